This design comes from an exercise in tuning for small area and a short achievable clock period on the open sky130 flow, not from production work.
The RTL was checked by simulation tests, not by an equivalence proof against the original design.
Order is by start time. A run may have started before the one above it ended, and the first run may already hold edits.
Some runs may be left out. An edit can pass the tests and still lose a function that they never use.
No activity file was given, so power comes from the tool's default toggle rates.

==> flow/design.v <==
package vliwPkg;
	typedef logic [32-1:0] word_t;
	typedef logic [5-1:0] regIdx_t;
	typedef logic [32-1:0] instr_t;
	typedef logic [16-1:0] instrC_t;
	typedef enum logic [1:0]
	{
		aluAdd = 2'd0,
		aluAnd = 2'd1,
		aluSra = 2'd2,
		aluOr  = 2'd3
	} aluOp_e;
	typedef enum logic
	{
		cSrcMove = 1'b0,
		cSrcImm  = 1'b1
	} cSrc_e;
endpackage
module registerFile
(
	input  logic            clk,
	input  logic            reset,
	input  logic            wrEn,
	input  vliwPkg::regIdx_t wrIdx,
	input  vliwPkg::word_t   wrData,
	input  logic            wrEnC,
	input  vliwPkg::regIdx_t wrIdxC,
	input  vliwPkg::word_t   wrDataC,
	input  vliwPkg::regIdx_t rdIdxA,
	input  vliwPkg::regIdx_t rdIdxB,
	input  vliwPkg::regIdx_t rdIdxCA,
	output vliwPkg::word_t   rdDataA,
	output vliwPkg::word_t   rdDataB,
	output vliwPkg::word_t   rdDataCA
);
	vliwPkg::word_t mem [32];
	logic mainWins;
	assign mainWins = wrEn && !(wrEnC && (wrIdxC == wrIdx));
	always_ff @(posedge clk)
	begin
		if (reset)
		begin
			for (int i = 0; i < 32; i++)
			begin
				mem[i] <= '0;
			end
		end
		else
		begin
			if (mainWins)
			begin
				mem[wrIdx] <= wrData;
			end
			if (wrEnC)
			begin
				mem[wrIdxC] <= wrDataC;
			end
		end
	end
	assign rdDataA  = mem[rdIdxA];
	assign rdDataB  = mem[rdIdxB];
	assign rdDataCA = mem[rdIdxCA];
endmodule
module bundleDecoder
(
	input  logic             valid,
	input  vliwPkg::instr_t  instr,
	input  vliwPkg::instrC_t instrC,
	output vliwPkg::regIdx_t rs1,
	output vliwPkg::regIdx_t rs2,
	output vliwPkg::regIdx_t rd,
	output vliwPkg::aluOp_e  aluOp,
	output logic             useImm,
	output vliwPkg::word_t   imm,
	output logic             writeMain,
	output vliwPkg::regIdx_t rsC,
	output vliwPkg::regIdx_t rdC,
	output vliwPkg::cSrc_e   cSrc,
	output vliwPkg::word_t   immC,
	output logic             writeC
);
	logic [6:0] opcode;
	logic [2:0] funct3;
	logic [1:0] quadC;
	assign opcode = instr[6:0];
	assign funct3 = instr[14:12];
	assign quadC  = instrC[1:0];
	assign rs1 = instr[19:15];
	assign rs2 = instr[24:20];
	assign rd  = instr[11:7];
	assign rsC = instrC[6:2];
	assign rdC = instrC[11:7];
	always_comb
	begin
		aluOp     = vliwPkg::aluAdd;
		useImm    = 1'b0;
		imm       = '0;
		writeMain = 1'b0;
		if (opcode == 7'b0110011)
		begin
			writeMain = valid;
		end
		else if ((opcode == 7'b0010011) && (funct3 == 3'b110))
		begin
			aluOp     = vliwPkg::aluAnd;
			useImm    = 1'b1;
			imm       = {{(32-12){instr[31]}}, instr[31:20]};
			writeMain = valid;
		end
		else if ((opcode == 7'b0010011) && (funct3 == 3'b101))
		begin
			aluOp     = vliwPkg::aluSra;
			useImm    = 1'b1;
			imm       = {{(32-5){1'b0}}, instr[24:20]};
			writeMain = valid;
		end
	end
	assign immC = {{(32-6){instrC[12]}}, instrC[12], instrC[6:2]};
	always_comb
	begin
		cSrc   = vliwPkg::cSrcMove;
		writeC = 1'b0;
		case (quadC)
			2'b10:
			begin
				writeC = valid;
			end
			2'b01:
			begin
				cSrc   = vliwPkg::cSrcImm;
				writeC = valid;
			end
			default:
			begin
				writeC = 1'b0;
			end
		endcase
	end
endmodule
module operandForward
(
	input  vliwPkg::regIdx_t rs1,
	input  vliwPkg::regIdx_t rs2,
	input  vliwPkg::regIdx_t rsC,
	input  vliwPkg::word_t   regA,
	input  vliwPkg::word_t   regB,
	input  vliwPkg::word_t   regC,
	input  logic             fwdWrite,
	input  vliwPkg::regIdx_t fwdReg,
	input  vliwPkg::word_t   fwdData,
	input  logic             fwdWriteC,
	input  vliwPkg::regIdx_t fwdRegC,
	input  vliwPkg::word_t   fwdDataC,
	output vliwPkg::word_t   opA,
	output vliwPkg::word_t   opB,
	output vliwPkg::word_t   opC
);
	function automatic vliwPkg::word_t resolve(vliwPkg::regIdx_t src, vliwPkg::word_t regVal);
		vliwPkg::word_t val;
		if (fwdWriteC && (fwdRegC == src))
		begin
			val = fwdDataC;
		end
		else if (fwdWrite && (fwdReg == src))
		begin
			val = fwdData;
		end
		else
		begin
			val = regVal;
		end
		resolve = val;
	endfunction
	always_comb
	begin
		opA = resolve(rs1, regA);
		opB = resolve(rs2, regB);
		opC = resolve(rsC, regC);
	end
endmodule
module executeSlots
(
	input  logic             clk,
	input  logic             reset,
	input  logic             valid,
	input  vliwPkg::aluOp_e  aluOp,
	input  logic             useImm,
	input  vliwPkg::word_t   imm,
	input  vliwPkg::regIdx_t rd,
	input  logic             writeMain,
	input  vliwPkg::cSrc_e   cSrc,
	input  vliwPkg::word_t   immC,
	input  vliwPkg::regIdx_t rdC,
	input  logic             writeC,
	input  vliwPkg::word_t   opA,
	input  vliwPkg::word_t   opB,
	input  vliwPkg::word_t   opC,
	output logic             resultValid,
	output logic             wbWrite,
	output vliwPkg::regIdx_t wbReg,
	output vliwPkg::word_t   wbData,
	output logic             wbWriteC,
	output vliwPkg::regIdx_t wbRegC,
	output vliwPkg::word_t   wbDataC
);
	localparam int ShamtW = $clog2(32);
	vliwPkg::word_t aluB;
	vliwPkg::word_t aluResult;
	vliwPkg::word_t cResult;
	assign aluB = useImm ? imm : opB;
	always_comb
	begin
		case (aluOp)
			vliwPkg::aluAdd: aluResult = opA + aluB;
			vliwPkg::aluAnd: aluResult = opA & aluB;
			vliwPkg::aluSra: aluResult = vliwPkg::word_t'($signed(opA) >>> aluB[ShamtW-1:0]);
			default: aluResult = opA + aluB;
		endcase
	end
	assign cResult = (cSrc == vliwPkg::cSrcImm) ? immC : opC;
	always_ff @(posedge clk)
	begin
		if (reset)
		begin
			resultValid <= 1'b0;
			wbWrite     <= 1'b0;
			wbReg       <= '0;
			wbData      <= '0;
			wbWriteC    <= 1'b0;
			wbRegC      <= '0;
			wbDataC     <= '0;
		end
		else
		begin
			resultValid <= valid;
			wbWrite     <= writeMain;
			wbReg       <= rd;
			wbData      <= aluResult;
			wbWriteC    <= writeC;
			wbRegC      <= rdC;
			wbDataC     <= cResult;
		end
	end
endmodule
module vliwCore
(
	input  logic             clk,
	input  logic             reset,
	input  logic             bundleValid,
	input  vliwPkg::instr_t  instr,
	input  vliwPkg::instrC_t instrC,
	output logic             resultValid,
	output logic             wbWrite,
	output vliwPkg::regIdx_t wbReg,
	output vliwPkg::word_t   wbData,
	output logic             wbWriteC,
	output vliwPkg::regIdx_t wbRegC,
	output vliwPkg::word_t   wbDataC
);
	logic    validQ;
	vliwPkg::instr_t  instrQ;
	vliwPkg::instrC_t instrCQ;
	vliwPkg::regIdx_t rs1, rs2, rd, rsC, rdC;
	vliwPkg::aluOp_e  aluOp;
	vliwPkg::cSrc_e   cSrc;
	logic    useImm, writeMain, writeC;
	vliwPkg::word_t   imm, immC;
	vliwPkg::word_t   regA, regB, regC;
	vliwPkg::word_t   opA, opB, opC;
	always_ff @(posedge clk)
	begin
		if (reset)
		begin
			validQ  <= 1'b0;
			instrQ  <= '0;
			instrCQ <= '0;
		end
		else
		begin
			validQ  <= bundleValid;
			instrQ  <= instr;
			instrCQ <= instrC;
		end
	end
	bundleDecoder i_decoder (.valid(validQ), .instr(instrQ), .instrC(instrCQ),
		.rs1(rs1), .rs2(rs2), .rd(rd), .aluOp(aluOp), .useImm(useImm), .imm(imm),
		.writeMain(writeMain), .rsC(rsC), .rdC(rdC), .cSrc(cSrc), .immC(immC),
		.writeC(writeC));
	registerFile i_regFile (.clk(clk), .reset(reset),
		.wrEn(wbWrite), .wrIdx(wbReg), .wrData(wbData),
		.wrEnC(wbWriteC), .wrIdxC(wbRegC), .wrDataC(wbDataC),
		.rdIdxA(rs1), .rdIdxB(rs2), .rdIdxCA(rsC),
		.rdDataA(regA), .rdDataB(regB), .rdDataCA(regC));
	operandForward i_forward (.rs1(rs1), .rs2(rs2), .rsC(rsC),
		.regA(regA), .regB(regB), .regC(regC),
		.fwdWrite(wbWrite), .fwdReg(wbReg), .fwdData(wbData),
		.fwdWriteC(wbWriteC), .fwdRegC(wbRegC), .fwdDataC(wbDataC),
		.opA(opA), .opB(opB), .opC(opC));
	executeSlots i_execute (.clk(clk), .reset(reset), .valid(validQ),
		.aluOp(aluOp), .useImm(useImm), .imm(imm), .rd(rd), .writeMain(writeMain),
		.cSrc(cSrc), .immC(immC), .rdC(rdC), .writeC(writeC),
		.opA(opA), .opB(opB), .opC(opC),
		.resultValid(resultValid), .wbWrite(wbWrite), .wbReg(wbReg), .wbData(wbData),
		.wbWriteC(wbWriteC), .wbRegC(wbRegC), .wbDataC(wbDataC));
endmodule
==> flow/run.sh <==
#!/bin/bash
# synth_recipe.tcl (not shown) runs the flow's synth.tcl, then flattens the netlist and writes it again
# the make line also repeats each setting of config.mk as NAME=value (left out here)
make -C /OpenROAD-flow-scripts/flow DESIGN_CONFIG=/design/flow/config.mk WORK_HOME=/design/flow/orfs CLKGATE_MAP_FILE= SYNTH_SCRIPT=/design/flow/synth_recipe.tcl finish
==> flow/config.mk <==
export PLATFORM = sky130hd
export DESIGN_NAME = vliwCore
export DESIGN_NICKNAME = vliwCore
export VERILOG_FILES = /design/flow/design.v
export SDC_FILE = /design/flow/constraint.sdc
export NUM_CORES = 4
export LEC_CHECK = 0
export CAP_MARGIN = 20
export CORE_MARGIN = 2
export CORE_UTILIZATION = 30
export PLACE_DENSITY = 0.45
export SLEW_MARGIN = 20
==> flow/constraint.sdc <==
create_clock -name core_clock -period 6.0 [get_ports {clk}]
set_input_delay 1.2000 -clock core_clock [delete_from_list [all_inputs] [get_ports {clk}]]
set_output_delay 1.2000 -clock core_clock [all_outputs]
set_load 0.01 [all_outputs]
==> impl_metrics.tcl, run 1 <==
set metrics [dict create \
    p_clk_share_pct 37.7 \
    report.final.setup_viol 0 \
    synthTopCellsByArea "edfxtp_1 41%, mux4_2 26%, a22o_1 12%, dfxtp_1 3.3%, clkbuf_1 2.9%" \
    drv_slew 0 \
    detailedPlacementHpwl_um 249000 \
    area_growth_syn_to_layout_pct 16.3 \
    synth_top_cell_area_share_pct 40.7 \
    r2r_slack_ps 140 \
    finalClockSkew_ps 31.2 \
    power_frac_seq_pct 39.5 \
    start_util_pct 30.1 \
    cp_data_required_time_ps 6750 \
    synth_compound_area_share_pct 17.0 \
    power_frac_comb_pct 22.8 \
    synthXorXnorAreaFrac_pct 0.695 \
    route.detailed.vias_per_inst 7.00 \
    number_of_rows_created_at_floorplan 184 \
    netSwitchingPower_mw 7.84 \
    synth_seq_area_share_pct 43.9 \
    place.port_buffers 124 \
    boundaryPins 128 \
    power_per_cell_area_mw_per_mm2 273 \
    detailedRoute.firstIterationViolations 10400 \
    p_leak_nw 29.8 \
    synthFlopType "edfxtp_1" \
    synthArstFlopShare_pct 0 \
    netlist_area_sq_mm 0.0756 \
    grt_util_all_layers_pct 31.7 \
    crit_path_top_delay_cell "mux4_2" \
    layout-drive-gt1-share_pct 32.1 \
    period_minus_slack_ps 5860 \
    fp.dieArea_sq_mm 0.256 \
    muxShareOfSynthArea_pct 29.0 \
    average_size_of_a_mapped_cell_sq_um 13.9 \
    slew_headroom_pct 16.3 \
    cts_tree "built" \
    antenna_found_initial 29 \
    yosysWarningCount 5 \
    wirelength_um 416000 \
    worst_setup_path_type "reg -> reg" \
    via_count 62200 \
    post_synth_and_or_nand_nor_area_fraction_pct 4.32 \
    cap_violations 0 \
    power_switching_share_pct 32.7 \
    die_width_um 506 \
    critical_path.max_fanout 14 \
    ctsHtreeMaxLevel 4 \
    outcome "complete, no violations" \
    synth_fa_ha_area_share_pct 0.573 \
    finalHoldViolCount 0 \
    utilization_after_layout_pct 35.0 \
    crit_path_end_kind "register" \
    synth_enable_flop_cells 1024 \
    via_count_of_the_first_global_routing_pass 59100 \
    hold_path.class "reg -> reg" \
    peak_clock_frequency_supported_by_timing_mhz 171 \
    crit_chain "buf_12 -> buf_12 -> mux4_2 -> mux4_2 -> mux2i_4 -> buf_4 -> a211oi_1 -> a21oi_1 -> o21ai_0 -> ha_1 -> a21o_1 -> a221o_1 -> or2_2 -> a2111oi_1 -> buf_4 -> nor3_2 -> o21a_1 -> o21a_1 -> o21ai_0 -> or3b_1 -> a31oi_1" \
    worst_path_largest_cell_delay_ps 530 \
    internal_power_mw 16.1 \
    rsz0062_at_grt "no" \
    drtPass1Iterations 9 \
    core_area_sq_mm 0.251 \
    insertion_delay_ps 850 \
    route.detailed.wl_per_inst_um 46.9 \
    tritoncts_num_sinks 1147 \
    dominant_combinational_cell_family_by_area_after_synthesis "multiplexers" \
    highest_ir_drop_seen_on_vdd_uv 344 \
    setup_tns_ps 0 \
    cts.clk_slew.worst_paths_ps 60 \
    nets 5483 \
    synth-seq-cells 1147 \
    final_antenna_net_count 0 \
    grt_start_max_net_pins 77 \
    cts.repair_timing.setup_buffer_count 0 \
    num-fill-cells 24000 \
    worst_pin_slew_ps 1250 \
    drc_errors 0 \
    synth_cell_types 89 \
    grt-ovfl-total 0 \
    clock_path_buffers 3 \
    gp_routability_congestion 0.949 \
    period_share_pct 97.7 \
    arrival_ps 6610 \
    setup.worst_path.start_class "register" \
    numCtsBuffers 141 \
    synthesis.instances 5432 \
    die_y_um 506 \
    grt_pass1_wl_um 551000 \
    clock-root-buffer "clkbuf_16" \
    yosysTopAreaCell "edfxtp_1" \
]
-- routing by layer --
metal	wire (um)	track usage, %	share of wire, %	vias up
met2	174000	45.3	42	5451
met5	122	0.241	0.029	-
met3	58700	12.4	14	1189
met4	26900	17.3	6.5	12
met1	156000	41.0	38	32700
li1	-	-	-	22800
-- registers in the layout (all words and copies together), names as in the netlist --
name / cells
i_execute.resultValid: 1
validQ: 1
i_execute.wbData: 32
instrQ: 32
i_execute.wbWrite: 1
instrCQ: 13
i_execute.wbWriteC: 1
i_execute.wbReg: 5
i_execute.wbRegC: 5
i_execute.wbDataC: 32
i_regFile.mem: 1024
-- cell type report --
type	instances	area, sq um	area share (%)
multi-input cells	3439	39600	45.0
well taps	3348	4190	4.77
diodes	17	42.5	0.0484
inverters	44	166	0.189
clock buffers	201	4050	4.61
clock inverters	59	659	0.750
flip-flops and latches	1147	33300	37.8
repair buffers	625	5950	6.77
-- worst paths after layout --
path	from	end	cells after the start
worst max-delay path	instrQ[20]	i_execute.wbData[23]	21
worst min-delay path	instrQ[11]	i_execute.wbReg[4]	1
worst max register to register	instrQ[20]	i_execute.wbData[23]	21
worst min register to register	instrQ[11]	i_execute.wbReg[4]	1
-- cell usage in the layout, fill, tap and decap left out, types with 37 or more instances in the layout --
| cell | n |
|---|---|
| buf_4 | 425 |
| clkbuf_16 | 147 |
| a22oi_1 | 53 |
| a21oi_1 | 88 |
| clkbuf_1 | 37 |
| edfxtp_1 | 1024 |
| buf_12 | 76 |
| o22ai_1 | 39 |
| a211oi_1 | 95 |
| nand3_1 | 37 |
| clkdlybuf4s50_1 | 123 |
| nand2_1 | 98 |
| mux4_2 | 867 |
| nor2_1 | 205 |
| inv_1 | 38 |
| nor2_4 | 66 |
| nor2b_1 | 69 |
| mux2i_1 | 203 |
| a22o_1 | 1031 |
| o21ai_0 | 84 |
| dfxtp_1 | 108 |
-- kinds of logic (layout without fill, tap and decap cells) --
family                     count (synthesis)  in the layout
AOI/OAI and AO/OA                       1580           1580
buffers and inverters                    846            929
DFF                                     1147           1147
other                                      0             17
adders and majority gates                 34             34
xor gates and xnor gates                  60             60
and+or+nand+nor                          665            665
muxes                                   1100           1100
-- Yosys cell counts, types with 28 or more instances --
cell and instances:
a211oi_1 95, a21oi_1 89, a22o_1 1031, a22oi_1 53, a31oi_1 29, buf_1 110, buf_2 87, clkbuf_1 579
dfxtp_1 123, edfxtp_1 1024, ha_1 33, inv_1 38, mux2_2 28, mux2i_1 204, mux4_2 867, nand2_1 99
nand3_1 39, nor2_1 271, nor2b_1 70, nor3_1 31, o21ai_0 86, o22ai_1 39, or3_1 39, xnor2_1 28
xor2_1 32
-- stage by stage --
stage | cell area, sq um | total power [mW] | setup WS (ps) | instances | hold slack, ps
detailed placement | 83100 | 14.9 | -181 | 8603 | 430
global route | 87900 | 24.4 | 8.93 | 8866 | 461
global placement | 83100 | 14.9 | -258 | 8603 | 426
CTS | 87800 | 23.8 | 15.1 | 8863 | 444
finish | 87900 | 24.0 | 138 | 8880 | 439
floorplan | 75600 | 12.4 | 129 | 5432 | 414
-- worst max-delay path: cells and delay by family (launching register included) --
family / cells / cell delay [ps]
AO/OA/AOI/OAI: 10 / 2090
adder cells (fa/ha/maj): 1 / 340
AND/OR/NAND/NOR: 3 / 780
buffers and inverters: 4 / 810
multiplexers: 3 / 1290
flip-flops: 1 / 410
-- repair_timing --
| item | 4_1_cts | 5_1_grt |
|---|---|---|
| gates resized for setup | 3 | 7 |
| hold buffers | 0 | 0 |
| setup endpoints to repair | 5 | 8 |
-- power by group through the flow --
stage | Clock [mW] | Sequential (mW) | Combinational [mW]
2_1_floorplan | 0 | 9.37 | 3.07
3_3_place_gp | 0 | 9.61 | 5.28
3_5_place_dp | 0 | 9.62 | 5.28
4_1_cts | 9.09 | 9.46 | 5.30
5_1_grt | 9.35 | 9.50 | 5.60
6_report | 9.03 | 9.48 | 5.46
==> run 2: changes to the inputs <==
==> flow/design.v (replaced) <==
package vliwPkg;
	typedef logic [32-1:0] word_t;
	typedef logic [5-1:0] regIdx_t;
	typedef logic [32-1:0] instr_t;
	typedef logic [16-1:0] instrC_t;
	typedef enum logic [1:0]
	{
		aluAdd = 2'd0,
		aluAnd = 2'd1,
		aluSra = 2'd2,
		aluOr  = 2'd3
	} aluOp_e;
	typedef enum logic
	{
		cSrcMove = 1'b0,
		cSrcImm  = 1'b1
	} cSrc_e;
endpackage
module vliwCore
(
	input  logic             clk,
	input  logic             reset,
	input  logic             bundleValid,
	input  vliwPkg::instr_t  instr,
	input  vliwPkg::instrC_t instrC,
	output logic             resultValid,
	output logic             wbWrite,
	output vliwPkg::regIdx_t wbReg,
	output vliwPkg::word_t   wbData,
	output logic             wbWriteC,
	output vliwPkg::regIdx_t wbRegC,
	output vliwPkg::word_t   wbDataC
);
	vliwPkg::word_t mem [32];
	logic mainWins;
	assign mainWins = wbWrite && !(wbWriteC && (wbRegC == wbReg));
	always_ff @(posedge clk)
	begin
		if (reset)
		begin
			for (int r = 0; r < 32; r++)
			begin
				mem[r] <= '0;
			end
		end
		else
		begin
			if (mainWins)
			begin
				mem[wbReg] <= wbData;
			end
			if (wbWriteC)
			begin
				mem[wbRegC] <= wbDataC;
			end
		end
	end
	logic isAdd, isAnd, isSra, isMv, isLi;
	vliwPkg::regIdx_t rs1, rs2, rsC;
	assign isAdd = (instr[6:0] == 7'b0110011);
	assign isAnd = (instr[6:0] == 7'b0010011) && (instr[14:12] == 3'b110);
	assign isSra = (instr[6:0] == 7'b0010011) && (instr[14:12] == 3'b101);
	assign isMv  = (instrC[1:0] == 2'b10);
	assign isLi  = (instrC[1:0] == 2'b01);
	assign rs1 = instr[19:15];
	assign rs2 = instr[24:20];
	assign rsC = instrC[6:2];
	vliwPkg::word_t rawA, rawB, rawC;
	assign rawA = mem[rs1];
	assign rawB = mem[rs2];
	assign rawC = mem[rsC];
	function automatic vliwPkg::word_t bypass(vliwPkg::regIdx_t src, vliwPkg::word_t raw);
		if (wbWriteC && (wbRegC == src))
			bypass = wbDataC;
		else if (wbWrite && (wbReg == src))
			bypass = wbData;
		else
			bypass = raw;
	endfunction
	vliwPkg::word_t opA1, opB1, opC1;
	always_comb
	begin
		opA1 = bypass(rs1, rawA);
		opB1 = bypass(rs2, rawB);
		opC1 = bypass(rsC, rawC);
	end
	logic             validQ, writeQ, writeCQ;
	logic             andQ, sraQ;
	vliwPkg::regIdx_t rdQ, rdCQ;
	vliwPkg::word_t   aQ, bQ, cQ;
	logic             hitAC, hitAM, hitBC, hitBM, hitCC, hitCM;
	always_ff @(posedge clk)
	begin
		if (reset)
		begin
			validQ  <= 1'b0;
			writeQ  <= 1'b0;
			writeCQ <= 1'b0;
		end
		else
		begin
			validQ  <= bundleValid;
			writeQ  <= bundleValid && (isAdd || isAnd || isSra);
			writeCQ <= bundleValid && (isMv || isLi);
		end
	end
	always_ff @(posedge clk)
	begin
		andQ  <= isAnd;
		sraQ  <= isSra;
		rdQ   <= instr[11:7];
		rdCQ  <= instrC[11:7];
		aQ    <= opA1;
		bQ    <= isAdd ? opB1 : {{(32-12){instr[31]}}, instr[31:20]};
		cQ    <= isLi ? {{(32-6){instrC[12]}}, instrC[12], instrC[6:2]} : opC1;
		hitAC <= writeCQ && (rdCQ == rs1);
		hitAM <= writeQ && (rdQ == rs1) && !(writeCQ && (rdCQ == rs1));
		hitBC <= isAdd && writeCQ && (rdCQ == rs2);
		hitBM <= isAdd && writeQ && (rdQ == rs2) && !(writeCQ && (rdCQ == rs2));
		hitCC <= !isLi && writeCQ && (rdCQ == rsC);
		hitCM <= !isLi && writeQ && (rdQ == rsC) && !(writeCQ && (rdCQ == rsC));
	end
	vliwPkg::word_t opA, opB, opC, aluResult;
	always_comb
	begin
		opA = hitAC ? wbDataC : (hitAM ? wbData : aQ);
		opB = hitBC ? wbDataC : (hitBM ? wbData : bQ);
		opC = hitCC ? wbDataC : (hitCM ? wbData : cQ);
		if (sraQ)
			aluResult = vliwPkg::word_t'($signed(opA) >>> bQ[4:0]);
		else if (andQ)
			aluResult = opA & opB;
		else
			aluResult = opA + opB;
	end
	always_ff @(posedge clk)
	begin
		if (reset)
		begin
			resultValid <= 1'b0;
			wbWrite     <= 1'b0;
			wbWriteC    <= 1'b0;
		end
		else
		begin
			resultValid <= validQ;
			wbWrite     <= writeQ;
			wbWriteC    <= writeCQ;
		end
	end
	always_ff @(posedge clk)
	begin
		wbReg   <= rdQ;
		wbData  <= aluResult;
		wbRegC  <= rdCQ;
		wbDataC <= opC;
	end
endmodule
--- a/flow/config.mk
+++ b/flow/config.mk
@@ -8,5 +8,6 @@
 export CAP_MARGIN = 20
 export CORE_MARGIN = 2
-export CORE_UTILIZATION = 30
+export CORE_UTILIZATION = 35
 export PLACE_DENSITY = 0.45
+export SETUP_SLACK_MARGIN = 2.9
 export SLEW_MARGIN = 20
==> run 2 against run 1 <==
Net effect:
- worst setup slack improved by 2100 ps
- critical path depth fell by 5
- clock-buffer cell count fell by 5
- largest cell class unchanged
==> impl_metrics.tcl, run 2 <==
set metrics [dict create \
    outcome "complete, no violations" \
    detailedPlacementHpwl_um 223000 \
    fp.dieArea_sq_mm 0.229 \
    ctsHtreeMaxLevel 4 \
    core_area_sq_mm 0.224 \
    setup.worst_path.start_class "register" \
    finalHoldViolCount 0 \
    area_growth_syn_to_layout_pct 19.8 \
    average_size_of_a_mapped_cell_sq_um 14.3 \
    layout-drive-gt1-share_pct 37.4 \
    synthFlopType "edfxtp_1" \
    mostFrequentLayoutCell "edfxtp_1" \
    synth_seq_area_share_pct 44.3 \
    netlist_area_sq_mm 0.0788 \
    via_count_of_the_first_global_routing_pass 59000 \
    synthArstFlopShare_pct 0 \
    peak_clock_frequency_supported_by_timing_mhz 265 \
    wirelength_um 413000 \
    registers.top_by_ff_count "mem" \
    final_area_sq_mm 0.0945 \
    power_per_cell_area_mw_per_mm2 297 \
    yosysTopAreaCell "edfxtp_1" \
    crit-reg2reg-launch "hitAM" \
    nets 5589 \
    setup_tns_ps 0 \
    r2r_slack_ps 2220 \
    route.detailed.vias_per_inst 7.13 \
    via_count 61400 \
    drv_slew 0 \
    place.port_buffers 124 \
    grt-ovfl-total 0 \
    period_share_pct 63.0 \
    worst_setup_path_type "reg -> reg" \
    most-common-layout-cells "1056 x edfxtp_1, 1024 x a22o_1, 970 x mux4_2" \
    critical_path.max_fanout 10 \
    number_of_rows_created_at_floorplan 174 \
    r2r-end "wbData[30]" \
    insertion_delay_ps 840 \
    grt_pass1_wl_um 546000 \
    cap_violations 0 \
    clock_path_buffers 3 \
    drc_errors 0 \
    cts.clk_slew.worst_paths_ps 60 \
    crit_path_end_kind "register" \
    tritoncts_num_sinks 1218 \
    r2r.worst_path.cells 16 \
    slew_headroom_pct 25.5 \
    p_leak_nw 33.2 \
    timing.critical_path.from "hitAM" \
    netlist_top_cells_count "1056 x edfxtp_1, 1024 x a22o_1, 970 x mux4_2, 543 x clkbuf_1, 240 x mux2i_1" \
    synth-seq-cells 1218 \
    grt_util_all_layers_pct 35.2 \
    worst_hold_slack_ps 423 \
    final_antenna_net_count 0 \
    synth_cell_types 64 \
    utilization_after_layout_pct 42.1 \
    rsz0062_at_grt "yes" \
    hold_path.class "reg -> reg" \
    largest_register_ff_count 1024 \
    setup.worst_path.end "wbData[30]" \
    grt_start_max_net_pins 78 \
    boundaryPins 128 \
    drtPass1Iterations 6 \
    detailedRoute.firstIterationViolations 8724 \
    start_util_pct 35.1 \
    antenna_found_initial 10 \
    report.final.setup_viol 0 \
    finalClockSkew_ps 35.1 \
    highest_ir_drop_seen_on_vdd_uv 251 \
    die_y_um 479 \
    numCtsBuffers 150 \
    cts_tree "built" \
    route.detailed.wl_per_inst_um 47.9 \
    yosys.cell_count.top_type "edfxtp_1" \
    placed_cell_area_sq_mm 0.0837 \
    yosysWarningCount 1 \
    period_minus_slack_ps 3780 \
    cp_data_required_time_ps 6760 \
    arrival_ps 4540 \
    synthesis.instances 5499 \
    synth_enable_flop_cells 1056 \
    die_width_um 479 \
    clock-root-buffer "clkbuf_16" \
    synth_top_cell_area_share_pct 40.2 \
    worst_pin_slew_ps 1120 \
    gp_routability_congestion 0.905 \
    synthTopCellsByArea "edfxtp_1 40%, mux4_2 28%, a22o_1 11%, dfxtp_1 4.1%, mux2i_1 3.0%" \
]
==> run 2: changes by cell type after synthesis, moves of 53 or more <==
cell	delta
buf_1	-71
a211oi_1	-55
mux4_2	+103
nor2b_1	-59
buf_2	+110
nand2_1	+53
a21oi_1	+95
==> run 2: repair_timing <==
| item | CTS | global route |
|---|---|---|
| resized for setup | 496 | 109 |
| pin swaps | 25 | 23 |
| endpoints found under the setup margin | 2147 | 637 |
| cloned | 66 | 8 |
| setup buffers | 167 | 22 |
| hold buffers | 0 | 0 |
==> run 2: layout make-up <==
type	count	area, sq um
Fill cell	20200	130000
Multi-Input combinational cell	3419	41800
Sequential cell	1218	35100
Timing Repair Buffer	668	8890
Clock buffer	196	4070
Tap cell	2992	3740
Clock inverter	71	634
Inverter	47	179
Antenna cell	7	17.5
==> run 2: worst min path at each step <==
stage / cells past startpoint / to / from / slack, ps
after floorplan: 0 / wbRegC[1] / rdCQ[1] / 390
after global placement: 0 / wbRegC[3] / rdCQ[3] / 430
after detailed placement: 0 / wbRegC[4] / rdCQ[4] / 420
after CTS: 0 / wbRegC[3] / rdCQ[3] / 430
after global routing: 0 / wbReg[2] / rdQ[2] / 430
final: 0 / wbRegC[3] / rdCQ[3] / 420
==> run 2: critical path, cell delays in order, from the launching register on <==
cell and delay (ps):
dfxtp_4 420, buf_12 170, mux2i_2 220, nor2_1 80
a21oi_2 230, inv_2 90, fa_2 410, a211oi_4 250
o21ai_2 90, nand3_2 80, nand3b_1 150, nor3_4 330
o221a_4 300, a31oi_2 120, xnor2_2 180, a221oi_4 390
buf_4 170
==> run 2: layer usage <==
metal	vias to the layer above	GRT usage [%]	wire length, um
met4	2	24.3	33800
li1	23100	-	-
met3	1038	8.38	44200
met5	-	0	13
met1	32700	46.2	156000
met2	4525	51.5	179000
==> run 2: cells by family (layout without fill, tap and decap cells) <==
family                   Yosys count  after routing  synth area share, %
other                              0              7                    0
XOR/XNOR                          89             89                0.989
AO/OA/AOI/OAI                   1516           1516                 15.1
buffers and inverters            867            982                 4.72
adder cells (fa/ha/maj)           34             34                0.549
AND/OR/NAND/NOR                  523            528                 2.98
flip-flops                      1218           1218                 44.3
multiplexers                    1252           1252                 31.4
==> run 2: per-stage QoR <==
stage / cells / total power, mW / setup slack (ps)
global placement: 8081 / 16.3 / 745
finish: 8618 / 28.0 / 2220
detailed placement: 8081 / 16.3 / 776
CTS: 8581 / 27.8 / 2210
global route: 8611 / 28.5 / 2160
floorplan: 5499 / 13.6 / 2750
==> run 2: power breakdown <==
| group | switching (mW) | total (mW) | leakage [nW] | internal, mW |
|---|---|---|---|---|
| Combinational | 5.35 | 8.78 | 18.6 | 3.43 |
| Clock | 3.97 | 9.13 | 2.30 | 5.16 |
| Sequential | 0.415 | 10.1 | 12.3 | 9.69 |
==> run 3: changes to the inputs <==
--- a/flow/design.v
+++ b/flow/design.v
@@ -17,4 +17,95 @@
 	} cSrc_e;
 endpackage
+module bypassInv
+(
+	input  logic           selC,
+	input  logic           selM,
+	input  logic           selN,
+	input  vliwPkg::word_t dC,
+	input  vliwPkg::word_t dM,
+	input  vliwPkg::word_t dN,
+	output vliwPkg::word_t outN
+);
+	assign outN = ~(({32{selC}} & dC) | ({32{selM}} & dM) | ({32{selN}} & dN));
+endmodule
+module addProp
+(
+	input  vliwPkg::word_t aN,
+	input  vliwPkg::word_t bN,
+	output vliwPkg::word_t p
+);
+	assign p = aN ^ bN;
+endmodule
+module addGen
+(
+	input  vliwPkg::word_t aN,
+	input  vliwPkg::word_t bN,
+	output vliwPkg::word_t g
+);
+	assign g = ~(aN | bN);
+endmodule
+module addLevel #(parameter int D = 1)
+(
+	input  vliwPkg::word_t         gIn,
+	input  vliwPkg::word_t         pIn,
+	output logic [32-1:D]  gOut,
+	output logic [32-1:2*D] pOut
+);
+	for (genvar i = D; i < 32; i++)
+	begin : g_g
+		assign gOut[i] = gIn[i] | (pIn[i] & gIn[i-D]);
+	end
+	for (genvar i = 2 * D; i < 32; i++)
+	begin : g_p
+		assign pOut[i] = pIn[i] & pIn[i-D];
+	end
+endmodule
+module addLevelLast #(parameter int D = 16)
+(
+	input  vliwPkg::word_t         gIn,
+	input  vliwPkg::word_t         pIn,
+	output logic [32-1:D]  gOut
+);
+	for (genvar i = D; i < 32; i++)
+	begin : g_g
+		assign gOut[i] = gIn[i] | (pIn[i] & gIn[i-D]);
+	end
+endmodule
+module addSum
+(
+	input  vliwPkg::word_t p,
+	input  vliwPkg::word_t carry,
+	output vliwPkg::word_t s
+);
+	assign s = p ^ {carry[32-2:0], 1'b0};
+endmodule
+module ksAdd
+(
+	input  vliwPkg::word_t aN,
+	input  vliwPkg::word_t bN,
+	output vliwPkg::word_t g,
+	output vliwPkg::word_t s
+);
+	vliwPkg::word_t p;
+	vliwPkg::word_t g1, g2, g4, g8, g16;
+	vliwPkg::word_t p1, p2, p4, p8;
+	addProp i_prop (.aN(aN), .bN(bN), .p(p));
+	addGen  i_gen  (.aN(aN), .bN(bN), .g(g));
+	assign g1[0]     = g[0];
+	assign g2[1:0]   = g1[1:0];
+	assign g4[3:0]   = g2[3:0];
+	assign g8[7:0]   = g4[7:0];
+	assign g16[15:0] = g8[15:0];
+	assign p1[1:0]   = '0;
+	assign p2[3:0]   = '0;
+	assign p4[7:0]   = '0;
+	assign p8[15:0]  = '0;
+	addLevel #(.D(1))     i_l1  (.gIn(g),  .pIn(p),  .gOut(g1[31:1]),  .pOut(p1[31:2]));
+	addLevel #(.D(2))     i_l2  (.gIn(g1), .pIn(p1), .gOut(g2[31:2]),  .pOut(p2[31:4]));
+	addLevel #(.D(4))     i_l4  (.gIn(g2), .pIn(p2), .gOut(g4[31:4]),  .pOut(p4[31:8]));
+	addLevel #(.D(8))     i_l8  (.gIn(g4), .pIn(p4), .gOut(g8[31:8]),  .pOut(p8[31:16]));
+	addLevelLast #(.D(16)) i_l16 (.gIn(g8), .pIn(p8), .gOut(g16[31:16]));
+	addSum i_sum (.p(p), .carry(g16), .s(s));
+endmodule
 module vliwCore
 (
@@ -89,5 +180,5 @@
 	vliwPkg::regIdx_t rdQ, rdCQ;
 	vliwPkg::word_t   aQ, bQ, cQ;
-	logic             hitAC, hitAM, hitBC, hitBM, hitCC, hitCM;
+	logic             hitAC, hitAM, hitAN, hitBC, hitBM, hitBN, hitCC, hitCM;
 	always_ff @(posedge clk)
 	begin
@@ -118,19 +209,24 @@
 		hitBC <= isAdd && writeCQ && (rdCQ == rs2);
 		hitBM <= isAdd && writeQ && (rdQ == rs2) && !(writeCQ && (rdCQ == rs2));
+		hitAN <= !(writeCQ && (rdCQ == rs1)) && !(writeQ && (rdQ == rs1));
+		hitBN <= !(isAdd && writeCQ && (rdCQ == rs2)) && !(isAdd && writeQ && (rdQ == rs2));
 		hitCC <= !isLi && writeCQ && (rdCQ == rsC);
 		hitCM <= !isLi && writeQ && (rdQ == rsC) && !(writeCQ && (rdCQ == rsC));
 	end
-	vliwPkg::word_t opA, opB, opC, aluResult;
+	vliwPkg::word_t opAN, opBN, opC, andResult, sum, aluResult;
+	bypassInv i_bypA (.selC(hitAC), .selM(hitAM), .selN(hitAN),
+		.dC(wbDataC), .dM(wbData), .dN(aQ), .outN(opAN));
+	bypassInv i_bypB (.selC(hitBC), .selM(hitBM), .selN(hitBN),
+		.dC(wbDataC), .dM(wbData), .dN(bQ), .outN(opBN));
+	ksAdd i_add (.aN(opAN), .bN(opBN), .g(andResult), .s(sum));
 	always_comb
 	begin
-		opA = hitAC ? wbDataC : (hitAM ? wbData : aQ);
-		opB = hitBC ? wbDataC : (hitBM ? wbData : bQ);
 		opC = hitCC ? wbDataC : (hitCM ? wbData : cQ);
 		if (sraQ)
-			aluResult = vliwPkg::word_t'($signed(opA) >>> bQ[4:0]);
+			aluResult = vliwPkg::word_t'($signed(~opAN) >>> bQ[4:0]);
 		else if (andQ)
-			aluResult = opA & opB;
-		else
-			aluResult = opA + opB;
+			aluResult = andResult;
+		else
+			aluResult = sum;
 	end
 	always_ff @(posedge clk)
--- a/flow/config.mk
+++ b/flow/config.mk
@@ -12,2 +12,4 @@
 export SETUP_SLACK_MARGIN = 2.9
 export SLEW_MARGIN = 20
+export SYNTH_HIERARCHICAL = 1
+export TNS_END_PERCENT = 10
==> run 3 against run 2 <==
Net effect:
- largest cell class unchanged
- register-to-register slack improved by 490 ps
- utilization fell by 1.1 points
- sequential power barely moved
- clock skew grew 14 ps
- die area up 2.9%
==> impl_metrics.tcl, run 3 <==
set metrics [dict create \
    r2r-end "wbData[31]" \
    mostFrequentLayoutCell "edfxtp_1" \
    period_minus_slack_ps 3370 \
    grt_util_all_layers_pct 36.7 \
    clock-root-buffer "clkbuf_16" \
    num-fill-cells 21400 \
    tritoncts_num_sinks 1220 \
    worst_hold_slack_ps 432 \
    finalHoldViolCount 0 \
    cts.clk_slew.worst_paths_ps 60 \
    layout-drive-gt1-share_pct 28.4 \
    core_area_sq_mm 0.230 \
    via_count_of_the_first_global_routing_pass 67400 \
    netlist_area_sq_mm 0.0812 \
    final_antenna_net_count 0 \
    highest_ir_drop_seen_on_vdd_uv 363 \
    nets 6058 \
    area_growth_syn_to_layout_pct 16.4 \
    cap_violations 0 \
    outcome "complete, no violations" \
    number_of_rows_created_at_floorplan 176 \
    drtPass1Iterations 9 \
    slew_headroom_pct 19.1 \
    yosysWarningCount 7 \
    peak_clock_frequency_supported_by_timing_mhz 296 \
    place.port_buffers 124 \
    synthesis.instances 6153 \
    die_width_um 486 \
    insertion_delay_ps 870 \
    power_per_cell_area_mw_per_mm2 292 \
    fp.dieArea_sq_mm 0.236 \
    arrival_ps 4160 \
    start_util_pct 35.2 \
    via_count 72200 \
    final_cells 9178 \
    met3_usage_pct 13.1 \
    clock_path_buffers 3 \
    worst_pin_slew_ps 1210 \
    globalRouteMet2Util_pct 53.9 \
    timing.critical_path.from "instr[24]" \
    critical_path.max_fanout 14 \
    wirelength_um 461000 \
    grt_start_max_net_pins 149 \
    drc_errors 0 \
    regArea_sq_mm 0.0351 \
    route.detailed.vias_per_inst 7.86 \
    drv_slew 0 \
    cp_data_required_time_ps 6790 \
    die_y_um 486 \
    route.detailed.wl_per_inst_um 50.3 \
    numCtsBuffers 153 \
    largest_register_ff_count 1024 \
    combined_area_of_the_multi_input_logic_cells_sq_mm 0.0428 \
    worst_setup_path_type "in -> reg" \
    r2r.worst_path.cells 13 \
    crit_path_end_kind "register" \
    ctsHtreeMaxLevel 4 \
    average_size_of_a_mapped_cell_sq_um 13.2 \
    report.final.setup_viol 0 \
    rsz0062_at_grt "yes" \
    p_leak_nw 32.8 \
    use_met1_pct 46.4 \
    antenna_found_initial 33 \
    place_inst 8634 \
    boundaryPins 128 \
    grt_pass1_wl_um 598000 \
    crit-reg2reg-launch "hitAC" \
    cts_tree "built" \
    setup.worst_path.end "bQ[28]" \
    gp_routability_congestion 0.936 \
    detailedPlacementHpwl_um 262000 \
    hold_path.class "reg -> reg" \
    finalClockSkew_ps 49.0 \
    setup.worst_path.start_class "input pin" \
    registers.top_by_ff_count "mem" \
    period_share_pct 56.2 \
    grt-ovfl-total 0 \
    busiest_layer "met2" \
    cts_hold_repair.buffers 0 \
    r2r_slack_ps 2710 \
    setup_tns_ps 0 \
    detailedRoute.firstIterationViolations 13300 \
    most-common-layout-cells "1056 x edfxtp_1, 1025 x a32o_1, 644 x mux4_2" \
]
==> run 3: where the power goes <==
part	switching, mW	internal, mW
clock network	4.15	5.06
logic	5.41	2.77
registers	0.468	9.71
==> run 3: cell type report <==
class | instances | share of cell area [%]
Multi-Input combinational cell | 3918 | 45.3
Timing Repair Buffer | 683 | 8.38
Tap cell | 3026 | 4.01
Sequential cell | 1220 | 37.1
Clock inverter | 67 | 0.477
Clock buffer | 217 | 4.58
Antenna cell | 17 | 0.0450
Inverter | 30 | 0.122
==> run 3: stage by stage <==
| step | power [mW] | cell area [sq um] | utilization (%) | setup WS, ps |
|---|---|---|---|---|
| 2_1_floorplan | 13.6 | 81200 | - | 2700 |
| 3_3_place_gp | 16.5 | 85200 | 37.0 | 1190 |
| 3_5_place_dp | 16.5 | 85300 | 37.0 | 1140 |
| 4_1_cts | 26.3 | 92400 | 40.1 | 2620 |
| 5_1_grt | 27.9 | 94500 | 41.0 | 2690 |
| 6_report | 27.6 | 94500 | 41.0 | 2630 |
==> run 3: repair_timing <==
item / in CTS / in global routing
setup buffers: 129 / 77
pin swaps: 58 / 19
cloned: 8 / 28
setup endpoints to repair: 2162 / 1094
resized for setup: 199 / 170
==> run 3: routing by layer <==
layer  up-vias  wire (um)
li1      26300          -
met1     37500     165000
met2      6810     197000
met3      1558      67600
met4        10      31200
met5         -        450
==> run 3: how the worst min path moves through the flow <==
stage | cells after the start | slack (ps) | from | end
detailed placement | 0 | 430 | rdCQ[1] | wbRegC[1]
global placement | 0 | 420 | rdQ[0] | wbReg[0]
finish | 0 | 430 | rdCQ[1] | wbRegC[1]
global route | 0 | 440 | rdCQ[1] | wbRegC[1]
CTS | 0 | 440 | rdCQ[1] | wbRegC[1]
floorplan | 0 | 390 | rdCQ[0] | wbRegC[0]
==> run 3: worst max-delay path, stage by stage <==
cell	delay (ps)
clkbuf_4	350
nand3b_1	810
buf_4	420
o22ai_1	190
nor4_1	780
o221a_2	350
==> run 4: changes to the inputs <==
==> flow/flow/run.sh (new file) <==
#!/bin/bash
set -euo pipefail
bash standard.sh MATCH_CELL_FOOTPRINT=0 \
	'BUFFER_PORTS_ARGS=-buffer_cell sky130_fd_sc_hd__buf_4' \
	finish > standard.log 2>&1
==> flow/standard.sh (new file) <==
#!/bin/bash
# synth_recipe.tcl (not shown) runs the flow's synth.tcl, then flattens the netlist and writes it again
# the make line also repeats each setting of config.mk as NAME=value (left out here)
make -C /OpenROAD-flow-scripts/flow DESIGN_CONFIG=/design/flow/config.mk WORK_HOME=/design/flow/orfs CLKGATE_MAP_FILE= SYNTH_SCRIPT=/design/flow/synth_recipe.tcl "${@:-finish}"
removed: flow/run.sh
==> run 4 against run 3 <==
Net effect:
- hold slack improved by 4.6 ps
- combinational power fell by 19%
- utilization down 0.76 points
- sequential cell count did not move
- global-route usage down 0.87 points
- worst setup slack worse by 56 ps
- clock skew rose by 1.1 ps
- via count fell by 2.4%
- sequential power barely moved
- final cell count shrank 0.75%
- critical endpoint is now bQ[10]
- largest power group unchanged
==> impl_metrics.tcl, run 4 <==
set metrics [dict create \
    netlist_area_sq_mm 0.0812 \
    die_y_um 486 \
    worst_path_largest_cell_delay_ps 770 \
    synthesis.instances 6153 \
    utilization_after_layout_pct 40.3 \
    setup.worst_path.start_class "input pin" \
    detailedPlacementHpwl_um 265000 \
    finalHoldViolCount 0 \
    drtPass1Iterations 7 \
    grt-ovfl-total 0 \
    clock-root-buffer "clkbuf_16" \
    rsz0062_at_grt "yes" \
    grt_pass1_wl_um 586000 \
    nets 6006 \
    wirelength_um 439000 \
    cts.clk_slew.worst_paths_ps 60 \
    cts_tree "built" \
    r2r_slack_ps 2610 \
    cp_data_required_time_ps 6670 \
    boundaryPins 128 \
    r2r-end "mem[16][29]" \
    peak_clock_frequency_supported_by_timing_mhz 292 \
    layout-drive-gt1-share_pct 29.4 \
    hold_path_startpoint "validQ" \
    core_area_sq_mm 0.230 \
    insertion_delay_ps 870 \
    detailedRoute.firstIterationViolations 13000 \
    antenna_found_initial 24 \
    most-common-layout-cells "1056 x edfxtp_1, 1025 x a32o_1, 644 x mux4_2" \
    period_share_pct 57.1 \
    drv_slew 0 \
    outcome "complete, no violations" \
    setup_tns_ps 0 \
    gp_routability_congestion 0.934 \
    mostFrequentLayoutCell "edfxtp_1" \
    highest_ir_drop_seen_on_vdd_uv 339 \
    drc_errors 0 \
    area_growth_syn_to_layout_pct 14.3 \
    period_minus_slack_ps 3430 \
    place.port_buffers 124 \
    critical_path.max_fanout 63 \
    tritoncts_num_sinks 1220 \
    arrival_ps 4090 \
    numCtsBuffers 153 \
    via_count 70500 \
    final_antenna_net_count 0 \
    worst_setup_path_type "in -> reg" \
    critPathTopFamily "compound AO/OA/AOI/OAI gates" \
    largest_register_ff_count 1024 \
    route.detailed.wl_per_inst_um 48.2 \
    fp.dieArea_sq_mm 0.236 \
    crit_path_top_delay_cell "a21oi_1" \
    r2r.worst_path.cells 9 \
    p_leak_nw 32.0 \
    finalClockSkew_ps 50.1 \
    yosysWarningCount 7 \
    crit_chain "buf_8 -> buf_12 -> mux4_2 -> a22oi_1 -> a21oi_1 -> a21oi_1 -> o22ai_1" \
    grt_util_all_layers_pct 35.8 \
    crit_top_cell "a21oi_1" \
    ctsHtreeMaxLevel 4 \
    route.detailed.vias_per_inst 7.74 \
    worst_pin_slew_ps 1210 \
    registers.top_by_ff_count "mem" \
    cap_violations 0 \
    die_width_um 486 \
    timing.hold.worst_endpoint "resultValid" \
    clock_path_buffers 3 \
    start_util_pct 35.2 \
    report.final.setup_viol 0 \
    via_count_of_the_first_global_routing_pass 66500 \
    hold_depth 1 \
    total_buffers_and_inverters_traversed_by_the_critical_path 2 \
    power_per_cell_area_mw_per_mm2 286 \
    crit_path_end_kind "register" \
    number_of_rows_created_at_floorplan 176 \
    hold_path.class "reg -> reg" \
    slew_headroom_pct 18.7 \
    average_size_of_a_mapped_cell_sq_um 13.2 \
    grt_start_max_net_pins 120 \
    crit-reg2reg-launch "wbRegC[3]" \
]
-- run 4: metal layers --
| layer | routed length (um) | vias to the layer above | GRT usage, % |
|---|---|---|---|
| met5 | 213 | - | 0 |
| met4 | 27100 | 10 | 18.9 |
| met1 | 161000 | 36900 | 45.9 |
| met3 | 58400 | 1338 | 11.6 |
| met2 | 192000 | 6026 | 53.8 |
| li1 | - | 26200 | - |
-- run 4: worst max path at each step --
| stage | start | endpoint | cells after the start | slack [ps] |
|---|---|---|---|---|
| detailed placement | reset | mem[25][26] | 5 | 1470 |
| finish | instr[21] | bQ[10] | 7 | 2570 |
| global route | wbRegC[3] | mem[16][29] | 9 | 2630 |
| global placement | reset | mem[0][16] | 5 | 1440 |
| floorplan | reset | mem[16][0] | 5 | 2700 |
| CTS | wbDataC[5] | wbDataC[5] | 2 | 2690 |
-- run 4: layout make-up --
cell class                      instances  area (sq um)
Fill cell                           21600        138000
Multi-Input combinational cell       3920         42800
Sequential cell                      1220         35100
Timing Repair Buffer                  629          6000
Clock buffer                          202          4230
Tap cell                             3026          3790
Clock inverter                         74           734
Inverter                               30           113
Antenna cell                            8          20.0
-- run 4: worst register-to-register path, delay by kind of cell (launching register included) --
family | cells | cell delay [ps]
xor gates and xnor gates | 1 | 280
buffers and inverters | 5 | 1310
AOI/OAI and AO/OA | 2 | 1030
DFF | 1 | 310
and+or+nand+nor | 1 | 90
-- run 4: where the power goes --
| group | total [mW] | leakage, nW | internal [mW] | switching, mW |
|---|---|---|---|---|
| Clock | 9.58 | 2.43 | 5.48 | 4.10 |
| Sequential | 10.4 | 12.3 | 9.69 | 0.696 |
| Combinational | 6.60 | 17.3 | 2.10 | 4.50 |
| Total | 26.6 | 32.0 | 17.3 | 9.30 |
-- run 4: timing repair --
action                                   CTS  global route
resized for setup                        153            76
hold endpoints to repair                   0             0
hold buffers                               0             0
cloned                                     9             5
endpoints found under the setup margin  1926          1446
pin swaps                                 62            29
setup buffers                            106            45
-- run 4: stage by stage --
stage	setup WS (ps)	hold slack [ps]	area (sq um)	power (mW)	instances
after floorplan	2700	395	81200	13.6	6153
after global placement	1440	423	84900	16.4	8651
after detailed placement	1470	424	85000	16.4	8658
after CTS	2690	414	91800	26.2	9049
after global routing	2630	445	92700	27.0	9102
final	2570	437	92800	26.6	9109
==> run 5: changes to the inputs <==
--- a/flow/design.v
+++ b/flow/design.v
@@ -31,17 +31,17 @@
 module addProp
 (
-	input  vliwPkg::word_t aN,
-	input  vliwPkg::word_t bN,
+	input  vliwPkg::word_t a,
+	input  vliwPkg::word_t b,
 	output vliwPkg::word_t p
 );
-	assign p = aN ^ bN;
+	assign p = a ^ b;
 endmodule
 module addGen
 (
-	input  vliwPkg::word_t aN,
-	input  vliwPkg::word_t bN,
+	input  vliwPkg::word_t a,
+	input  vliwPkg::word_t b,
 	output vliwPkg::word_t g
 );
-	assign g = ~(aN | bN);
+	assign g = a & b;
 endmodule
 module addLevel #(parameter int D = 1)
@@ -82,6 +82,6 @@
 module ksAdd
 (
-	input  vliwPkg::word_t aN,
-	input  vliwPkg::word_t bN,
+	input  vliwPkg::word_t a,
+	input  vliwPkg::word_t b,
 	output vliwPkg::word_t g,
 	output vliwPkg::word_t s
@@ -90,6 +90,6 @@
 	vliwPkg::word_t g1, g2, g4, g8, g16;
 	vliwPkg::word_t p1, p2, p4, p8;
-	addProp i_prop (.aN(aN), .bN(bN), .p(p));
-	addGen  i_gen  (.aN(aN), .bN(bN), .g(g));
+	addProp i_prop (.a(a), .b(b), .p(p));
+	addGen  i_gen  (.a(a), .b(b), .g(g));
 	assign g1[0]     = g[0];
 	assign g2[1:0]   = g1[1:0];
@@ -124,4 +124,7 @@
 );
 	vliwPkg::word_t mem [32];
+	vliwPkg::word_t fwdN, fwdCN, fwd, fwdC;
+	assign fwd  = ~fwdN;
+	assign fwdC = ~fwdCN;
 	logic mainWins;
 	assign mainWins = wbWrite && !(wbWriteC && (wbRegC == wbReg));
@@ -139,9 +142,9 @@
 			if (mainWins)
 			begin
-				mem[wbReg] <= wbData;
+				mem[wbReg] <= fwd;
 			end
 			if (wbWriteC)
 			begin
-				mem[wbRegC] <= wbDataC;
+				mem[wbRegC] <= fwdC;
 			end
 		end
@@ -163,7 +166,7 @@
 	function automatic vliwPkg::word_t bypass(vliwPkg::regIdx_t src, vliwPkg::word_t raw);
 		if (wbWriteC && (wbRegC == src))
-			bypass = wbDataC;
+			bypass = fwdC;
 		else if (wbWrite && (wbReg == src))
-			bypass = wbData;
+			bypass = fwd;
 		else
 			bypass = raw;
@@ -179,5 +182,5 @@
 	logic             andQ, sraQ;
 	vliwPkg::regIdx_t rdQ, rdCQ;
-	vliwPkg::word_t   aQ, bQ, cQ;
+	vliwPkg::word_t   aQN, bQN, cQ;
 	logic             hitAC, hitAM, hitAN, hitBC, hitBM, hitBN, hitCC, hitCM;
 	always_ff @(posedge clk)
@@ -202,6 +205,6 @@
 		rdQ   <= instr[11:7];
 		rdCQ  <= instrC[11:7];
-		aQ    <= opA1;
-		bQ    <= isAdd ? opB1 : {{(32-12){instr[31]}}, instr[31:20]};
+		aQN   <= ~opA1;
+		bQN   <= ~(isAdd ? opB1 : {{(32-12){instr[31]}}, instr[31:20]});
 		cQ    <= isLi ? {{(32-6){instrC[12]}}, instrC[12], instrC[6:2]} : opC1;
 		hitAC <= writeCQ && (rdCQ == rs1);
@@ -214,15 +217,15 @@
 		hitCM <= !isLi && writeQ && (rdQ == rsC) && !(writeCQ && (rdCQ == rsC));
 	end
-	vliwPkg::word_t opAN, opBN, opC, andResult, sum, aluResult;
+	vliwPkg::word_t opA, opB, opC, andResult, sum, aluResult;
 	bypassInv i_bypA (.selC(hitAC), .selM(hitAM), .selN(hitAN),
-		.dC(wbDataC), .dM(wbData), .dN(aQ), .outN(opAN));
+		.dC(fwdCN), .dM(fwdN), .dN(aQN), .outN(opA));
 	bypassInv i_bypB (.selC(hitBC), .selM(hitBM), .selN(hitBN),
-		.dC(wbDataC), .dM(wbData), .dN(bQ), .outN(opBN));
-	ksAdd i_add (.aN(opAN), .bN(opBN), .g(andResult), .s(sum));
+		.dC(fwdCN), .dM(fwdN), .dN(bQN), .outN(opB));
+	ksAdd i_add (.a(opA), .b(opB), .g(andResult), .s(sum));
 	always_comb
 	begin
-		opC = hitCC ? wbDataC : (hitCM ? wbData : cQ);
+		opC = hitCC ? fwdC : (hitCM ? fwd : cQ);
 		if (sraQ)
-			aluResult = vliwPkg::word_t'($signed(~opAN) >>> bQ[4:0]);
+			aluResult = vliwPkg::word_t'($signed(opA) >>> ~bQN[4:0]);
 		else if (andQ)
 			aluResult = andResult;
@@ -251,4 +254,6 @@
 		wbRegC  <= rdCQ;
 		wbDataC <= opC;
-	end
-endmodule
+		fwdN    <= ~aluResult;
+		fwdCN   <= ~opC;
+	end
+endmodule
==> run 5 against run 4 <==
Net effect:
- still clean
- combinational power rose by about 10%
- clock power is essentially flat
- die area is 3.0% lower
- synthesized area is 3.1% lower
- clock-buffer cell count fell by 17
- clock skew shrank 17 ps
- sequential cell count grew 64
- synthesized cell count down 2.2%
- total power is 3.9% higher
- critical path type unchanged
- largest cell class unchanged
- largest power group unchanged
- highest routed layer unchanged
==> impl_metrics.tcl, run 5 <==
set metrics [dict create \
    arrival_ps 4380 \
    p_leak_nw 31.8 \
    finalClockSkew_ps 33.5 \
    insertion_delay_ps 850 \
    place.port_buffers 124 \
    numCtsBuffers 151 \
    mostFrequentLayoutCell "o22ai_1" \
    worst_pin_slew_ps 1360 \
    wirelength_um 407000 \
    worst_setup_path_type "in -> reg" \
    grt_pass1_wl_um 547000 \
    cts.clk_slew.worst_paths_ps 60 \
    power_per_cell_area_mw_per_mm2 307 \
    route.detailed.vias_per_inst 7.37 \
    core_area_sq_mm 0.224 \
    crit_top_cell "buf_4" \
    highest_ir_drop_seen_on_vdd_uv 245 \
    period_minus_slack_ps 3590 \
    antenna_found_initial 22 \
    clock-root-buffer "clkbuf_16" \
    total_buffers_and_inverters_traversed_by_the_critical_path 3 \
    crit_path_end_kind "register" \
    number_of_rows_created_at_floorplan 174 \
    die_width_um 478 \
    r2r.worst_path.cells 5 \
    critical_path.max_fanout 27 \
    via_count 66300 \
    drtPass1Iterations 7 \
    grt_util_all_layers_pct 34.5 \
    setup_tns_ps 0 \
    outcome "complete, no violations" \
    timing.critical_path.depth 7 \
    cp_data_required_time_ps 6780 \
    fp.dieArea_sq_mm 0.229 \
    critPathTopFamily "buffers and inverters" \
    hold_path.class "reg -> reg" \
    drc_errors 0 \
    final_antenna_net_count 0 \
    synthesis.instances 6015 \
    finalHoldViolCount 0 \
    cts_tree "built" \
    setup.worst_path.start_class "input pin" \
    peak_clock_frequency_supported_by_timing_mhz 278 \
    place_inst 8625 \
    netlist_area_sq_mm 0.0787 \
    nets 5929 \
    area_growth_syn_to_layout_pct 14.3 \
    grt_start_max_net_pins 74 \
    tritoncts_num_sinks 1284 \
    report.final.setup_viol 0 \
    cap_violations 0 \
    crit_chain "buf_4 -> buf_4 -> nand3b_1 -> buf_4 -> o22ai_1 -> nor4_1 -> o2111a_1" \
    start_util_pct 35.1 \
    detailedRoute.firstIterationViolations 11400 \
    via_count_of_the_first_global_routing_pass 63300 \
    registers.top_by_ff_count "mem" \
    utilization_after_layout_pct 40.1 \
    drv_slew 0 \
    hold_depth 0 \
    gp_routability_congestion 0.920 \
    cts_hold_repair.buffers 0 \
    clock_path_buffers 3 \
    rsz0062_at_grt "yes" \
    grt-ovfl-total 0 \
    num-fill-cells 21200 \
    layout-drive-gt1-share_pct 32.2 \
    boundaryPins 128 \
    route.detailed.wl_per_inst_um 45.2 \
    largest_register_ff_count 1024 \
    detailedPlacementHpwl_um 248000 \
    crit_path_top_delay_cell "nor4_1" \
    slew_headroom_pct 8.88 \
    ctsHtreeMaxLevel 4 \
    die_y_um 478 \
    period_share_pct 59.9 \
    final_cells 9001 \
    most-common-layout-cells "1178 x o22ai_1, 1024 x edfxtp_1, 793 x mux4_2" \
    yosysWarningCount 7 \
    worst_path_largest_cell_delay_ps 1060 \
    average_size_of_a_mapped_cell_sq_um 13.1 \
]
[run 5: repair_timing]
action / 4_1_cts / 5_1_grt
setup buffers: 73 / 10
gates resized for setup: 229 / 49
pin swaps: 118 / 6
endpoints found under the setup margin: 1211 / 841
gates cloned: 4 / 3
[run 5: path summary, 6_finish.rpt]
| path | endpoint | from | slack (ps) |
|---|---|---|---|
| min | wbRegC[4] | rdCQ[4] | 420 |
| min reg2reg | wbRegC[4] | rdCQ[4] | 420 |
| max reg2reg | mem[14][28] | wbWriteC | 2570 |
| max | cQ[10] | instrC[2] | 2410 |
[run 5: final cells by class]
class                      count  area [sq um]  share of cell area (%)
multi-input combinational   3803         39700                    44.1
sequential                  1284         36000                    40.0
timing repair buffer         561          5230                    5.81
clock buffer                 185          4130                    4.59
tap                         2992          3740                    4.16
clock inverter                92           841                   0.935
inverter                      76           285                   0.317
antenna                        8          20.0                  0.0223
[run 5: power breakdown]
group	total, mW	internal [mW]	switching [mW]	leakage [nW]
registers	10.7	10.2	0.519	12.8
clock network	9.58	5.42	4.16	2.42
logic	7.28	2.42	4.86	16.6
[run 5: metrics by stage]
stage,cell area [sq um],total power [mW],hold WS (ps),setup slack (ps)
floorplan,78800,14.6,395,2400
global placement,83000,17.4,422,1650
detailed placement,83000,17.5,413,1610
CTS,89500,27.3,415,2400
global route,89900,28.1,442,2610
finish,90000,27.6,423,2410
[run 5: worst reg2reg max path: stages (launching register included)]
cell	delay, ps
dfxtp_1	660
nor2b_1	330
and3b_1	670
nand2_2	650
nand3b_1	340
buf_4	400
[run 5: routing by layer]
layer	vias up	GRT usage (%)	wire [um]
met5	-	0	109
met2	5541	51.1	178000
met4	14	16.0	21100
met3	1137	13.3	58200
li1	24900	-	-
met1	34700	44.4	149000
==> run 6: changes to the inputs <==
--- a/flow/design.v
+++ b/flow/design.v
@@ -17,4 +17,39 @@
 	} cSrc_e;
 endpackage
+module mux4Word
+(
+	input  vliwPkg::word_t d0,
+	input  vliwPkg::word_t d1,
+	input  vliwPkg::word_t d2,
+	input  vliwPkg::word_t d3,
+	input  logic [1:0]     s,
+	output vliwPkg::word_t y
+);
+	assign y = s[1] ? (s[0] ? d3 : d2) : (s[0] ? d1 : d0);
+endmodule
+module readPort
+(
+	input  logic [32*32-1:0] mem,
+	input  logic [3:0]       idx,
+	output vliwPkg::word_t   lo,
+	output vliwPkg::word_t   hi
+);
+	logic [8*32-1:0] l1;
+	logic [2*32-1:0] l2;
+	assign lo = l2[0 +: 32];
+	assign hi = l2[32 +: 32];
+	for (genvar i = 0; i < 8; i++)
+	begin : g_l1
+		mux4Word i_m (.d0(mem[(4*i)*32 +: 32]), .d1(mem[(4*i+1)*32 +: 32]),
+			.d2(mem[(4*i+2)*32 +: 32]), .d3(mem[(4*i+3)*32 +: 32]),
+			.s(idx[1:0]), .y(l1[i*32 +: 32]));
+	end
+	for (genvar i = 0; i < 2; i++)
+	begin : g_l2
+		mux4Word i_m (.d0(l1[(4*i)*32 +: 32]), .d1(l1[(4*i+1)*32 +: 32]),
+			.d2(l1[(4*i+2)*32 +: 32]), .d3(l1[(4*i+3)*32 +: 32]),
+			.s(idx[3:2]), .y(l2[i*32 +: 32]));
+	end
+endmodule
 module bypassInv
 (
@@ -127,24 +162,21 @@
 	assign fwd  = ~fwdN;
 	assign fwdC = ~fwdCN;
-	logic mainWins;
-	assign mainWins = wbWrite && !(wbWriteC && (wbRegC == wbReg));
-	always_ff @(posedge clk)
-	begin
-		if (reset)
-		begin
-			for (int r = 0; r < 32; r++)
+	logic [32-1:0] wEnC, wEnM, wLoad, wSelC, wSelM;
+	always_comb
+	begin
+		for (int r = 0; r < 32; r++)
+		begin
+			wLoad[r] = reset || wEnC[r] || wEnM[r];
+			wSelC[r] = !reset && wEnC[r];
+			wSelM[r] = !reset && wEnM[r];
+		end
+	end
+	always_ff @(posedge clk)
+	begin
+		for (int r = 0; r < 32; r++)
+		begin
+			if (wLoad[r])
 			begin
-				mem[r] <= '0;
-			end
-		end
-		else
-		begin
-			if (mainWins)
-			begin
-				mem[wbReg] <= fwd;
-			end
-			if (wbWriteC)
-			begin
-				mem[wbRegC] <= fwdC;
+				mem[r] <= ({32{wSelC[r]}} & fwdC) | ({32{wSelM[r]}} & fwd);
 			end
 		end
@@ -161,7 +193,16 @@
 	assign rsC = instrC[6:2];
 	vliwPkg::word_t rawA, rawB, rawC;
-	assign rawA = mem[rs1];
-	assign rawB = mem[rs2];
-	assign rawC = mem[rsC];
+	logic [32*32-1:0] memFlat;
+	vliwPkg::word_t loA, hiA, loB, hiB, loC, hiC;
+	for (genvar r = 0; r < 32; r++)
+	begin : g_flat
+		assign memFlat[r*32 +: 32] = mem[r];
+	end
+	readPort i_readA (.mem(memFlat), .idx(rs1[3:0]), .lo(loA), .hi(hiA));
+	readPort i_readB (.mem(memFlat), .idx(rs2[3:0]), .lo(loB), .hi(hiB));
+	readPort i_readC (.mem(memFlat), .idx(rsC[3:0]), .lo(loC), .hi(hiC));
+	assign rawA = rs1[4] ? hiA : loA;
+	assign rawB = rs2[4] ? hiB : loB;
+	assign rawC = rsC[4] ? hiC : loC;
 	function automatic vliwPkg::word_t bypass(vliwPkg::regIdx_t src, vliwPkg::word_t raw);
 		if (wbWriteC && (wbRegC == src))
@@ -250,4 +291,12 @@
 	always_ff @(posedge clk)
 	begin
+		for (int r = 0; r < 32; r++)
+		begin
+			wEnC[r] <= !reset && writeCQ && (rdCQ == r[4:0]);
+			wEnM[r] <= !reset && writeQ && (rdQ == r[4:0]) && !(writeCQ && (rdCQ == r[4:0]));
+		end
+	end
+	always_ff @(posedge clk)
+	begin
 		wbReg   <= rdQ;
 		wbData  <= aluResult;
==> run 6 against run 5 <==
Net effect:
- sequential cell count grew 64
- clock skew grew 1.3 ps
- via count is 4.7% lower
- wire length decreased by 4.7%
- register-to-register slack got worse by 50 ps
- clock-buffer cell count grew 47
- critical path depth is 4 higher
- hold slack better by 30 ps
- worst setup slack improved by 110 ps
- utilization decreased by 0.88 points
- non-clock buffer count is 81 lower
- clock power increased by 2.7%
- critical path type is now reg -> reg
- largest power group unchanged
==> impl_metrics.tcl, run 6 <==
set metrics [dict create \
    clock_path_buffers 3 \
    peak_clock_frequency_supported_by_timing_mhz 287 \
    wl_met1_um 144000 \
    insertion_delay_ps 860 \
    setup_tns_ps 0 \
    period_minus_slack_ps 3480 \
    crit_path_end_kind "register" \
    highest_ir_drop_seen_on_vdd_uv 286 \
    route.detailed.vias_per_inst 7.05 \
    report.final.setup_viol 0 \
    numCtsBuffers 158 \
    number_of_rows_created_at_floorplan 178 \
    clock-root-buffer "clkbuf_16" \
    critical_path.max_fanout 6 \
    finalClockSkew_ps 34.8 \
    most-common-layout-cells "1038 x o22ai_1, 1024 x edfxtp_1, 922 x mux4_2" \
    start_util_pct 35.1 \
    p_clk_share_pct 35.3 \
    p_leak_nw 32.4 \
    arrival_ps 4180 \
    gp_routability_congestion 0.892 \
    netlist_area_sq_mm 0.0824 \
    die_width_um 489 \
    finalHoldViolCount 0 \
    ctsHtreeMaxLevel 4 \
    outcome "complete, no violations" \
    cts_tree "built" \
    finalWorstSetupSlack_ps 2520 \
    boundaryPins 128 \
    rsz0062_at_grt "yes" \
    drc_errors 0 \
    detailedRoute.firstIterationViolations 10200 \
    cts_hold_repair.buffers 0 \
    setup.worst_path.start_class "register" \
    registers.top_by_ff_count "mem" \
    detailedPlace.worstSlack_ps 1350 \
    cp_data_required_time_ps 6690 \
    power_switching_share_pct 33.3 \
    worst_pin_slew_ps 1190 \
    antenna_found_initial 24 \
    grt_pass1_wl_um 519000 \
    wirelength_um 388000 \
    power_per_cell_area_mw_per_mm2 303 \
    internal_power_mw 18.6 \
    cap_violations 0 \
    worst_setup_path_type "reg -> reg" \
    largest_register_ff_count 1024 \
    cts.clk_slew.worst_paths_ps 60 \
    drtPass1Iterations 8 \
    via_count_of_the_first_global_routing_pass 61400 \
    power_frac_seq_pct 39.6 \
    topRoutingLayerUsed "met5" \
    synthesis.instances 5885 \
    average_size_of_a_mapped_cell_sq_um 14.0 \
    grt-ovfl-total 0 \
    mostFrequentLayoutCell "o22ai_1" \
    nets 5733 \
    slew_headroom_pct 20.7 \
    met2_wirelength_um 177000 \
    power_frac_comb_pct 25.2 \
    wl_met3_um 47800 \
    grt_util_all_layers_pct 31.5 \
    hold_path.class "reg -> reg" \
    area_growth_syn_to_layout_pct 11.8 \
    final_antenna_net_count 0 \
    die_y_um 489 \
    layout-drive-gt1-share_pct 32.0 \
    via_count 63200 \
    core_area_sq_mm 0.235 \
    drv_slew 0 \
    yosysWarningCount 8 \
    netSwitchingPower_mw 9.29 \
    detailedPlacementHpwl_um 225000 \
    period_share_pct 58.1 \
    tritoncts_num_sinks 1348 \
    grt_start_max_net_pins 101 \
    route.detailed.wl_per_inst_um 43.3 \
    place.port_buffers 124 \
    fp.dieArea_sq_mm 0.239 \
]
==> run 6: cell types whose count changed in the layout (fill, tap and decap cells not counted), moves of 43 or more <==
cell      before   now
o22ai_1     1178  1038
mux4_2       793   922
nor2_1        87   179
a22oi_1       81     0
buf_4        442   371
dfxtp_1      235   305
nand2_2       67     0
mux4_1         0    63
mux2_2        77    21
mux2i_1      164   110
nand2b_4       3    51
nor2b_1       49    93
nand4_1       46     3
==> run 6: cell type report <==
| class | instances | area (sq um) |
|---|---|---|
| clock buffers | 232 | 4600 |
| inverters | 72 | 270 |
| multi-input cells | 3621 | 40700 |
| well taps | 3150 | 3940 |
| diodes | 11 | 27.5 |
| flip-flops and latches | 1348 | 37300 |
| fillers | 22100 | 143000 |
| clock inverters | 56 | 520 |
| repair buffers | 480 | 4770 |
==> run 6: stage by stage <==
stage	cell area [sq um]	utilization (%)	hold WS [ps]	cells	total power [mW]
finish	92100	39.2	453	8970	27.9
global route	92100	39.2	435	8962	28.5
global placement	84900	36.2	418	8557	17.6
CTS	91400	38.9	400	8934	27.6
detailed placement	85000	36.2	438	8559	17.6
floorplan	82400	-	329	5885	15.0
==> run 6: path summary, 6_finish.rpt <==
kind / start / to / slack, ps / cells after the start
max reg2reg: hitAM / wbData[9] / 2520 / 11
max: hitAM / wbData[9] / 2520 / 11
min reg2reg: validQ / resultValid / 450 / 1
min: validQ / resultValid / 450 / 1
==> run 6: what timing repair did <==
| item | CTS | global route |
|---|---|---|
| pin swaps | 75 | 7 |
| gates cloned | 4 | 15 |
| endpoints found under the setup margin | 152 | 156 |
| resized for setup | 137 | 51 |
| setup buffers | 83 | 10 |
==> run 6: power groups by stage <==
stage                     clock network [mW]  registers (mW)  logic (mW)
final                                   9.84            11.0        7.02
after global routing                    10.2            11.1        7.18
after CTS                               9.89            11.0        6.68
after detailed placement                   0            11.2        6.39
after global placement                     0            11.2        6.39
after floorplan                            0            11.1        3.93
==> run 6: worst max-delay path, stage by stage (launching register included) <==
cell and delay [ps]:
dfxtp_4 400, buf_6 140, a222oi_1 630, xor2_1 390, and2_4 220, and2_1 200, and2_1 170, a21o_1 150
xor2_1 70, mux2i_1 290, nor2_1 100, or4_1 580
==> run 6: routing by layer <==
layer  vias up  track usage (%)
li1      24200                -
met1     33300             40.3
met2      4715             48.8
met3      1018             9.68
met4        16             14.7
met5         -                0
==> run 7: changes to the inputs <==
--- a/flow/design.v
+++ b/flow/design.v
@@ -17,39 +17,4 @@
 	} cSrc_e;
 endpackage
-module mux4Word
-(
-	input  vliwPkg::word_t d0,
-	input  vliwPkg::word_t d1,
-	input  vliwPkg::word_t d2,
-	input  vliwPkg::word_t d3,
-	input  logic [1:0]     s,
-	output vliwPkg::word_t y
-);
-	assign y = s[1] ? (s[0] ? d3 : d2) : (s[0] ? d1 : d0);
-endmodule
-module readPort
-(
-	input  logic [32*32-1:0] mem,
-	input  logic [3:0]       idx,
-	output vliwPkg::word_t   lo,
-	output vliwPkg::word_t   hi
-);
-	logic [8*32-1:0] l1;
-	logic [2*32-1:0] l2;
-	assign lo = l2[0 +: 32];
-	assign hi = l2[32 +: 32];
-	for (genvar i = 0; i < 8; i++)
-	begin : g_l1
-		mux4Word i_m (.d0(mem[(4*i)*32 +: 32]), .d1(mem[(4*i+1)*32 +: 32]),
-			.d2(mem[(4*i+2)*32 +: 32]), .d3(mem[(4*i+3)*32 +: 32]),
-			.s(idx[1:0]), .y(l1[i*32 +: 32]));
-	end
-	for (genvar i = 0; i < 2; i++)
-	begin : g_l2
-		mux4Word i_m (.d0(l1[(4*i)*32 +: 32]), .d1(l1[(4*i+1)*32 +: 32]),
-			.d2(l1[(4*i+2)*32 +: 32]), .d3(l1[(4*i+3)*32 +: 32]),
-			.s(idx[3:2]), .y(l2[i*32 +: 32]));
-	end
-endmodule
 module bypassInv
 (
@@ -193,16 +158,7 @@
 	assign rsC = instrC[6:2];
 	vliwPkg::word_t rawA, rawB, rawC;
-	logic [32*32-1:0] memFlat;
-	vliwPkg::word_t loA, hiA, loB, hiB, loC, hiC;
-	for (genvar r = 0; r < 32; r++)
-	begin : g_flat
-		assign memFlat[r*32 +: 32] = mem[r];
-	end
-	readPort i_readA (.mem(memFlat), .idx(rs1[3:0]), .lo(loA), .hi(hiA));
-	readPort i_readB (.mem(memFlat), .idx(rs2[3:0]), .lo(loB), .hi(hiB));
-	readPort i_readC (.mem(memFlat), .idx(rsC[3:0]), .lo(loC), .hi(hiC));
-	assign rawA = rs1[4] ? hiA : loA;
-	assign rawB = rs2[4] ? hiB : loB;
-	assign rawC = rsC[4] ? hiC : loC;
+	assign rawA = mem[rs1];
+	assign rawB = mem[rs2];
+	assign rawC = mem[rsC];
 	function automatic vliwPkg::word_t bypass(vliwPkg::regIdx_t src, vliwPkg::word_t raw);
 		if (wbWriteC && (wbRegC == src))
==> flow/flow/run.sh (replaced) <==
#!/bin/bash
set -euo pipefail
bash standard.sh MATCH_CELL_FOOTPRINT=0 REMOVE_ABC_BUFFERS=1 \
	'BUFFER_PORTS_ARGS=-buffer_cell sky130_fd_sc_hd__buf_4' \
	finish > standard.log 2>&1
--- a/flow/config.mk
+++ b/flow/config.mk
@@ -8,6 +8,8 @@
 export CAP_MARGIN = 20
 export CORE_MARGIN = 2
-export CORE_UTILIZATION = 35
-export PLACE_DENSITY = 0.45
+export CORE_UTILIZATION = 50
+export CTS_CLUSTER_DIAMETER = 150
+export CTS_CLUSTER_SIZE = 30
+export PLACE_DENSITY = 0.6
 export SETUP_SLACK_MARGIN = 2.9
 export SLEW_MARGIN = 20
==> run 7 against run 6 <==
Net effect:
- the run now fails in global routing
- synthesized cell count increased by 26%
- synthesized area shrank 8.3%
==> impl_metrics.tcl, run 7 <==
set metrics [dict create \
    synthesis.instances 7387 \
    detailedPlacementHpwl_um 393000 \
    yosysWarningCount 8 \
    ctsHtreeMaxLevel 2 \
    die_y_um 393 \
    number_of_rows_created_at_floorplan 142 \
    grt_start_max_net_pins 104 \
    grt_util_all_layers_pct 85.8 \
    place.port_buffers 124 \
    gp_routability_congestion 1.23 \
    netlist_area_sq_mm 0.0756 \
    clock-root-buffer "clkbuf_16" \
    average_size_of_a_mapped_cell_sq_um 10.2 \
    outcome.stop_stage "global routing" \
    boundaryPins 128 \
    numCtsBuffers 50 \
    grt-ovfl-total 15 \
    grt_pass1_wl_um 890000 \
    tritoncts_num_sinks 1348 \
    outcome "did not finish" \
    toolErrorMsg "[ERROR GRT-0116] Global routing finished with congestion. Check the congestion regions in the DRC Viewer." \
    via_count_of_the_first_global_routing_pass 90600 \
    start_util_pct 50.4 \
    die_width_um 393 \
    clock_path_buffers 3 \
]
run 7: repair_timing:
action                                 in CTS
setup buffers                              80
hold buffers                                0
gates resized for setup                   115
setup endpoints to repair                 167
gates cloned                                0
endpoints found under the hold margin       0
pin swaps                                  56
run 7: routing by layer:
metal	global-route usage, %	overflow
met5	71.4	0
met4	77.5	5
met3	81.0	2
met2	91.2	7
met1	88.7	1
run 7: worst max-delay path by stage:
stage / end / start / slack [ps] / depth (start not counted)
floorplan: cQ[3] / instrC[1] / 2220 / 6
global placement: bQN[20] / instr[20] / 1290 / 10
detailed placement: bQN[15] / instr[21] / 1330 / 9
CTS: aQN[21] / instr[16] / 2440 / 9
run 7: stage by stage:
step	setup WS [ps]	area, sq um	instances	power, mW	hold slack, ps
4_1_cts	2440	83200	9285	21.8	462
3_5_place_dp	1330	80500	9113	17.1	443
2_1_floorplan	2220	71600	6446	13.8	414
3_3_place_gp	1290	80400	9109	17.1	421
run 7: power by group through the flow:
| stage | logic [mW] | registers, mW | clock network [mW] |
|---|---|---|---|
| after CTS | 5.74 | 11.3 | 4.72 |
| after floorplan | 1.68 | 12.1 | 0 |
| after global placement | 5.51 | 11.6 | 0 |
| after detailed placement | 5.54 | 11.5 | 0 |
==> run 8: changes to the inputs <==
==> flow/flow/run.sh (replaced) <==
#!/bin/bash
set -euo pipefail
bash standard.sh MATCH_CELL_FOOTPRINT=0 \
	'BUFFER_PORTS_ARGS=-buffer_cell sky130_fd_sc_hd__buf_4' \
	finish > standard.log 2>&1
==> run 8 against run 7 <==
Net effect:
- the run again fails in global routing
- synthesized area unchanged
- synthesized cell count did not move
==> impl_metrics.tcl, run 8 <==
set metrics [dict create \
    outcome "did not finish" \
    outcome.stop_stage "global routing" \
    toolErrorMsg "[ERROR GRT-0116] Global routing finished with congestion. Check the congestion regions in the DRC Viewer." \
    boundaryPins 128 \
    grt_pass1_wl_um 862000 \
    grt_util_all_layers_pct 82.5 \
    die_width_um 393 \
    clock_path_buffers 3 \
    number_of_rows_created_at_floorplan 142 \
    via_count_of_the_first_global_routing_pass 91000 \
    tritoncts_num_sinks 1348 \
    netlist_area_sq_mm 0.0756 \
    yosysWarningCount 8 \
    die_y_um 393 \
    place.port_buffers 124 \
    ctsHtreeMaxLevel 2 \
    synthesis.instances 7387 \
    numCtsBuffers 51 \
    gp_routability_congestion 1.23 \
    clock-root-buffer "clkbuf_16" \
    grt-ovfl-total 4 \
    average_size_of_a_mapped_cell_sq_um 10.2 \
    cts_hold_repair.buffers 0 \
    detailedPlacementHpwl_um 389000 \
    grt_start_max_net_pins 104 \
    start_util_pct 50.4 \
]
==> run 8: power groups by stage <==
| stage | Combinational, mW | Sequential [mW] | Clock [mW] |
|---|---|---|---|
| floorplan | 3.02 | 11.2 | 0 |
| detailed placement | 5.97 | 11.3 | 0 |
| CTS | 6.51 | 11.1 | 4.78 |
| global placement | 5.91 | 11.3 | 0 |
==> run 8: how the worst max path moves through the flow <==
stage | from | end
after CTS | instr[22] | bQN[9]
after detailed placement | instr[22] | bQN[25]
after global placement | instr[22] | bQN[25]
after floorplan | reset | mem[18][0]
==> run 8: metrics by stage <==
| stage | setup slack, ps | hold WS, ps | cell area (sq um) | utilization [%] | std cells |
|---|---|---|---|---|---|
| global placement | 981 | 426 | 80900 | 54.0 | 9154 |
| CTS | 2740 | 464 | 86400 | 57.6 | 9502 |
| floorplan | 2980 | 329 | 75600 | - | 7387 |
| detailed placement | 863 | 435 | 81000 | 54.0 | 9156 |
==> run 8: repair_timing <==
item / 4_1_cts
setup endpoints to repair: 161
gates cloned: 2
gates resized for setup: 327
setup buffers: 252
endpoints found under the hold margin: 0
pin swaps: 143
==> run 8: routing by layer <==
metal | overflow | track usage (%)
met1 | 0 | 84.1
met2 | 1 | 92.0
met3 | 2 | 73.5
met4 | 1 | 77.8
met5 | 0 | 61.1
==> run 9: changes to the inputs <==
--- a/flow/design.v
+++ b/flow/design.v
@@ -17,4 +17,39 @@
 	} cSrc_e;
 endpackage
+module mux4Word
+(
+	input  vliwPkg::word_t d0,
+	input  vliwPkg::word_t d1,
+	input  vliwPkg::word_t d2,
+	input  vliwPkg::word_t d3,
+	input  logic [1:0]     s,
+	output vliwPkg::word_t y
+);
+	assign y = s[1] ? (s[0] ? d3 : d2) : (s[0] ? d1 : d0);
+endmodule
+module readPort
+(
+	input  logic [32*32-1:0] mem,
+	input  logic [3:0]       idx,
+	output vliwPkg::word_t   lo,
+	output vliwPkg::word_t   hi
+);
+	logic [8*32-1:0] l1;
+	logic [2*32-1:0] l2;
+	assign lo = l2[0 +: 32];
+	assign hi = l2[32 +: 32];
+	for (genvar i = 0; i < 8; i++)
+	begin : g_l1
+		mux4Word i_m (.d0(mem[(4*i)*32 +: 32]), .d1(mem[(4*i+1)*32 +: 32]),
+			.d2(mem[(4*i+2)*32 +: 32]), .d3(mem[(4*i+3)*32 +: 32]),
+			.s(idx[1:0]), .y(l1[i*32 +: 32]));
+	end
+	for (genvar i = 0; i < 2; i++)
+	begin : g_l2
+		mux4Word i_m (.d0(l1[(4*i)*32 +: 32]), .d1(l1[(4*i+1)*32 +: 32]),
+			.d2(l1[(4*i+2)*32 +: 32]), .d3(l1[(4*i+3)*32 +: 32]),
+			.s(idx[3:2]), .y(l2[i*32 +: 32]));
+	end
+endmodule
 module bypassInv
 (
@@ -108,4 +143,15 @@
 	addSum i_sum (.p(p), .carry(g16), .s(s));
 endmodule
+module resultMux
+(
+	input  logic           useSum,
+	input  vliwPkg::word_t sum,
+	input  vliwPkg::word_t other,
+	output vliwPkg::word_t y,
+	output vliwPkg::word_t yN
+);
+	assign y  = useSum ? sum : other;
+	assign yN = ~(useSum ? sum : other);
+endmodule
 module vliwCore
 (
@@ -158,7 +204,16 @@
 	assign rsC = instrC[6:2];
 	vliwPkg::word_t rawA, rawB, rawC;
-	assign rawA = mem[rs1];
-	assign rawB = mem[rs2];
-	assign rawC = mem[rsC];
+	logic [32*32-1:0] memFlat;
+	vliwPkg::word_t loA, hiA, loB, hiB, loC, hiC;
+	for (genvar r = 0; r < 32; r++)
+	begin : g_flat
+		assign memFlat[r*32 +: 32] = mem[r];
+	end
+	readPort i_readA (.mem(memFlat), .idx(rs1[3:0]), .lo(loA), .hi(hiA));
+	readPort i_readB (.mem(memFlat), .idx(rs2[3:0]), .lo(loB), .hi(hiB));
+	readPort i_readC (.mem(memFlat), .idx(rsC[3:0]), .lo(loC), .hi(hiC));
+	assign rawA = rs1[4] ? hiA : loA;
+	assign rawB = rs2[4] ? hiB : loB;
+	assign rawC = rsC[4] ? hiC : loC;
 	function automatic vliwPkg::word_t bypass(vliwPkg::regIdx_t src, vliwPkg::word_t raw);
 		if (wbWriteC && (wbRegC == src))
@@ -214,7 +269,9 @@
 		hitCM <= !isLi && writeQ && (rdQ == rsC) && !(writeCQ && (rdCQ == rsC));
 	end
-	vliwPkg::word_t opA, opB, opC, andResult, sum, aluResult;
+	vliwPkg::word_t opA, opASh, opB, opC, andResult, sum, other, aluResult, aluResultN;
 	bypassInv i_bypA (.selC(hitAC), .selM(hitAM), .selN(hitAN),
 		.dC(fwdCN), .dM(fwdN), .dN(aQN), .outN(opA));
+	bypassInv i_bypASh (.selC(hitAC), .selM(hitAM), .selN(hitAN),
+		.dC(fwdCN), .dM(fwdN), .dN(aQN), .outN(opASh));
 	bypassInv i_bypB (.selC(hitBC), .selM(hitBM), .selN(hitBN),
 		.dC(fwdCN), .dM(fwdN), .dN(bQN), .outN(opB));
@@ -224,10 +281,10 @@
 		opC = hitCC ? fwdC : (hitCM ? fwd : cQ);
 		if (sraQ)
-			aluResult = vliwPkg::word_t'($signed(opA) >>> ~bQN[4:0]);
-		else if (andQ)
-			aluResult = andResult;
+			other = vliwPkg::word_t'($signed(opASh) >>> ~bQN[4:0]);
 		else
-			aluResult = sum;
-	end
+			other = andResult;
+	end
+	resultMux i_res (.useSum(!sraQ && !andQ), .sum(sum), .other(other),
+		.y(aluResult), .yN(aluResultN));
 	always_ff @(posedge clk)
 	begin
@@ -259,5 +316,5 @@
 		wbRegC  <= rdCQ;
 		wbDataC <= opC;
-		fwdN    <= ~aluResult;
+		fwdN    <= aluResultN;
 		fwdCN   <= ~opC;
 	end
--- a/flow/config.mk
+++ b/flow/config.mk
@@ -9,8 +9,6 @@
 export CORE_MARGIN = 2
 export CORE_UTILIZATION = 50
-export CTS_CLUSTER_DIAMETER = 150
-export CTS_CLUSTER_SIZE = 30
 export PLACE_DENSITY = 0.6
-export SETUP_SLACK_MARGIN = 2.9
+export SETUP_SLACK_MARGIN = 3.3
 export SLEW_MARGIN = 20
 export SYNTH_HIERARCHICAL = 1
==> run 9 against run 8 <==
Net effect:
- synthesized area up 9.6%
- synthesized cell count down 21%
- the run now finishes clean
==> impl_metrics.tcl, run 9 <==
set metrics [dict create \
    outcome "complete, no violations" \
    via_count_of_the_first_global_routing_pass 61200 \
    power_per_cell_area_mw_per_mm2 299 \
    grt_start_max_net_pins 101 \
    detailedPlacementHpwl_um 206000 \
    layout-drive-gt1-share_pct 34.3 \
    crit_path_end_kind "register" \
    grt_pass1_wl_um 478000 \
    timing.hold.worst_endpoint "resultValid" \
    r2r.worst_path.cells 9 \
    p_leak_nw 33.0 \
    highest_ir_drop_seen_on_vdd_uv 364 \
    worst_pin_slew_ps 1080 \
    antenna_found_initial 16 \
    cts.clk_slew.worst_paths_ps 70 \
    average_size_of_a_mapped_cell_sq_um 14.2 \
    finalHoldViolCount 0 \
    place.port_buffers 124 \
    cp_data_required_time_ps 6640 \
    clock_path_buffers 3 \
    detailedRoute.firstIterationViolations 11200 \
    r2r-end "fwdN[11]" \
    area_growth_syn_to_layout_pct 10.9 \
    insertion_delay_ps 840 \
    r2r_slack_ps 2860 \
    final_antenna_net_count 0 \
    registers.top_by_ff_count "mem" \
    via_count 64200 \
    total_buffers_and_inverters_traversed_by_the_critical_path 2 \
    period_share_pct 52.5 \
    core_area_sq_mm 0.165 \
    drv_slew 0 \
    gp_routability_congestion 0.958 \
    arrival_ps 3790 \
    netlist_area_sq_mm 0.0828 \
    crit_path_top_delay_cell "buf_4" \
    number_of_rows_created_at_floorplan 149 \
    fp.dieArea_sq_mm 0.169 \
    crit-reg2reg-launch "hitAC" \
    peak_clock_frequency_supported_by_timing_mhz 317 \
    slew_headroom_pct 28.0 \
    route.detailed.wl_per_inst_um 44.1 \
    mostFrequentLayoutCell "o22ai_1" \
    hold_path_startpoint "validQ" \
    period_minus_slack_ps 3150 \
    report.final.setup_viol 0 \
    die_y_um 411 \
    route.detailed.vias_per_inst 8.03 \
    rsz0062_at_grt "yes" \
    hold_depth 1 \
    wirelength_um 352000 \
    drtPass1Iterations 13 \
    critPathTopFamily "multiplexers" \
    ctsHtreeMaxLevel 4 \
    nets 5717 \
    yosysWarningCount 8 \
    most-common-layout-cells "1038 x o22ai_1, 1024 x edfxtp_1, 934 x mux4_2" \
    critical_path.max_fanout 53 \
    die_width_um 411 \
    boundaryPins 128 \
    cap_violations 0 \
    start_util_pct 50.3 \
    largest_register_ff_count 1024 \
    tritoncts_num_sinks 1348 \
    grt-ovfl-total 0 \
    synthesis.instances 5814 \
    grt_util_all_layers_pct 40.7 \
    crit_chain "buf_16 -> buf_4 -> mux4_2 -> mux4_2 -> mux2i_1 -> mux2_2 -> a221oi_1" \
    hold_path.class "reg -> reg" \
    worst_path_largest_cell_delay_ps 550 \
    setup.worst_path.start_class "input pin" \
    drc_errors 0 \
    numCtsBuffers 151 \
    finalClockSkew_ps 26.9 \
    clock-root-buffer "clkbuf_16" \
    crit_top_cell "mux4_2" \
    setup_tns_ps 0 \
    worst_setup_path_type "in -> reg" \
    post-layout-total-power_mw 27.4 \
    cts_tree "built" \
]
## run 9: through the flow
| step | worst slack [ps] | utilization (%) | hold WS (ps) | instance area, sq um | cells |
|---|---|---|---|---|---|
| after CTS | 2890 | 54.8 | 434 | 90400 | 7909 |
| after floorplan | 3020 | - | 329 | 82900 | 5814 |
| after detailed placement | 1530 | 50.9 | 429 | 83900 | 7555 |
| after global routing | 2860 | 55.7 | 460 | 91800 | 7984 |
| after global placement | 1550 | 50.9 | 418 | 83900 | 7555 |
| final | 2850 | 55.7 | 453 | 91800 | 7986 |
## run 9: worst reg2reg max path: stages (launching register included)
cell       delay [ps]
dfxtp_4           370
clkbuf_8          190
clkbuf_16         200
a222oi_1          670
mux2i_1           240
mux2_2            380
nor2_1            100
a21oi_1            50
o221ai_1          520
mux2i_2           220
## run 9: routing by layer
| layer | track usage, % | vias up | wire length [um] |
|---|---|---|---|
| li1 | - | 24200 | - |
| met1 | 49.6 | 32200 | 112000 |
| met2 | 60.3 | 6242 | 154000 |
| met3 | 16.7 | 1489 | 59800 |
| met4 | 24.8 | 18 | 25700 |
| met5 | 0.622 | - | 356 |
## run 9: area by class of cell
class	instances	area, sq um
timing repair buffer	535	5510
tap	2189	2740
clock inverter	79	714
multi-input combinational	3558	41200
antenna	7	17.5
clock buffer	199	4140
sequential	1348	37300
fill	13300	73000
inverter	71	270
## run 9: power breakdown
part           internal [mW]  switching (mW)  total, mW
Sequential              10.6           0.332       10.9
Combinational           2.51            4.58       7.09
Clock                   5.33            4.06       9.39
Total                   18.5            8.97       27.4
## run 9: worst max path at each step
stage                         start  slack [ps]         end  cells past startpoint
after floorplan           instrC[2]        3020       cQ[1]                      7
after global placement    instrC[2]        1550       cQ[0]                      7
after detailed placement  instrC[2]        1530       cQ[0]                      7
after CTS                 instr[15]        2890      aQN[7]                      7
after global routing          hitAC        2860  wbData[31]                     11
final                     instrC[3]        2850      cQ[24]                      7
## run 9: what timing repair did
action,CTS,global route
hold buffers,0,0
cloned,10,15
setup buffers,66,55
pin swaps,54,55
setup endpoints to repair,172,295
resized for setup,190,129
==> run 10: changes to the inputs <==
--- a/flow/config.mk
+++ b/flow/config.mk
@@ -8,6 +8,6 @@
 export CAP_MARGIN = 20
 export CORE_MARGIN = 2
-export CORE_UTILIZATION = 50
-export PLACE_DENSITY = 0.6
+export CORE_UTILIZATION = 45
+export PLACE_DENSITY = 0.55
 export SETUP_SLACK_MARGIN = 3.3
 export SLEW_MARGIN = 20
==> run 10 against run 9 <==
Net effect:
- still clean
- clock skew rose by 10 ps
- synthesized cell count unchanged
- clock power is 3.7% higher
- cell area grew 1.5%
- combinational power rose by 3%
- synthesized area unchanged
- clock-buffer cell count is 2 higher
- wire length up 4.2%
- die area rose by 11%
- fmax shrank 1.5%
- register-to-register slack improved by 90 ps
- via count decreased by 0.29%
==> impl_metrics.tcl, run 10 <==
set metrics [dict create \
    outcome "complete, no violations" \
    critical_path.max_fanout 31 \
    num-fill-cells 15600 \
    detailedPlace.worstSlack_ps 1370 \
    r2r_slack_ps 2950 \
    tritoncts_num_sinks 1348 \
    hold_depth 1 \
    netlist_area_sq_mm 0.0828 \
    fp.dieArea_sq_mm 0.188 \
    grt-ovfl-total 0 \
    numCtsBuffers 155 \
    via_count_of_the_first_global_routing_pass 61400 \
    layout-drive-gt1-share_pct 34.9 \
    crit_path_end_kind "register" \
    power_per_cell_area_mw_per_mm2 301 \
    most-common-layout-cells "1037 x o22ai_1, 1024 x edfxtp_1, 934 x mux4_2" \
    synthesis.instances 5814 \
    clock_path_buffers 3 \
    ctsHtreeMaxLevel 4 \
    post-layout-total-power_mw 28.0 \
    period_minus_slack_ps 3200 \
    die_y_um 433 \
    finalClockSkew_ps 37.0 \
    drtPass1Iterations 9 \
    via_count 64000 \
    rsz0062_at_grt "yes" \
    setup.worst_path.start_class "input pin" \
    drv_slew 0 \
    place.port_buffers 124 \
    drc_errors 0 \
    mostFrequentLayoutCell "o22ai_1" \
    r2r-end "wbData[26]" \
    cap_violations 0 \
    hold_path.class "reg -> reg" \
    average_size_of_a_mapped_cell_sq_um 14.2 \
    p_leak_nw 33.4 \
    setup_tns_ps 0 \
    area_growth_syn_to_layout_pct 12.5 \
    insertion_delay_ps 850 \
    wirelength_um 367000 \
    crit-reg2reg-launch "hitAC" \
    number_of_rows_created_at_floorplan 157 \
    grt_util_all_layers_pct 37.9 \
    nets 5744 \
    die_width_um 433 \
    cts_tree "built" \
    cts_hold_repair.buffers 0 \
    yosysWarningCount 8 \
    route.detailed.vias_per_inst 7.72 \
    slew_headroom_pct 17.7 \
    finalWorstSetupSlack_ps 2800 \
    arrival_ps 3960 \
    gp_routability_congestion 0.954 \
    peak_clock_frequency_supported_by_timing_mhz 312 \
    detailedPlacementHpwl_um 216000 \
    largest_register_ff_count 1024 \
    finalHoldViolCount 0 \
    worst_setup_path_type "in -> reg" \
    hold_path_startpoint "validQ" \
    boundaryPins 128 \
    timing.hold.worst_endpoint "resultValid" \
    period_share_pct 53.3 \
    core_area_sq_mm 0.183 \
    grt_pass1_wl_um 491000 \
    final_antenna_net_count 0 \
    cts.clk_slew.worst_paths_ps 60 \
    worst_pin_slew_ps 1230 \
    r2r.worst_path.cells 11 \
    detailedRoute.firstIterationViolations 10900 \
    highest_ir_drop_seen_on_vdd_uv 298 \
    cp_data_required_time_ps 6760 \
    registers.top_by_ff_count "mem" \
    antenna_found_initial 17 \
    grt_start_max_net_pins 101 \
    clock-root-buffer "clkbuf_16" \
    route.detailed.wl_per_inst_um 44.2 \
    start_util_pct 45.2 \
    report.final.setup_viol 0 \
]
[run 10: cell types whose count changed in the layout (fill, tap and decap cells not counted), moves of 5 or more]
cell	change
buf_8	+12
clkinv_1	-6
buf_12	+7
buf_6	+13
mux2i_1	-16
and2_1	+6
buf_4	-20
clkbuf_16	+14
and2_2	-5
mux2i_2	+13
[run 10: worst max path at each step]
| stage | from | to | slack [ps] | cells after the start |
|---|---|---|---|---|
| after global placement | instr[20] | bQN[10] | 1410 | 8 |
| after CTS | hitAC | wbData[31] | 3000 | 10 |
| after detailed placement | instr[20] | bQN[10] | 1370 | 8 |
| after floorplan | instrC[2] | cQ[1] | 3020 | 7 |
| after global routing | hitAC | wbData[30] | 2880 | 11 |
| final | instr[24] | bQN[20] | 2800 | 7 |
[run 10: what timing repair did]
action / 4_1_cts / 5_1_grt
pin swaps: 71 / 34
setup endpoints to repair: 232 / 628
setup buffers: 73 / 48
gates resized for setup: 279 / 153
cloned: 14 / 21
[run 10: per-layer routing]
metal | share of wire [%] | wire (um) | vias to the layer above | track usage [%]
met5 | 0.016 | 57 | - | 0
met4 | 7.3 | 26900 | 10 | 23.1
met3 | 15 | 54600 | 1379 | 12.8
met2 | 45 | 164000 | 5766 | 57.4
met1 | 33 | 121000 | 32600 | 46.8
li1 | - | - | 24200 | -
[run 10: power by group]
group / switching (mW) / internal (mW) / leakage, nW / total, mW
registers: 0.358 / 10.6 / 13.3 / 11.0
logic: 4.66 / 2.62 / 17.6 / 7.29
clock network: 4.19 / 5.55 / 2.49 / 9.74
total: 9.21 / 18.8 / 33.4 / 28.0
[run 10: final cells by class]
type	count	area [sq um]	area share, %
diodes	10	25.0	0.0269
clock buffers	201	4260	4.57
clock inverters	80	822	0.882
inverters	71	267	0.286
multi-input cells	3559	41300	44.4
flip-flops and latches	1348	37300	40.0
well taps	2464	3080	3.31
repair buffers	557	6110	6.56
[run 10: per-stage QoR]
step	util, %	std cells	hold WS [ps]	instance area (sq um)
global placement	46.1	7843	418	84400
CTS	50.0	8211	421	91500
global route	50.9	8286	454	93100
detailed placement	46.1	7843	424	84400
finish	50.9	8290	436	93200
floorplan	-	5814	329	82900
[run 10: worst max-delay path, cell delays in order]
cell	delay [ps]
buf_4	430
buf_4	510
buf_4	580
nor2b_1	120
a221oi_1	750
a211oi_1	90
o21ai_1	170
==> run 11: changes to the inputs <==
--- a/flow/config.mk
+++ b/flow/config.mk
@@ -10,5 +10,5 @@
 export CORE_UTILIZATION = 45
 export PLACE_DENSITY = 0.55
-export SETUP_SLACK_MARGIN = 3.3
+export SETUP_SLACK_MARGIN = 3.7
 export SLEW_MARGIN = 20
 export SYNTH_HIERARCHICAL = 1
==> run 11 against run 10 <==
Net effect:
- sequential share of layout area fell by 2.0 points
- clock power fell by 0.6%
- still clean on timing, DRC and antenna
- worst setup slack improved by 110 ps
- die area did not move
- global-route usage rose by 1.6 points
- utilization rose by 2.6 points
- sequential power barely moved
==> impl_metrics.tcl, run 11 <==
set metrics [dict create \
    via_count_of_the_first_global_routing_pass 63500 \
    nets 5960 \
    most-common-layout-cells "1037 x o22ai_1, 1024 x edfxtp_1, 950 x mux4_2" \
    largest_register_ff_count 1024 \
    final_antenna_net_count 0 \
    grt_pass1_wl_um 511000 \
    via_count 66200 \
    period_share_pct 51.6 \
    die_width_um 433 \
    grt_util_all_layers_pct 39.5 \
    cap_violations 0 \
    highest_ir_drop_seen_on_vdd_uv 268 \
    r2r_slack_ps 2910 \
    clock_path_buffers 3 \
    mostFrequentLayoutCell "o22ai_1" \
    critPathTopFamily "compound AO/OA/AOI/OAI gates" \
    core_area_sq_mm 0.183 \
    die_y_um 433 \
    area_growth_syn_to_layout_pct 18.3 \
    setup.worst_path.start_class "register" \
    cp_data_required_time_ps 6700 \
    period_minus_slack_ps 3090 \
    yosysWarningCount 8 \
    crit_path_end_kind "register" \
    p_leak_nw 35.4 \
    worst_setup_path_type "reg -> reg" \
    cts_hold_repair.buffers 0 \
    grt_start_max_net_pins 101 \
    boundaryPins 128 \
    detailedPlacementHpwl_um 212000 \
    hold_path.class "reg -> reg" \
    drtPass1Iterations 15 \
    report.final.setup_viol 0 \
    average_size_of_a_mapped_cell_sq_um 14.2 \
    arrival_ps 3800 \
    tritoncts_num_sinks 1348 \
    worst_path_largest_cell_delay_ps 680 \
    cts_tree "built" \
    critical_path.max_fanout 16 \
    drc_errors 0 \
    grt-ovfl-total 0 \
    wirelength_um 379000 \
    power_per_cell_area_mw_per_mm2 290 \
    fp.dieArea_sq_mm 0.188 \
    finalHoldViolCount 0 \
    cts.clk_slew.worst_paths_ps 60 \
    antenna_found_initial 15 \
    gp_routability_congestion 0.956 \
    crit_path_top_delay_cell "a222oi_1" \
    synthesis.instances 5814 \
    rsz0062_at_grt "yes" \
    registers.top_by_ff_count "mem" \
    finalClockSkew_ps 37.3 \
    peak_clock_frequency_supported_by_timing_mhz 323 \
    utilization_after_layout_pct 53.5 \
    place.port_buffers 124 \
    number_of_rows_created_at_floorplan 157 \
    crit_top_cell "a21o_1" \
    route.detailed.vias_per_inst 7.79 \
    detailedRoute.firstIterationViolations 11500 \
    setup_tns_ps 0 \
    layout-drive-gt1-share_pct 39.6 \
    worst_pin_slew_ps 1170 \
    insertion_delay_ps 850 \
    numCtsBuffers 154 \
    crit_chain "buf_12 -> a222oi_1 -> xor2_2 -> a21o_1 -> a21o_1 -> a21o_1 -> a21o_1 -> a21o_1 -> xor2_1 -> mux2_4" \
    start_util_pct 45.2 \
    drv_slew 0 \
    netlist_area_sq_mm 0.0828 \
    clock-root-buffer "clkbuf_16" \
    ctsHtreeMaxLevel 4 \
    total_buffers_and_inverters_traversed_by_the_critical_path 1 \
    route.detailed.wl_per_inst_um 44.6 \
    slew_headroom_pct 22.1 \
    outcome "complete, no violations" \
]
==> run 11: metrics by stage <==
step	instance area (sq um)	power [mW]	std cells	hold WS [ps]	worst slack, ps
2_1_floorplan	83000	15.1	5814	329	3020
3_3_place_gp	84400	17.4	7832	420	1520
3_5_place_dp	84400	17.4	7833	427	1440
4_1_cts	96100	27.8	8407	435	2940
5_1_grt	98000	28.9	8497	448	2870
6_report	98000	28.4	8501	445	2910
==> run 11: layer usage <==
layer  vias up  GRT usage, %  share of wire, %
li1      24700             -                 -
met1     33500          48.1                33
met2      6498          58.8                44
met3      1545          15.0                16
met4         6          25.4               7.8
met5         -        0.0781             0.042
==> run 11: final cells by class <==
cell class              count  area (sq um)
clock buffers             209          4310
multi-input cells        3564         42500
clock inverters            67           687
fillers                 14900         85100
flip-flops and latches   1348         37300
repair buffers            769          9780
well taps                2464          3080
inverters                  71           270
diodes                      9          22.5
==> run 11: path summary, 6_finish.rpt <==
| kind | startpoint | end | cells after the start |
|---|---|---|---|
| setup / recovery | hitBC | wbData[26] | 10 |
| hold / removal | validQ | resultValid | 1 |
| setup reg to reg | hitBC | wbData[26] | 10 |
| hold reg to reg | validQ | resultValid | 1 |
==> run 11: worst reg2reg max path, stage by stage, from the launching register on <==
cell and delay (ps):
dfxtp_2 380, buf_12 180, a222oi_1 710, xor2_2 210, a21o_1 230, a21o_1 200
a21o_1 190, a21o_1 180, a21o_1 190, xor2_1 190, mux2_4 300
==> run 11: power breakdown <==
part / leakage, nW / switching [mW] / total, mW / internal (mW)
clock network: 2.44 / 4.10 / 9.68 / 5.58
registers: 13.3 / 0.333 / 11.0 / 10.6
logic: 19.7 / 4.87 / 7.81 / 2.94
total: 35.4 / 9.30 / 28.4 / 19.1
==> run 11: timing repair <==
item                        CTS  global route
cloned                       96            13
pin swaps                   168            96
resized for setup           578           234
setup buffers               202            71
setup endpoints to repair  1274          1618
==> run 12: changes to the inputs <==
--- a/flow/config.mk
+++ b/flow/config.mk
@@ -10,6 +10,6 @@
 export CORE_UTILIZATION = 45
 export PLACE_DENSITY = 0.55
-export SETUP_SLACK_MARGIN = 3.7
+export SETUP_SLACK_MARGIN = 3.3
 export SLEW_MARGIN = 20
 export SYNTH_HIERARCHICAL = 1
-export TNS_END_PERCENT = 10
+export TNS_END_PERCENT = 3
==> run 12 against run 11 <==
Net effect:
- worst setup slack improved by 11 ps
- first-iteration DRC count shrank 2.8%
- die area stayed put
- wire length down 3.9%
- critical path depth is 1 lower
- total power down 2.7%
- sequential share of layout area up 2.2 points
- synthesized area unchanged
- cell area fell by 5.5%
- final cell count fell by 2.7%
- largest power group unchanged
==> impl_metrics.tcl, run 12 <==
set metrics [dict create \
    outcome "complete, no violations" \
    via_count 64300 \
    layout-drive-gt1-share_pct 34.4 \
    cts_tree "built" \
    grt_start_max_net_pins 101 \
    clock-root-buffer "clkbuf_16" \
    fp.dieArea_sq_mm 0.188 \
    slew_headroom_pct 11.9 \
    most-common-layout-cells "1038 x o22ai_1, 1024 x edfxtp_1, 932 x mux4_2" \
    critical_path.max_fanout 7 \
    place.port_buffers 124 \
    antenna_found_initial 16 \
    tritoncts_num_sinks 1348 \
    setup_tns_ps 0 \
    route.detailed.vias_per_inst 7.77 \
    arrival_ps 3800 \
    hold_path.class "reg -> reg" \
    p_leak_nw 33.3 \
    period_minus_slack_ps 3080 \
    clock_path_buffers 3 \
    number_of_rows_created_at_floorplan 157 \
    cap_violations 0 \
    grt_pass1_wl_um 491000 \
    nets 5727 \
    insertion_delay_ps 840 \
    worst_pin_slew_ps 1320 \
    crit_path_end_kind "register" \
    numCtsBuffers 154 \
    yosysWarningCount 8 \
    gp_routability_congestion 0.986 \
    setup.worst_path.start_class "register" \
    core_area_sq_mm 0.183 \
    cts_hold_repair.buffers 0 \
    drc_errors 0 \
    start_util_pct 45.2 \
    cts.clk_slew.worst_paths_ps 60 \
    registers.top_by_ff_count "mem" \
    detailedRoute.firstIterationViolations 11200 \
    synthesis.instances 5814 \
    netlist_area_sq_mm 0.0828 \
    route.detailed.wl_per_inst_um 44.1 \
    wirelength_um 365000 \
    report.final.setup_viol 0 \
    drtPass1Iterations 12 \
    largest_register_ff_count 1024 \
    die_width_um 433 \
    average_size_of_a_mapped_cell_sq_um 14.2 \
    power_per_cell_area_mw_per_mm2 299 \
    utilization_after_layout_pct 50.6 \
    area_growth_syn_to_layout_pct 11.8 \
    grt-ovfl-total 0 \
    grt_util_all_layers_pct 37.9 \
    num-fill-cells 15600 \
    finalHoldViolCount 0 \
    finalClockSkew_ps 37.8 \
    rsz0062_at_grt "yes" \
    die_y_um 433 \
    cp_data_required_time_ps 6720 \
    ctsHtreeMaxLevel 4 \
    mostFrequentLayoutCell "o22ai_1" \
    post-layout-total-power_mw 27.7 \
    final_antenna_net_count 0 \
    detailedPlacementHpwl_um 214000 \
    period_share_pct 51.4 \
    drv_slew 0 \
    boundaryPins 128 \
    worst_setup_path_type "reg -> reg" \
    highest_ir_drop_seen_on_vdd_uv 364 \
    via_count_of_the_first_global_routing_pass 61500 \
    peak_clock_frequency_supported_by_timing_mhz 324 \
]
[run 12: final timing paths]
| path | from | end | slack [ps] | cells past startpoint |
|---|---|---|---|---|
| worst max register to register | hitAC | wbData[6] | 2920 | 9 |
| worst min-delay path | validQ | resultValid | 440 | 1 |
| worst max-delay path | hitAC | wbData[6] | 2920 | 9 |
| worst min register to register | validQ | resultValid | 440 | 1 |
[run 12: metrics by stage]
step           instance area (sq um)  setup WS (ps)  hold WS (ps)  std cells
3_5_place_dp                   84400           1460           435       7827
3_3_place_gp                   84400           1470           418       7826
2_1_floorplan                  82900           3020           329       5814
4_1_cts                        91400           2980           428       8206
5_1_grt                        92600           2840           447       8268
6_report                       92600           2920           445       8271
[run 12: power by group]
| part | leakage, nW | switching (mW) | internal, mW |
|---|---|---|---|
| Combinational | 17.5 | 4.60 | 2.53 |
| Clock | 2.44 | 4.19 | 5.39 |
| Sequential | 13.3 | 0.341 | 10.6 |
| Total | 33.3 | 9.14 | 18.5 |
[run 12: worst max-delay path, stage by stage (launching register included)]
cell,delay (ps)
dfxtp_4,390
buf_6,110
buf_12,130
buf_12,150
a222oi_1,160
buf_4,200
mux4_2,500
mux4_2,620
a221o_1,410
mux2_4,280
[run 12: metal layers]
metal  vias to the layer above  global-route usage (%)  share of wire [%]
met4                        20                    23.3                7.6
met2                      5867                    57.3                 45
met1                     32700                    46.2                 33
li1                      24200                       -                  -
met5                         -                    1.38               0.13
met3                      1442                    13.8                 15
[run 12: layout make-up]
cell class	count	area, sq um	share of cell area, %
antenna	6	15.0	0.0162
clock buffer	200	4200	4.53
clock inverter	82	769	0.831
inverter	71	267	0.288
multi-input combinational	3561	41200	44.5
sequential	1348	37300	40.2
tap	2464	3080	3.33
timing repair buffer	539	5790	6.26
[run 12: repair_timing]
action	in CTS	in global routing
setup buffers	78	47
pin swaps	77	54
endpoints found under the setup margin	280	522
gates resized for setup	222	99
gates cloned	19	12

-- re-timing with driven ports --
The flow's constraints put no driver on any port. The routed layouts listed below were extracted and timed again, unchanged, in two steps.
Step 1, drivers: a clkbuf_16 drives clk and a buf_2 each remaining input, both assumed.
Step 2, shift: input delay + t, output delay - t, t = (earliest + latest rising clock arrival at the registers) / 2. This alone moves slack from input paths to output paths.
Three values: ideal, step 1, step 2; two values: the first two.
run | shift t [ns] | setup slack, ns | hold slack, ns
run 1 | 0.925 | 0.138 / 0.138 / 0.138 | 0.439 / 0.439 / 0.439
run 2 | 0.920 | 2.222 / 2.222 / 1.797 | 0.423 / 0.423 / 0.423
run 3 | 0.932 | 2.627 / 2.628 / 1.743 | 0.432 / 0.432 / 0.432
run 4 | 0.941 | 2.572 / 2.606 / 1.675 | 0.437 / 0.388 / 0.437
run 5 | 0.925 | 2.409 / 2.480 / 1.555 | 0.423 / 0.419 / 0.423
run 6 | 0.930 | 2.516 / 2.428 / 1.498 | 0.453 / 0.392 / 0.453
run 9 | 0.909 | 2.849 / 2.648 / 1.739 | 0.453 / 0.407 / 0.453
run 10 | 0.920 | 2.800 / 2.706 / 1.786 | 0.436 / 0.382 / 0.436
run 11 | 0.917 | 2.906 / 2.833 / 1.917 | 0.445 / 0.387 / 0.445
run 12 | 0.918 | 2.917 / 2.718 / 1.799 | 0.445 / 0.391 / 0.445
After both steps every run listed still meets setup and hold. The setup slack of run 12, which loses most, moves by -0.199 ns with the drivers and by -1.118 ns with both steps.
